What follows belongs to an exercise in optimizing a design on an open flow for small area; a production flow would make more cautious choices. RTL that was checked went through simulation tests only; none was proved equivalent to the original. Runs are listed by start time; runs that overlapped did not see each other's results, and the first one shown may already differ from the original design. The series may have gaps, and a smaller design here may also do less where the tests do not look. Only the layout flow was run in runs 2, 4 and 5; the RTL was not checked for function there.

$ cat design.v
package npcPkg;
    typedef logic [31:0] wordT;
    typedef logic [4:0] regAddrT;
    typedef logic [11:0] immT;
    typedef enum logic [1:0] {
        instAddi,
        instJalr,
        instEbreak,
        instIllegal
    } instTypeE;
    typedef enum logic [1:0] {
        coreReset,
        coreRun,
        coreHalt
    } coreStateE;
    typedef enum logic [1:0] {
        haltNone,
        haltEbreak,
        haltIllegal
    } haltCauseE;
    typedef struct packed {
        instTypeE kind;
        regAddrT  rs1;
        regAddrT  rd;
        wordT     imm;
        logic     regWen;
    } decodeT;
    typedef struct packed {
        logic    valid;
        wordT    pc;
        wordT    inst;
        logic    wen;
        regAddrT rd;
        wordT    wdata;
    } commitT;
endpackage
`timescale 1ns/100ps
module npcPc
#(
    parameter logic [31:0] resetPc = 32'h8000_0000
) (
    input  logic clk,
    input  logic arstN,
    input  logic pcStep,
    input  logic pcLoad,
    input  npcPkg::wordT jumpTarget,
    output npcPkg::wordT pc
);
    npcPkg::wordT pcNext;
    npcPkg::wordT pcSeq;
    assign pcSeq = pc + 32'd4;
    always_comb begin
        pcNext = pc;
        if (pcLoad) begin
            pcNext = jumpTarget;
        end else if (pcStep) begin
            pcNext = pcSeq;
        end
    end
    always_ff @(posedge clk or negedge arstN) begin
        if (!arstN) begin
            pc <= resetPc;
        end else begin
            pc <= pcNext;
        end
    end
endmodule
`timescale 1ns/100ps
module npcDecoder
(
    input  npcPkg::wordT   inst,
    output npcPkg::decodeT dec
);
    localparam logic [6:0] opAluImm = 7'b0010011;
    localparam logic [6:0] opJalr   = 7'b1100111;
    localparam logic [2:0] f3Zero   = 3'b000;
    localparam npcPkg::wordT       ebreakWord = 32'h0010_0073;
    logic [6:0] opcode;
    logic [2:0] funct3;
    npcPkg::regAddrT    rs1;
    npcPkg::regAddrT    rd;
    npcPkg::immT        immRaw;
    npcPkg::wordT       immExt;
    assign opcode = inst[6:0];
    assign rd     = inst[11:7];
    assign funct3 = inst[14:12];
    assign rs1    = inst[19:15];
    assign immRaw = inst[31:20];
    assign immExt = {{20{immRaw[11]}}, immRaw};
    npcPkg::instTypeE kind;
    always_comb begin
        kind = npcPkg::instIllegal;
        if (inst == ebreakWord) begin
            kind = npcPkg::instEbreak;
        end else if (opcode == opAluImm && funct3 == f3Zero) begin
            kind = npcPkg::instAddi;
        end else if (opcode == opJalr && funct3 == f3Zero) begin
            kind = npcPkg::instJalr;
        end
    end
    always_comb begin
        dec.kind   = kind;
        dec.rs1    = rs1;
        dec.rd     = rd;
        dec.imm    = immExt;
        dec.regWen = (kind == npcPkg::instAddi) || (kind == npcPkg::instJalr);
    end
endmodule
`timescale 1ns/100ps
module npcRegFile
(
    input  logic    clk,
    input  logic    arstN,
    input  logic    wen,
    input  npcPkg::regAddrT waddr,
    input  npcPkg::wordT    wdata,
    input  npcPkg::regAddrT raddr,
    output npcPkg::wordT    rdata
);
    npcPkg::wordT regs [1:31];
    always_ff @(posedge clk or negedge arstN) begin
        if (!arstN) begin
            for (int i = 1; i < 32; i++) begin
                regs[i] <= '0;
            end
        end else begin
            if (wen && waddr != 5'd0) begin
                regs[waddr] <= wdata;
            end
        end
    end
    always_comb begin
        if (raddr == 5'd0) begin
            rdata = '0;
        end else begin
            rdata = regs[raddr];
        end
    end
endmodule
`timescale 1ns/100ps
module npcExecute
(
    input  npcPkg::wordT pc,
    input  npcPkg::wordT rs1Value,
    input  npcPkg::wordT imm,
    output npcPkg::wordT aluResult,
    output npcPkg::wordT jumpTarget,
    output npcPkg::wordT linkValue
);
    npcPkg::wordT jumpSum;
    assign aluResult = rs1Value + imm;
    assign jumpSum = rs1Value + imm;
    assign jumpTarget = {jumpSum[31:1], 1'b0};
    assign linkValue = pc + 32'd4;
endmodule
`timescale 1ns/100ps
module npcControl
(
    input  logic      clk,
    input  logic      arstN,
    input  npcPkg::decodeT    dec,
    output logic      regWrite,
    output logic      pcStep,
    output logic      pcLoad,
    output logic      retire,
    output npcPkg::coreStateE state,
    output npcPkg::haltCauseE haltCause
);
    npcPkg::coreStateE stateNext;
    npcPkg::haltCauseE causeNext;
    logic      running;
    logic      stopInst;
    assign running  = (state == npcPkg::coreRun);
    assign stopInst = (dec.kind == npcPkg::instEbreak) || (dec.kind == npcPkg::instIllegal);
    assign retire   = running;
    assign regWrite = running && dec.regWen;
    assign pcStep   = running && (dec.kind == npcPkg::instAddi);
    assign pcLoad   = running && (dec.kind == npcPkg::instJalr);
    always_comb begin
        stateNext = state;
        causeNext = haltCause;
        case (state)
            npcPkg::coreReset: stateNext = npcPkg::coreRun;
            npcPkg::coreRun: begin
                if (stopInst) begin
                    stateNext = npcPkg::coreHalt;
                    causeNext = (dec.kind == npcPkg::instEbreak) ? npcPkg::haltEbreak : npcPkg::haltIllegal;
                end
            end
            npcPkg::coreHalt: stateNext = npcPkg::coreHalt;
            default:  stateNext = npcPkg::coreReset;
        endcase
    end
    always_ff @(posedge clk or negedge arstN) begin
        if (!arstN) begin
            state     <= npcPkg::coreReset;
            haltCause <= npcPkg::haltNone;
        end else begin
            state     <= stateNext;
            haltCause <= causeNext;
        end
    end
endmodule
`timescale 1ns/100ps
module npcCore
#(
    parameter logic [31:0] resetPc = 32'h8000_0000
) (
    input  logic      clk,
    input  logic      arstN,
    output npcPkg::wordT      instAddr,
    input  npcPkg::wordT      instData,
    output npcPkg::commitT    commit,
    output npcPkg::coreStateE state,
    output npcPkg::haltCauseE haltCause
);
    npcPkg::wordT   pc;
    npcPkg::decodeT dec;
    npcPkg::wordT   rs1Value;
    npcPkg::wordT   aluResult;
    npcPkg::wordT   jumpTarget;
    npcPkg::wordT   linkValue;
    npcPkg::wordT   wbData;
    logic   regWrite;
    logic   pcStep;
    logic   pcLoad;
    logic   retire;
    assign instAddr = pc;
    npcPc #(
        .resetPc(resetPc)
    ) pc0 (
        .clk       (clk),
        .arstN     (arstN),
        .pcStep    (pcStep),
        .pcLoad    (pcLoad),
        .jumpTarget(jumpTarget),
        .pc        (pc)
    );
    npcDecoder decoder0 (
        .inst(instData),
        .dec (dec)
    );
    assign wbData = (dec.kind == npcPkg::instJalr) ? linkValue : aluResult;
    npcRegFile regFile0 (
        .clk  (clk),
        .arstN(arstN),
        .wen  (regWrite),
        .waddr(dec.rd),
        .wdata(wbData),
        .raddr(dec.rs1),
        .rdata(rs1Value)
    );
    npcExecute execute0 (
        .pc        (pc),
        .rs1Value  (rs1Value),
        .imm       (dec.imm),
        .aluResult (aluResult),
        .jumpTarget(jumpTarget),
        .linkValue (linkValue)
    );
    npcControl control0 (
        .clk      (clk),
        .arstN    (arstN),
        .dec      (dec),
        .regWrite (regWrite),
        .pcStep   (pcStep),
        .pcLoad   (pcLoad),
        .retire   (retire),
        .state    (state),
        .haltCause(haltCause)
    );
    always_comb begin
        commit.valid = retire;
        commit.pc    = pc;
        commit.inst  = instData;
        commit.wen   = regWrite;
        commit.rd    = dec.rd;
        commit.wdata = wbData;
    end
endmodule
`timescale 1ns/100ps
module npcTop
(
    input  logic        clk,
    input  logic        arstN,
    output logic [31:0] instAddr,
    input  logic [31:0] instData,
    output logic        commitValid,
    output logic [31:0] commitPc,
    output logic [31:0] commitInst,
    output logic        commitWen,
    output logic [4:0]  commitRd,
    output logic [31:0] commitWdata,
    output logic [1:0]  state,
    output logic [1:0]  haltCause
);
    npcPkg::commitT    commit;
    npcPkg::coreStateE coreState;
    npcPkg::haltCauseE coreCause;
    npcCore #(
        .resetPc(32'h8000_0000)
    ) core0 (
        .clk      (clk),
        .arstN    (arstN),
        .instAddr (instAddr),
        .instData (instData),
        .commit   (commit),
        .state    (coreState),
        .haltCause(coreCause)
    );
    assign commitValid = commit.valid;
    assign commitPc    = commit.pc;
    assign commitInst  = commit.inst;
    assign commitWen   = commit.wen;
    assign commitRd    = commit.rd;
    assign commitWdata = commit.wdata;
    assign state       = coreState;
    assign haltCause   = coreCause;
endmodule
$ cat run.sh
#!/bin/bash
# synth_recipe.tcl (not shown) runs the flow's synth.tcl, then flattens the netlist and writes it again
# the make line also repeats each setting of config.mk as NAME=value (left out here)
make -C /OpenROAD-flow-scripts/flow DESIGN_CONFIG=/design/flow/config.mk WORK_HOME=/design/flow/orfs CLKGATE_MAP_FILE= SYNTH_SCRIPT=/design/flow/synth_recipe.tcl finish
$ cat config.mk
export PLATFORM = sky130hd
export DESIGN_NAME = npcTop
export DESIGN_NICKNAME = npcTop
export VERILOG_FILES = /design/flow/design.v
export SDC_FILE = /design/flow/constraint.sdc
export NUM_CORES = 4
export LEC_CHECK = 0
export CAP_MARGIN = 20
export CORE_MARGIN = 2
export CORE_UTILIZATION = 40
export SETUP_SLACK_MARGIN = 0.3
export SLEW_MARGIN = 20
$ cat constraint.sdc
create_clock -name core_clock -period 9.0 [get_ports {clk}]
set_input_delay 1.8000 -clock core_clock [delete_from_list [all_inputs] [get_ports {clk}]]
set_output_delay 1.8000 -clock core_clock [all_outputs]
set_load 0.01 [all_outputs]
==> flow_summary_export.csv, run 1 <==
group,metric,value,unit
sta,period_share,0.9731,
worst_setup_path,cp-start-kind,"input port",
sta,hold_viol,0,
global_route,grt_max_degree,186,
routing,drc,0,
floorplanning,row_count,126,
final_layout,final_area,58050,um^2
worst_setup_path,cp_common_cell,"buf_4",
place,portBuffers,170,
hold_path,min-delay-path-class,"reg -> reg",
final_layout,final_cell_mix,"dfrtp_1 (1026), nand2_1 (868), o21ai_0 (818), nor2_1 (384), buf_4 (348)",
clock_network,cts_made_buffers,107,
place,dp_hpwl,131.5,mm
synth,synth_edf_count,0,
place,place_area,53470,um^2
worst_setup_path,timing.rr.end,"core0.regFile0.regs[4][29]",
clock_network,cts.sink_count,1027,
synth,synthTopCellsByArea,"dfrtp_1 (54%), o21ai_0 (8.7%), nand2_1 (7.0%)",
synth,ys.flop_type,"dfrtp_1",
floorplanning,num_io_pins,173,
routing,vias,44530,
floorplanning,die_area,121700,um^2
final_layout,final_common_cell,"dfrtp_1",
synth,synth-seq-area-share,0.5402,
routing,drt-initial-drc-count,6890,
sta,finClkSkew,0.05212,ns
global_route,grt_usage,0.3459,
clock_network,clockBufferDepth,3,
global_route,grt_pass1_wl,306.0,mm
sta,fin_crit,8.758,ns
global_route,overflow,0,
clock_network,clk_pin_slew,0.06,ns
synth,postSynth.asyncResetShare,1.000,
worst_setup_path,path_class,"in -> out",
worst_setup_path,worst-path-max-fanout,9,
synth,synth_top_area_cell,"dfrtp_1",
final_layout,drive_above_1_share,0.1587,
worst_setup_path,critPathRequiredTime,7.20,ns
hold_path,holdPathStages,2,
hold_path,min_from,"core0.regFile0.regs[1][0]",
clock_network,cts_hold_buf,0,
sta,fmax,114.2,MHz
clock_network,tritoncts,"built",
sta,rsz0062_at_grt,"true",
worst_setup_path,reg2reg_from,"core0.regFile0.regs[6][11]",
routing,routedWlPerCell,30.63,um
worst_setup_path,rrSetupSlack,4.35,ns
routing,drt_pass1_iterations,8,
final_layout,finalNetCount,5428,
synth,synth_area_per_cell,9.186,um^2
place,preCtsSetupSlack,-0.4410,ns
hold_path,holdPathEnd,"core0.regFile0.regs[1][0]",
place,gp_congestion,0.9536,
synth,synth_cells,5179,
sta,setup_viol,0,
sta,setup_slack,0.2421,ns
clock_network,clk_latency,0.75,ns
worst_setup_path,cp_slowest_cell,"clkdlybuf4s50_1",
floorplanning,floorplan.initialDensity,0.4029,
flow_run,max_cap_viol_count,0,
worst_setup_path,crit_path_end_kind,"output pin",
synth,synth_warnings,6,
routing,postRouteAntennaNets,0,
sta,slew_headroom,0.2176,
synth,mappedNetlistArea,47580,um^2
synth,synth.top_cell.area_share,0.5397,
clock_network,htreeDepth,3,
global_route,antenna_found_initial,13,
sta,drv_slew,0,
final_layout,syn_to_final_growth,22.01,%
floorplanning,dieWidth,348.9,um
clock_network,cts-root-buf,"clkbuf_16",
synth,synth.distinct_cells,79,
floorplanning,core-area,118100,um^2
routing,drt-vias-per-instance,6.373,
synth,synth_seq_cells,1027,
worst_setup_path,rr_worst_depth,20,
global_route,grt_pass1_vias,42060,
floorplanning,die_h,348.9,um
worst_setup_path,slowest_delay,0.48,ns
sta,max_slew.worst_pin.slew,1.169,ns
outcome,run_status,"no timing/DRC/antenna violations",
routing,drt_wl_total,214.0,mm
worst_setup_path,cp.arrival,6.96,ns
[cell type report]
cell class / instances / area, um^2
flip-flops and latches: 1027 / 25700
multi-input cells: 3571 / 20450
repair buffers: 602 / 5968
inverters: 50 / 187.7
diodes: 2 / 5.005
clock buffers: 152 / 3147
fillers: 10990 / 60030
well taps: 1536 / 1922
clock inverters: 47 / 663.1
[cells in the mapped netlist (6+ instances only)]
cell,instances
a21o_1,14
buf_4,71
inv_1,49
o21ai_0,825
clkbuf_1,395
nand3b_1,9
nor2_1,420
nand3_1,100
buf_1,12
a22o_1,94
a222oi_1,33
or4_1,19
nor3_1,63
o21a_1,7
and2_1,12
dfrtp_1,1026
nand4_1,102
a22oi_1,237
nand2_1,890
a31oi_1,7
o22ai_1,65
o211ai_1,7
xor2_1,22
nor4_1,12
or2_2,8
nor2_2,9
xnor2_1,29
and3_1,42
mux2_2,36
or3_1,6
buf_2,52
a221oi_1,96
mux2i_1,29
ha_1,34
a211oi_1,26
a21oi_1,235
[worst max-delay path by stage]
| stage | startpoint | end | slack [ns] | cells after the start |
|---|---|---|---|---|
| after floorplan | instData[16] | commitWdata[29] | 1.12 | 20 |
| after global placement | instData[19] | commitWdata[28] | -0.52 | 20 |
| after detailed placement | instData[19] | commitWdata[28] | -0.44 | 20 |
| final | instData[16] | commitWdata[29] | 0.24 | 27 |
| after global routing | instData[16] | commitWdata[19] | 0.11 | 25 |
| after CTS | instData[16] | commitWdata[18] | 0.15 | 23 |
[per-layer routing]
metal / track usage / up-vias / part of all wire
met5: 0 / - / 0.00016
li1: - / 18660 / -
met3: 0.1077 / 789 / 0.14
met2: 0.5107 / 3116 / 0.42
met4: 0.1749 / 6 / 0.066
met1: 0.4581 / 21960 / 0.38
[registers in the layout, indices dropped and copies added (netlist names)]
register,cells
core0.control0.state,2
core0.regFile0.regs,992
core0.pc0.pc,31
core0.control0.haltCause,2
[critical path, delay by kind of cell]
family / cells / cell delay [ns]
buf+inv: 14 / 2.51
simple gates: 7 / 1.29
compound gates: 5 / 1.10
fa+ha+maj: 1 / 0.23
[what timing repair did]
| action | CTS | global route |
|---|---|---|
| pin swaps | 18 | 44 |
| gates resized for setup | 49 | 85 |
| setup endpoints to repair | 26 | 25 |
| gates cloned | 0 | 1 |
| endpoints found under the hold margin | 0 | 0 |
| setup buffers | 12 | 9 |
[kinds of logic after synthesis]
kind of cell | synth area share
flops | 0.5402
fa+ha+maj | 0.009363
buf+inv | 0.05294
simple gates | 0.1565
other cells | 0.00007882
compound gates | 0.2169
xor+xnor | 0.009389
mux | 0.01462
[through the flow]
stage	instances	TNS, ns	hold WS [ns]	util
4_1_cts	6975	0	0.4778	0.4875
5_1_grt	6986	0	0.4894	0.4916
3_3_place_gp	6764	-3.996	0.4559	0.4528
2_1_floorplan	5180	0	0.4447	-
6_report	6987	0	0.4768	0.4916
3_5_place_dp	6764	-3.897	0.4642	0.4528
Power of run 1 is not shown: the default activity estimate is doubtful for this run.
==> run 2, diff against run 1 <==
==> design.v (replaced) <==
package npcPkg;
    typedef logic [31:0] wordT;
    typedef logic [4:0] regAddrT;
    typedef logic [11:0] immT;
    typedef enum logic [1:0] {
        instAddi,
        instJalr,
        instEbreak,
        instIllegal
    } instTypeE;
    typedef enum logic [1:0] {
        coreReset,
        coreRun,
        coreHalt
    } coreStateE;
    typedef enum logic [1:0] {
        haltNone,
        haltEbreak,
        haltIllegal
    } haltCauseE;
    typedef struct packed {
        instTypeE kind;
        regAddrT  rs1;
        regAddrT  rd;
        wordT     imm;
        logic     regWen;
    } decodeT;
    typedef struct packed {
        logic    valid;
        wordT    pc;
        wordT    inst;
        logic    wen;
        regAddrT rd;
        wordT    wdata;
    } commitT;
endpackage
`timescale 1ns/100ps
module npcRegRow
(
    input  logic        clk,
    input  logic        we,
    input  logic        keep,
    input  logic [31:0] wd,
    output logic [31:0] q
);
    always_ff @(posedge clk) begin
        q <= (q & {32{keep}}) | (wd & {32{we}});
    end
endmodule
`timescale 1ns/100ps
module npcTop
(
    input  logic        clk,
    input  logic        arstN,
    output logic [31:0] instAddr,
    input  logic [31:0] instData,
    output logic        commitValid,
    output logic [31:0] commitPc,
    output logic [31:0] commitInst,
    output logic        commitWen,
    output logic [4:0]  commitRd,
    output logic [31:0] commitWdata,
    output logic [1:0]  state,
    output logic [1:0]  haltCause
);
    logic [4:0]  rd, rs1;
    logic [31:0] imm;
    logic        isAddi, isJalr, isEbreak;
    assign rd       = instData[11:7];
    assign rs1      = instData[19:15];
    assign imm      = {{20{instData[31]}}, instData[31:20]};
    assign isAddi   = (instData[6:0] == 7'b0010011) && (instData[14:12] == 3'b000);
    assign isJalr   = (instData[6:0] == 7'b1100111) && (instData[14:12] == 3'b000);
    assign isEbreak = (instData == 32'h0010_0073);
    logic running;
    logic regWrite;
    assign running  = (state == 2'd1);
    assign regWrite = running && (isAddi || isJalr);
    always_ff @(posedge clk or negedge arstN) begin
        if (!arstN) begin
            state     <= 2'd0;
            haltCause <= 2'd0;
        end else begin
            case (state)
                2'd0: state <= 2'd1;
                2'd1: if (!(isAddi || isJalr)) begin
                    state     <= 2'd2;
                    haltCause <= isEbreak ? 2'd1 : 2'd2;
                end
                2'd2: ;
                default: state <= 2'd0;
            endcase
        end
    end
    logic [31:0] regs [1:31];
    logic [31:1] valid;
    logic [31:1] wsel;
    logic [31:1] rsel;
    logic [31:0] rs1Value;
    logic [31:0] wbData;
    always_comb begin
        rs1Value = '0;
        for (int i = 1; i < 32; i++) begin
            wsel[i] = regWrite && (rd == i[4:0]);
            rsel[i] = valid[i] && (rs1 == i[4:0]);
            rs1Value = rs1Value | (regs[i] & {32{rsel[i]}});
        end
    end
    for (genvar i = 1; i < 32; i++) begin : g_reg
        npcRegRow row (
            .clk (clk),
            .we  (wsel[i]),
            .keep(~wsel[i]),
            .wd  (wbData),
            .q   (regs[i])
        );
    end
    always_ff @(posedge clk or negedge arstN) begin
        if (!arstN) begin
            valid <= '0;
        end else begin
            valid <= valid | wsel;
        end
    end
    logic [31:1] pcHi;
    logic [31:0] pc;
    logic [31:0] sum;
    logic [31:0] pcPlus4;
    assign pc      = {pcHi, 1'b0};
    assign sum     = rs1Value + imm;
    assign pcPlus4 = pc + 32'd4;
    assign wbData  = isJalr ? pcPlus4 : sum;
    always_ff @(posedge clk or negedge arstN) begin
        if (!arstN) begin
            pcHi <= 31'h4000_0000;
        end else if (running) begin
            if (isJalr)      pcHi <= sum[31:1];
            else if (isAddi) pcHi <= pcPlus4[31:1];
        end
    end
    assign instAddr    = pc;
    assign commitValid = running;
    assign commitPc    = pc;
    assign commitInst  = instData;
    assign commitWen   = regWrite;
    assign commitRd    = rd;
    assign commitWdata = wbData;
endmodule
--- a/config.mk
+++ b/config.mk
@@ -9,4 +9,6 @@
 export CORE_MARGIN = 2
-export CORE_UTILIZATION = 40
+export CORE_UTILIZATION = 65
 export SETUP_SLACK_MARGIN = 0.3
 export SLEW_MARGIN = 20
+export SYNTH_HIERARCHICAL = 1
+export SYNTH_MINIMUM_KEEP_SIZE = 0
==> flow_summary_export.csv, run 2 <==
group,metric,value,unit
synth,synth-seq-area-share,0.5071,
global_route,grt_pass1_vias,38730,
synth,synth.top_cell.area_share,0.4682,
synth,synth_area_per_cell,11.21,um^2
floorplanning,core-area,64460,um^2
floorplanning,num_io_pins,173,
synth,synth_cells,3784,
routing,routedWlPerCell,38.93,um
worst_setup_path,cp-start-kind,"input port",
worst_setup_path,worst-path-max-fanout,10,
worst_setup_path,cp.arrival,6.85,ns
sta,fmax,115.6,MHz
place,dp_hpwl,116.0,mm
outcome,run_status,"no timing/DRC/antenna violations",
place,gp_congestion,0.9625,
worst_setup_path,rr_worst_depth,21,
flow_run,max_cap_viol_count,0,
sta,max_slew.worst_pin.slew,1.335,ns
sta,period_share,0.9615,
place,portBuffers,170,
synth,mappedNetlistArea,42420,um^2
floorplanning,dieWidth,259.5,um
sta,fin_crit,8.653,ns
global_route,overflow,0,
clock_network,htreeDepth,3,
routing,drt_pass1_iterations,12,
synth,synth_seq_cells,1058,
floorplanning,floorplan.initialDensity,0.6580,
final_layout,drive_above_1_share,0.1995,
synth,postSynth.asyncResetShare,0.06238,
routing,postRouteAntennaNets,0,
final_layout,final_cell_mix,"a22o_1 (1019), dfxtp_1 (992), buf_4 (353), a22oi_1 (268), clkdlybuf4s50_1 (156)",
worst_setup_path,critPathRequiredTime,7.20,ns
sta,setup_viol,0,
synth,synth_warnings,9,
synth,synthTopCellsByCount,"a22o_1 (1019), dfxtp_1 (992), a22oi_1 (272)",
clock_network,cts.sink_count,1058,
synth,synth_top_area_cell,"dfxtp_1",
global_route,grt_max_degree,67,
routing,drc,0,
clock_network,clk_pin_slew,0.06,ns
synth,ys.flop_type,"dfxtp_1",
clock_network,clockBufferDepth,3,
routing,drt_wl_total,194.5,mm
final_layout,final_common_cell,"a22o_1",
sta,rsz0062_at_grt,"false",
sta,drv_slew,0,
synth,synth.distinct_cells,74,
routing,drt-initial-drc-count,8552,
global_route,antenna_found_initial,7,
clock_network,cts_made_buffers,102,
final_layout,final_core_util,0.7728,
clock_network,clk_latency,0.71,ns
synth,synth.most_common_cell,"a22o_1",
floorplanning,row_count,93,
routing,drt-vias-per-instance,8.120,
sta,hold_viol,0,
floorplanning,die_area,67320,um^2
final_layout,largest_register,"g.row.q",
hold_path,min-delay-path-class,"reg -> reg",
final_layout,top_regs,"g.row.q: 992 flops, pcHi: 31 flops, valid: 31 flops",
clock_network,tritoncts,"built",
final_layout,largest_register_ffs,992,
clock_network,cts-root-buf,"clkbuf_16",
sta,slew_headroom,0.1092,
final_layout,finalNetCount,4130,
worst_setup_path,crit_path_end_kind,"output pin",
global_route,grt_usage,0.5591,
hold_path,holdPathStages,1,
synth,synthTopCellsByArea,"dfxtp_1 (47%), a22o_1 (21%), buf_6 (5.0%)",
final_layout,syn_to_final_growth,17.44,%
global_route,grt_pass1_wl,272.2,mm
synth,synth_edf_count,0,
sta,finClkSkew,0.03458,ns
worst_setup_path,path_class,"in -> out",
floorplanning,die_h,259.5,um
routing,vias,40560,
[run 2: cell types whose count changed after synthesis, sizes merged, moves of 54 or more]
cell / change
o22ai: -61
nor3: -54
nand2: -769
clkbuf: -271
dfxtp: +992
buf: +142
a21oi: -171
nor2: -378
o21ai: -756
nand4: -64
dfrtp: -961
a22o: +987
[run 2: what timing repair did]
action / 4_1_cts / 5_1_grt
endpoints found under the hold margin: 0 / 0
endpoints found under the setup margin: 19 / 19
pin swaps: 24 / 25
hold buffers: 0 / 0
setup buffers: 16 / 5
gates resized for setup: 104 / 49
[run 2: cells by family after synthesis]
kind of cell    synth area share
other cells           0.00008841
buf+inv                  0.07955
flops                     0.5071
fa+ha+maj                0.01050
xor+xnor                 0.01218
simple gates             0.06365
mux                    0.0009439
compound gates            0.3259
[run 2: area by class of cell]
class / count / area [um^2]
antenna: 5 / 12.51
clock buffer: 147 / 2915
clock inverter: 31 / 376.6
fill: 4265 / 14650
inverter: 51 / 193.9
multi-input combinational: 2273 / 18420
sequential: 1058 / 21510
tap: 855 / 1070
timing repair buffer: 575 / 5314
[run 2: path summary, 6_finish.rpt]
kind                                            end  slack, ns          from
worst max-delay path                commitWdata[30]       0.35  instData[19]
worst min-delay path                      valid[28]       0.47     valid[28]
worst max register to register  g_reg[15].row.q[30]       3.72     valid[20]
worst min register to register            valid[28]       0.47     valid[28]
max in group asynchronous                  pcHi[24]       7.00         arstN
min in group asynchronous                 valid[19]       1.26         arstN
[run 2: critical path: stages]
cell,delay (ns)
dlygate4sd2_1,0.27
nor2b_2,0.23
and3_4,0.21
buf_6,0.17
buf_12,0.14
buf_4,0.13
a22oi_1,0.20
nand4_1,0.38
or4_4,0.71
ha_4,0.27
and4_1,0.19
a221o_1,0.38
o2111ai_2,0.21
buf_6,0.15
buf_4,0.10
a31oi_1,0.09
a21o_1,0.21
a21oi_2,0.17
xor2_2,0.23
mux2i_4,0.11
buf_12,0.19
dlygate4sd2_1,0.28
[run 2: Yosys stat by module, one instance, submodules excluded]
module     times used  cells  cell area (um^2)
npcRegRow          31     70             991.0
npcTop              1   1614             11700
[run 2: stage by stage]
stage	instance area, um^2	setup WS [ns]	setup TNS [ns]	hold WS (ns)	std cells
6_report	49820	0.3469	0	0.4665	4995
4_1_cts	49560	0.08083	0	0.4670	4985
2_1_floorplan	42420	0.3015	0	0.4253	3785
5_1_grt	49800	0.2424	0	0.4828	4990
3_5_place_dp	45690	-0.5593	-2.776	0.4459	4791
3_3_place_gp	45690	-0.5511	-2.288	0.4411	4791
[run 2: metal layers]
layer	track usage	up-vias	wire length (um)
met2	0.7699	4479	75860
met5	0	-	138
li1	-	15410	-
met3	0.3001	1412	36330
met4	0.4029	12	18600
met1	0.6584	19250	63550
Power of run 2 is not shown: the default activity estimate is doubtful for this run.
==> run 3, diff against run 2 <==
--- a/design.v
+++ b/design.v
@@ -74,5 +74,6 @@
     assign isEbreak = (instData == 32'h0010_0073);
+    logic halted, low;
     logic running;
     logic regWrite;
-    assign running  = (state == 2'd1);
+    assign running  = !halted && low;
     assign regWrite = running && (isAddi || isJalr);
@@ -80,16 +81,15 @@
         if (!arstN) begin
-            state     <= 2'd0;
-            haltCause <= 2'd0;
-        end else begin
-            case (state)
-                2'd0: state <= 2'd1;
-                2'd1: if (!(isAddi || isJalr)) begin
-                    state     <= 2'd2;
-                    haltCause <= isEbreak ? 2'd1 : 2'd2;
-                end
-                2'd2: ;
-                default: state <= 2'd0;
-            endcase
+            halted <= 1'b0;
+            low    <= 1'b0;
+        end else if (!halted) begin
+            if (!low) begin
+                low <= 1'b1;
+            end else if (!(isAddi || isJalr)) begin
+                halted <= 1'b1;
+                low    <= !isEbreak;
+            end
         end
     end
+    assign state     = {halted, running};
+    assign haltCause = {halted && low, halted && !low};
     logic [31:0] regs [1:31];
==> flow/run.sh (new file) <==
#!/bin/bash
# The standard layout, with smaller port buffers and a clock tree of
# smaller buffers and no dummy loads. Each tool's log stays under orfs/logs.
set -euo pipefail
export BUFFER_PORTS_ARGS="-buffer_cell sky130_fd_sc_hd__buf_2"
export CTS_ARGS="-sink_clustering_enable -repair_clock_nets -dont_use_dummy_load -buf_list {sky130_fd_sc_hd__clkbuf_4 sky130_fd_sc_hd__clkbuf_8 sky130_fd_sc_hd__clkbuf_16} -sink_clustering_size 24 -sink_clustering_max_diameter 60"
bash standard.sh > standard.log 2>&1
==> standard.sh (new file) <==
#!/bin/bash
# synth_recipe.tcl (not shown) runs the flow's synth.tcl, then flattens the netlist and writes it again
# the make line also repeats each setting of config.mk as NAME=value (left out here)
make -C /OpenROAD-flow-scripts/flow DESIGN_CONFIG=/design/flow/config.mk WORK_HOME=/design/flow/orfs CLKGATE_MAP_FILE= SYNTH_SCRIPT=/design/flow/synth_recipe.tcl "${@:-finish}"
--- a/config.mk
+++ b/config.mk
@@ -10,3 +10,3 @@
 export CORE_UTILIZATION = 65
-export SETUP_SLACK_MARGIN = 0.3
+export SETUP_SLACK_MARGIN = 0.1
 export SLEW_MARGIN = 20
removed: run.sh
==> flow_summary_export.csv, run 3 <==
group,metric,value,unit
outcome,run_status,"no timing/DRC/antenna violations",
final_layout,final_core_util,0.6862,
worst_setup_path,slowest_delay,0.79,ns
sta,fmax,112.9,MHz
synth,ys.flop_type,"dfxtp_1",
synth,synth_cells,3759,
sta,max_slew.worst_pin.slew,1.365,ns
routing,postRouteAntennaNets,0,
clock_network,cts_made_buffers,58,
clock_network,clockBufferDepth,3,
routing,drt-vias-per-instance,8.268,
worst_setup_path,path_class,"in -> out",
worst_setup_path,cp-start-kind,"input port",
hold_path,holdPathStages,1,
floorplanning,row_count,93,
synth,synth_edf_count,0,
final_layout,final_area,44150,um^2
final_layout,final_common_cell,"a22o_1",
worst_setup_path,rr_worst_depth,20,
clock_network,cts_hold_buf,0,
worst_setup_path,crit_path_end_kind,"output pin",
clock_network,cts_resized,1,
floorplanning,core-area,64350,um^2
sta,finClkSkew,0.08934,ns
global_route,grt_usage,0.5351,
final_layout,final_cells,4620,
final_layout,largest_register,"g.row.q",
routing,drt_wl_total,186.3,mm
clock_network,htreeDepth,2,
final_layout,largest_register_ffs,992,
floorplanning,die_area,67050,um^2
worst_setup_path,cp_slowest_cell,"or4_1",
clock_network,cts-root-buf,"clkbuf_16",
final_layout,drive_above_1_share,0.1617,
global_route,grt_max_degree,43,
synth,synth.distinct_cells,70,
final_layout,final_cell_mix,"a22o_1 (1017), dfxtp_1 (992), a22oi_1 (282), buf_2 (170), buf_4 (169)",
final_layout,top_regs,"g.row.q: 992 flops, pcHi: 31 flops, valid: 31 flops",
routing,drc,0,
place,dp_hpwl,107.2,mm
floorplanning,floorplan.initialDensity,0.6566,
sta,drv_slew,0,
final_layout,finalNetCount,3826,
synth,synth_seq_cells,1056,
final_layout,syn_to_final_growth,4.507,%
synth,synthTopCellsByArea,"dfxtp_1 (47%), a22o_1 (21%), a22oi_1 (5.0%)",
clock_network,cts.sink_count,1056,
clock_network,tritoncts,"built",
synth,synthTopCellsByCount,"a22o_1 (1017), dfxtp_1 (992), a22oi_1 (282)",
sta,setup_viol,0,
worst_setup_path,cp_common_cell,"buf_4",
worst_setup_path,cp_cell_sequence,"buf_2 > nor2b_1 > and3_2 > buf_4 > a22o_1 > a221oi_1 > nand3_1 > or4_1 > ha_1 > o21ai_0 > a211oi_1 > o21ai_1 > a2111oi_0 > buf_4 > o21ai_1 > a21oi_1 > a31oi_1 > xor2_1 > o21ai_2 > buf_4 > buf_2",
sta,rsz0062_at_grt,"true",
worst_setup_path,worst-path-max-fanout,13,
global_route,grt_pass1_wl,258.4,mm
routing,drt_pass1_iterations,8,
synth,synth-seq-area-share,0.5080,
flow_run,max_cap_viol_count,0,
synth,mappedNetlistArea,42250,um^2
routing,drt-initial-drc-count,7668,
synth,synth_area_per_cell,11.24,um^2
worst_setup_path,cp.arrival,7.05,ns
place,place_inst,4550,
worst_setup_path,critPathRequiredTime,7.20,ns
sta,period_share,0.9838,
sta,slew_headroom,0.08851,
global_route,antenna_found_initial,13,
place,portBuffers,170,
synth,synth_warnings,9,
global_route,overflow,0,
sta,hold_viol,0,
sta,holdWs,0.4633,ns
clock_network,clk_pin_slew,0.06,ns
place,gp_congestion,0.9768,
routing,routedWlPerCell,40.33,um
sta,fin_crit,8.854,ns
synth,synth.most_common_cell,"a22o_1",
place,place_area,42570,um^2
clock_network,post_cts_buffers,0,
hold_path,min-delay-path-class,"reg -> reg",
clock_network,clk_latency,0.69,ns
floorplanning,dieWidth,258.9,um
global_route,grt_pass1_vias,35940,
floorplanning,die_h,258.9,um
floorplanning,num_io_pins,173,
synth,postSynth.asyncResetShare,0.06061,
synth,synth_top_area_cell,"dfxtp_1",
synth,synth.top_cell.area_share,0.4701,
routing,vias,38200,
run 3: area by class of cell:
| class | instances | area (um^2) |
|---|---|---|
| sequential | 1056 | 21460 |
| fill | 4862 | 20200 |
| multi-input combinational | 2253 | 17750 |
| timing repair buffer | 344 | 2220 |
| clock buffer | 58 | 1451 |
| tap | 855 | 1070 |
| inverter | 44 | 171.4 |
| antenna | 10 | 25.02 |
run 3: cells by family after synthesis:
family	after synthesis	share of synthesized area
compound gates	1670	0.3286
xor+xnor	56	0.01161
fa+ha+maj	35	0.01054
buf+inv	451	0.07967
flops	1056	0.5080
mux	2	0.0004739
other cells	1	0.00008876
simple gates	488	0.06104
run 3: metrics by stage:
step           setup slack [ns]  TNS, ns
2_1_floorplan            0.1542        0
3_3_place_gp            -0.2690   -1.079
3_5_place_dp            -0.1264  -0.2201
4_1_cts                  0.1881        0
5_1_grt                0.008357        0
6_report                 0.1461        0
run 3: modules after synthesis, one instance, submodules excluded:
module	cells inside	cell area [um^2]
npcTop	1589	11530
npcRegRow	70	991.0
run 3: path summary, 6_finish.rpt:
check                                  start                  end  slack (ns)
worst min-delay path               valid[23]            valid[23]        0.46
min in group asynchronous              arstN             pcHi[25]        1.22
max in group asynchronous              arstN            valid[30]        6.70
worst max register to register      valid[1]  g_reg[11].row.q[30]        3.38
worst max-delay path            instData[15]      commitWdata[30]        0.15
worst min register to register     valid[23]            valid[23]        0.46
run 3: critical path, delay by kind of cell:
family | cells | cell delay [ns]
AO/OA/AOI/OAI | 10 | 2.00
buffers and inverters | 5 | 1.01
adder cells (fa/ha/maj) | 1 | 0.47
AND/OR/NAND/NOR | 4 | 1.55
XOR/XNOR | 1 | 0.17
run 3: routing by layer:
layer  vias up  part of all wire  track usage
li1      14650                 -            -
met1     18170              0.33       0.6478
met2      4103              0.39       0.7462
met3      1264              0.18       0.2463
met4        14             0.095       0.3882
met5         -           0.00060            0
Power of run 3 is not shown: the default activity estimate is doubtful for this run.
==> run 4, diff against run 3 <==
--- a/design.v
+++ b/design.v
@@ -49,2 +49,59 @@
 endmodule
+module npcAoi222
+(
+    input  logic a0, b0, a1, b1, a2, b2,
+    output logic y
+);
+    assign y = ~((a0 & b0) | (a1 & b1) | (a2 & b2));
+endmodule
+module npcNand2
+(
+    input  logic a, b,
+    output logic y
+);
+    assign y = ~(a & b);
+endmodule
+module npcNand3
+(
+    input  logic a, b, c,
+    output logic y
+);
+    assign y = ~(a & b & c);
+endmodule
+module npcNand4
+(
+    input  logic a, b, c, d,
+    output logic y
+);
+    assign y = ~(a & b & c & d);
+endmodule
+module npcOr3
+(
+    input  logic a, b, c,
+    output logic y
+);
+    assign y = a | b | c;
+endmodule
+module npcReadBit
+(
+    input  logic [30:0] q,
+    input  logic [30:0] sel,
+    output logic        y
+);
+    logic [10:0] t;
+    logic [2:0]  n;
+    for (genvar g = 0; g < 10; g++) begin : g_aoi
+        npcAoi222 aoi (
+            .a0(q[3*g]),   .b0(sel[3*g]),
+            .a1(q[3*g+1]), .b1(sel[3*g+1]),
+            .a2(q[3*g+2]), .b2(sel[3*g+2]),
+            .y (t[g])
+        );
+    end
+    npcNand2 last (.a(q[30]), .b(sel[30]), .y(t[10]));
+    npcNand4 n0 (.a(t[0]), .b(t[1]), .c(t[2]), .d(t[3]), .y(n[0]));
+    npcNand4 n1 (.a(t[4]), .b(t[5]), .c(t[6]), .d(t[7]), .y(n[1]));
+    npcNand3 n2 (.a(t[8]), .b(t[9]), .c(t[10]), .y(n[2]));
+    npcOr3   o  (.a(n[0]), .b(n[1]), .c(n[2]), .y(y));
+endmodule
 `timescale 1ns/100ps
@@ -65,2 +122,12 @@
 );
+    function automatic logic [18:0] prefixAnd20(input logic [18:0] x);
+        logic [18:0] p;
+        p = x;
+        for (int k = 0; k < 5; k++) begin
+            for (int i = 0; i < 19; i++) begin
+                if ((i >> k) & 1) p[i] = p[i] & p[((i >> k) << k) - 1];
+            end
+        end
+        prefixAnd20 = p;
+    endfunction
     logic [4:0]  rd, rs1;
@@ -101,3 +168,2 @@
     always_comb begin
-        rs1Value = '0;
         for (int i = 1; i < 32; i++) begin
@@ -105,4 +171,14 @@
             rsel[i] = valid[i] && (rs1 == i[4:0]);
-            rs1Value = rs1Value | (regs[i] & {32{rsel[i]}});
-        end
+        end
+    end
+    for (genvar b = 0; b < 32; b++) begin : g_rd
+        logic [30:0] qb;
+        for (genvar i = 1; i < 32; i++) begin : g_q
+            assign qb[i-1] = regs[i][b];
+        end
+        npcReadBit rdBit (
+            .q  (qb),
+            .sel(rsel),
+            .y  (rs1Value[b])
+        );
     end
@@ -117,8 +193,4 @@
     end
-    always_ff @(posedge clk or negedge arstN) begin
-        if (!arstN) begin
-            valid <= '0;
-        end else begin
-            valid <= valid | wsel;
-        end
+    always_ff @(posedge clk) begin
+        valid <= {31{arstN}} & (valid | wsel);
     end
@@ -129,4 +201,19 @@
     assign pc      = {pcHi, 1'b0};
-    assign sum     = rs1Value + imm;
-    assign pcPlus4 = pc + 32'd4;
+    logic [12:0] sumLo;
+    logic [19:0] hi;
+    logic [19:0] hiOnes, hiZeros;
+    logic        hiInc, hiDec;
+    assign sumLo   = {1'b0, rs1Value[11:0]} + {1'b0, imm[11:0]};
+    assign hi      = rs1Value[31:12];
+    assign hiInc   = sumLo[12] && !imm[11];
+    assign hiDec   = !sumLo[12] && imm[11];
+    assign hiOnes  = {prefixAnd20(hi[18:0]), 1'b1};
+    assign hiZeros = {prefixAnd20(~hi[18:0]), 1'b1};
+    assign sum     = {hi ^ (({20{hiInc}} & hiOnes) | ({20{hiDec}} & hiZeros)), sumLo[11:0]};
+    logic [29:0] pcOnes;
+    always_comb begin
+        pcOnes[0] = 1'b1;
+        for (int i = 1; i < 30; i++) pcOnes[i] = pcOnes[i-1] & pc[i+1];
+    end
+    assign pcPlus4 = {pc[31:2] ^ pcOnes, pc[1:0]};
     assign wbData  = isJalr ? pcPlus4 : sum;
==> flow_summary_export.csv, run 4 <==
group,metric,value,unit
synth,synth_edf_count,0,
worst_setup_path,rrSetupSlack,2.18,ns
place,dp_hpwl,95.98,mm
routing,drt_pass1_iterations,13,
worst_setup_path,worst-path-max-fanout,7,
sta,max_slew.worst_pin.slew,1.137,ns
place,preCtsSetupSlack,-0.2187,ns
synth,synth.most_common_cell,"dfxtp_1",
global_route,overflow,0,
sta,fin_tns_setup,-0.03614,ns
place,gp_congestion,0.9821,
floorplanning,die_h,253.5,um
sta,setup_viol,1,
synth,synth.distinct_cells,63,
sta,slew_headroom,0.2400,
floorplanning,dieWidth,253.5,um
clock_network,clockBufferDepth,3,
clock_network,cts-root-buf,"clkbuf_16",
flow_run,max_cap_viol_count,0,
final_layout,finalNetCount,3716,
global_route,grt_pass1_vias,32450,
global_route,grt_usage,0.4385,
synth,synth_warnings,9,
final_layout,final_common_cell,"dfxtp_1",
floorplanning,floorplan.initialDensity,0.6567,
global_route,grt_max_degree,65,
worst_setup_path,cp_cell_sequence,"buf_12 > nor2b_4 > and3_4 > buf_4 > a222oi_1 > nand4_1 > or3_4 > ha_4 > a21oi_4 > o21ai_2 > nor2_2 > a21oi_2 > or2_4 > a21oi_2 > ha_2 > or4b_4 > or4b_4 > nand4bb_4 > mux2i_1 > xor2_1 > mux2_4 > buf_6",
place,portBuffers,170,
final_layout,largest_register,"g.row.q",
synth,synth-seq-area-share,0.5267,
worst_setup_path,cp_slowest_cell,"or4b_4",
hold_path,min_from,"valid[3]",
final_layout,top_regs,"g.row.q: 992 flops, pcHi: 31 flops, valid: 31 flops",
routing,drt-initial-drc-count,6439,
synth,synth.top_cell.area_share,0.5063,
worst_setup_path,reg2reg_from,"pcHi[2]",
clock_network,cts_made_buffers,56,
sta,period_share,1.004,
floorplanning,die_area,64240,um^2
final_layout,largest_register_ffs,992,
worst_setup_path,timing.rr.end,"g_reg[30].row.q[30]",
place,place_inst,4392,
routing,drt-vias-per-instance,7.686,
final_layout,fill_cells,4458,
synth,mappedNetlistArea,40450,um^2
final_layout,drive_above_1_share,0.1982,
hold_path,holdPathStages,1,
sta,fin_crit,9.036,ns
sta,rsz0062_at_grt,"true",
synth,synth_area_per_cell,11.94,um^2
sta,fmax,110.7,MHz
synth,ys.flop_type,"dfxtp_1",
clock_network,htreeDepth,2,
hold_path,holdPathEnd,"valid[3]",
hold_path,min-delay-path-class,"reg -> reg",
routing,routedWlPerCell,32.47,um
routing,drc,0,
final_layout,final_area,44120,um^2
synth,postSynth.asyncResetShare,0.03125,
outcome,run_status,"finished with violations",
worst_setup_path,slowest_delay,0.58,ns
global_route,antenna_found_initial,9,
worst_setup_path,crit_path_end_kind,"output pin",
synth,synth_top_area_cell,"dfxtp_1",
clock_network,cts.sink_count,1056,
outcome,check.faults,"setup timing",
synth,synthTopCellsByCount,"dfxtp_1 (1023), a22o_1 (930), a222oi_1 (320)",
synth,synth_seq_cells,1056,
routing,vias,34450,
clock_network,clk_latency,0.67,ns
global_route,grt_pass1_wl,212.2,mm
sta,hold_viol,0,
synth,synth_cells,3387,
worst_setup_path,rr_worst_depth,31,
floorplanning,core-area,61600,um^2
worst_setup_path,cp.arrival,7.24,ns
synth,synthTopCellsByArea,"dfxtp_1 (51%), a22o_1 (20%), a222oi_1 (7.9%)",
sta,setup_slack,-0.03614,ns
clock_network,clk_pin_slew,0.08,ns
sta,finClkSkew,0.06038,ns
final_layout,final_cells,4482,
worst_setup_path,path_class,"in -> out",
floorplanning,row_count,91,
routing,drt_wl_total,145.5,mm
sta,drv_slew,0,
worst_setup_path,critPathRequiredTime,7.20,ns
floorplanning,num_io_pins,173,
final_layout,final_cell_mix,"dfxtp_1 (1023), a22o_1 (930), a222oi_1 (320), buf_4 (292), buf_2 (162)",
final_layout,syn_to_final_growth,9.075,%
routing,postRouteAntennaNets,0,
worst_setup_path,startpoint,"instData[18]",
clock_network,tritoncts,"built",
place,place_area,42000,um^2
worst_setup_path,cp-start-kind,"input port",
[run 4: per-layer routing]
metal / track usage / part of all wire / routed length, um / up-vias
li1: - / - / - / 14270
met1: 0.5863 / 0.37 / 54470 / 16960
met2: 0.6427 / 0.42 / 61520 / 2768
met3: 0.1089 / 0.14 / 19660 / 441
met4: 0.2614 / 0.068 / 9846 / 6
met5: 0 / 0.00027 / 40 / -
[run 4: repair_timing]
action                     in CTS  in global routing
pin swaps                      53                 26
setup endpoints to repair      12                 14
cloned                          1                  0
resized for setup              94                 41
setup buffers                  21                  6
hold buffers                    0                  0
[run 4: layout make-up]
class / instances / area [um^2] / share of cell area
antenna: 8 / 20.02 / 0.0004537
tap: 837 / 1047 / 0.02374
clock buffer: 56 / 1401 / 0.03176
multi-input combinational: 2006 / 16830 / 0.3816
inverter: 41 / 153.9 / 0.003488
timing repair buffer: 478 / 3356 / 0.07605
sequential: 1056 / 21310 / 0.4830
[run 4: logic make-up after synthesis]
| kind of cell | count (synthesis) | synth area share |
|---|---|---|
| multiplexers | 11 | 0.002877 |
| XOR/XNOR | 29 | 0.006279 |
| adder cells (fa/ha/maj) | 43 | 0.01349 |
| flip-flops | 1056 | 0.5267 |
| AND/OR/NAND/NOR | 466 | 0.06007 |
| other | 1 | 0.00009270 |
| buffers and inverters | 327 | 0.07188 |
| AO/OA/AOI/OAI | 1454 | 0.3186 |
[run 4: through the flow]
stage / hold slack (ns) / util
after global placement: 0.4446 / 0.6818
final: 0.4781 / 0.7163
after global routing: 0.4892 / 0.7161
after detailed placement: 0.4508 / 0.6818
after CTS: 0.4745 / 0.7121
after floorplan: 0.4323 / -
[run 4: how the worst max path moves through the flow]
stage / end / slack [ns] / cells past startpoint
2_1_floorplan: commitWdata[31] / -0.34 / 21
3_3_place_gp: commitWdata[30] / -0.21 / 22
3_5_place_dp: commitWdata[30] / -0.22 / 22
4_1_cts: commitWdata[30] / 0.07 / 24
5_1_grt: commitWdata[30] / -0.10 / 24
6_report: commitWdata[30] / -0.04 / 22
[run 4: worst max-delay path, delay by kind of cell]
family          cells  cell delay [ns]
simple gates        9             2.87
compound gates      5             0.97
xor+xnor            1             0.29
buf+inv             3             0.39
mux                 2             0.44
fa+ha+maj           2             0.46
[run 4: per-module statistics from Yosys, one instance, submodules excluded, excerpt]
module     copies in the design  flops+latches  area [um^2]
npcAoi222                   320              0        10.01
npcOr3                       32              0        6.256
npcTop                        1             64         5648
npcNand3                     32              0        5.005
npcRegRow                    31             32        991.0
npcNand2                     32              0        3.754
npcNand4                     64              0        6.256
Power of run 4 is not shown: the default activity estimate is doubtful for this run.
==> run 5, diff against run 4 <==
--- a/design.v
+++ b/design.v
@@ -42,3 +42,3 @@
     input  logic        keep,
-    input  logic [31:0] wd,
+    input  logic [31:0] col,
     output logic [31:0] q
@@ -46,3 +46,3 @@
     always_ff @(posedge clk) begin
-        q <= (q & {32{keep}}) | (wd & {32{we}});
+        q <= ~((q | {32{we}}) & ({32{keep}} | col));
     end
@@ -166,2 +166,5 @@
     logic [31:0] rs1Value;
+    logic [31:0] rs1Stored;
+    logic        toggle;
+    logic [31:0] wcol;
     logic [31:0] wbData;
@@ -181,3 +184,3 @@
             .sel(rsel),
-            .y  (rs1Value[b])
+            .y  (rs1Stored[b])
         );
@@ -189,3 +192,3 @@
             .keep(~wsel[i]),
-            .wd  (wbData),
+            .col (wcol),
             .q   (regs[i])
@@ -193,2 +196,11 @@
     end
+    always_ff @(posedge clk or negedge arstN) begin
+        if (!arstN) begin
+            toggle <= 1'b0;
+        end else begin
+            toggle <= !toggle;
+        end
+    end
+    assign rs1Value = rs1Stored ^ {32{toggle}};
+    assign wcol     = wbData ^ {32{toggle}};
     always_ff @(posedge clk) begin
==> flow/run.sh (replaced) <==
#!/bin/bash
# The standard layout, with smaller port buffers and a clock tree of
# smaller buffers and no dummy loads. Each tool's log stays under orfs/logs.
set -euo pipefail
export BUFFER_PORTS_ARGS="-buffer_cell sky130_fd_sc_hd__buf_2"
export CTS_ARGS="-sink_clustering_enable -repair_clock_nets -dont_use_dummy_load -buf_list {sky130_fd_sc_hd__clkbuf_4 sky130_fd_sc_hd__clkbuf_8 sky130_fd_sc_hd__clkbuf_16} -sink_clustering_buffer sky130_fd_sc_hd__clkbuf_8 -sink_clustering_size 16 -sink_clustering_max_diameter 60"
bash standard.sh > standard.log 2>&1
==> flow_summary_export.csv, run 5 <==
group,metric,value,unit
synth,synth.most_common_cell,"dfxtp_1",
final_layout,largest_register,"g.row.q",
routing,routedWlPerCell,30.76,um
routing,postRouteAntennaNets,0,
synth,synth.top_cell.area_share,0.5313,
sta,setup_viol,7,
synth,mappedNetlistArea,38550,um^2
global_route,grt_pass1_vias,34300,
synth,synth_edf_count,0,
worst_setup_path,crit_path_end_kind,"output pin",
final_layout,final_core_util,0.7383,
final_layout,top_regs,"g.row.q: 992 flops, pcHi: 31 flops, valid: 31 flops",
final_layout,largest_register_ffs,992,
synth,synth_cells,3557,
routing,drt_pass1_iterations,11,
sta,rsz0062_at_grt,"true",
synth,synth-seq-area-share,0.5534,
sta,finClkSkew,0.05796,ns
final_layout,fill_cells,4206,
sta,slew_headroom,0.3680,
worst_setup_path,worst-path-max-fanout,8,
routing,drt-vias-per-instance,7.712,
sta,period_share,1.017,
synth,synth_seq_cells,1057,
worst_setup_path,cp_slowest_cell,"or3_4",
sta,setup_slack,-0.1525,ns
final_layout,multi_input_area,15560,um^2
clock_network,cts-root-buf,"clkbuf_16",
final_layout,final_common_cell,"dfxtp_1",
final_layout,seq_area,21330,um^2
final_layout,final_cell_mix,"dfxtp_1 (1023), o22ai_1 (993), buf_4 (334), a222oi_1 (320), buf_2 (164)",
place,dp_hpwl,91.01,mm
floorplanning,core-area,58800,um^2
routing,vias,35940,
sta,max_slew.worst_pin.slew,0.9480,ns
clock_network,htreeDepth,3,
final_layout,syn_to_final_growth,12.61,%
worst_setup_path,cp.arrival,7.35,ns
synth,synth_area_per_cell,10.84,um^2
clock_network,clockBufferDepth,3,
worst_setup_path,path_class,"in -> out",
final_layout,finalNetCount,3963,
synth,synthTopCellsByCount,"dfxtp_1 (1023), o22ai_1 (993), a222oi_1 (320)",
place,portBuffers,170,
floorplanning,dieWidth,247.5,um
floorplanning,die_area,61270,um^2
synth,synth_top_area_cell,"dfxtp_1",
global_route,grt_pass1_wl,210.3,mm
worst_setup_path,cp_common_cell,"buf_6",
synth,synth_warnings,9,
clock_network,cts.sink_count,1057,
routing,drt-initial-drc-count,6173,
sta,drv_slew,0,
worst_setup_path,slowest_delay,0.50,ns
floorplanning,floorplan.initialDensity,0.6556,
floorplanning,die_h,247.5,um
synth,postSynth.asyncResetShare,0.03217,
final_layout,drive_above_1_share,0.2060,
synth,synthTopCellsByArea,"dfxtp_1 (53%), o22ai_1 (16%), a222oi_1 (8.3%)",
worst_setup_path,critPathRequiredTime,7.20,ns
sta,holdWs,0.4484,ns
clock_network,clk_pin_slew,0.08,ns
flow_run,max_cap_viol_count,0,
hold_path,min-delay-path-class,"reg -> reg",
global_route,overflow,0,
clock_network,tritoncts,"built",
sta,fmax,109.3,MHz
outcome,check.faults,"setup timing",
worst_setup_path,cp-start-kind,"input port",
routing,drc,0,
floorplanning,num_io_pins,173,
global_route,antenna_found_initial,6,
sta,fin_crit,9.152,ns
clock_network,cts_made_buffers,79,
sta,hold_viol,0,
synth,synth.distinct_cells,79,
floorplanning,row_count,89,
global_route,grt_usage,0.4538,
place,gp_congestion,0.9582,
global_route,grt_max_degree,66,
routing,drt_wl_total,143.3,mm
outcome,run_status,"finished with violations",
synth,ys.flop_type,"dfxtp_1",
clock_network,clk_latency,0.62,ns
-- run 5: logic make-up after synthesis --
logic type / share of synthesized area
xor gates and xnor gates: 0.01977
adders and majority gates: 0.01415
buffers and inverters: 0.06291
other: 0.00009728
and+or+nand+nor: 0.06648
AOI/OAI and AO/OA: 0.2739
DFF: 0.5534
muxes: 0.009348
-- run 5: Yosys stat by module, one instance, submodules excluded, excerpt --
| module | cells | flip-flops and latches |
|---|---|---|
| npcTop | 907 | 65 |
| npcNand3 | 1 | 0 |
| npcNand2 | 1 | 0 |
| npcAoi222 | 1 | 0 |
| npcRegRow | 70 | 32 |
| npcNand4 | 1 | 0 |
| npcOr3 | 1 | 0 |
-- run 5: critical path: cells and delay by family --
kind	cells	cell delay, ns
XOR/XNOR	2	0.29
AND/OR/NAND/NOR	10	1.92
AO/OA/AOI/OAI	7	1.46
buffers and inverters	8	1.15
adder cells (fa/ha/maj)	2	0.45
multiplexers	1	0.28
-- run 5: final timing paths --
path | from | endpoint | slack, ns | cells past startpoint
max | instData[17] | commitWdata[21] | -0.15 | 30
min | g_reg[29].row.q[18] | g_reg[29].row.q[18] | 0.45 | 1
max reg2reg | valid[16] | pcHi[21] | 1.31 | 47
min reg2reg | g_reg[29].row.q[18] | g_reg[29].row.q[18] | 0.45 | 1
max in group asynchronous | arstN | pcHi[2] | 6.94 | 2
min in group asynchronous | arstN | pcHi[14] | 1.38 | 2
-- run 5: layout make-up --
class / instances / share of cell area
Antenna cell: 3 / 0.0001730
Tap cell: 773 / 0.02228
Multi-Input combinational cell: 2150 / 0.3586
Sequential cell: 1057 / 0.4915
Clock buffer: 79 / 0.02738
Inverter: 42 / 0.003632
Timing Repair Buffer: 556 / 0.09648
-- run 5: through the flow --
| stage | std cells | setup TNS [ns] | cell area [um^2] | setup WS [ns] |
|---|---|---|---|---|
| after floorplan | 3558 | 0 | 38550 | 0.2937 |
| after global placement | 4513 | -3.951 | 40900 | -0.3676 |
| after detailed placement | 4513 | -4.890 | 40900 | -0.3920 |
| after CTS | 4642 | 0 | 43040 | 0.05808 |
| after global routing | 4657 | -1.904 | 43400 | -0.2567 |
| final | 4660 | -0.5888 | 43410 | -0.1525 |
-- run 5: per-layer routing --
metal	track usage	wire length [um]	vias to the layer above	part of all wire
met4	0.3082	11050	10	0.077
li1	-	-	15110	-
met2	0.6411	59060	2813	0.41
met1	0.5945	52310	17420	0.36
met3	0.1408	20870	584	0.15
met5	0	56	-	0.00039
-- run 5: repair_timing --
item                                    in CTS  in global routing
endpoints found under the setup margin      18                 19
setup buffers                               47                 16
gates resized for setup                    132                 59
gates cloned                                 3                  0
hold buffers                                 0                  0
hold endpoints to repair                     0                  0
pin swaps                                   77                 46
Power of run 5 is not shown: the default activity estimate is doubtful for this run.
==> run 6, diff against run 5 <==
--- a/design.v
+++ b/design.v
@@ -107,2 +107,124 @@
 `timescale 1ns/100ps
+module npcXor2
+(
+    input  logic a, b,
+    output logic y
+);
+    assign y = a ^ b;
+endmodule
+module npcXnor2
+(
+    input  logic a, b,
+    output logic y
+);
+    assign y = ~(a ^ b);
+endmodule
+module npcAnd2
+(
+    input  logic a, b,
+    output logic y
+);
+    assign y = a & b;
+endmodule
+module npcAnd3
+(
+    input  logic a, b, c,
+    output logic y
+);
+    assign y = a & b & c;
+endmodule
+module npcAnd4
+(
+    input  logic a, b, c, d,
+    output logic y
+);
+    assign y = a & b & c & d;
+endmodule
+module npcA21o
+(
+    input  logic p1, g0, g1,
+    output logic y
+);
+    assign y = (p1 & g0) | g1;
+endmodule
+module npcAddImm
+(
+    input  logic [31:0] stored,
+    input  logic        toggle,
+    input  logic [11:0] imm,
+    output logic [31:0] value,
+    output logic [31:0] sum
+);
+    logic [31:0] a;
+    logic [11:0] g, p;
+    logic        hiFlip;
+    for (genvar i = 0; i < 32; i++) begin : g_val
+        npcXor2 x (.a(stored[i]), .b(toggle), .y(a[i]));
+    end
+    assign value = a;
+    for (genvar i = 0; i < 12; i++) begin : g_gp
+        npcAnd2 gg (.a(a[i]), .b(imm[i]), .y(g[i]));
+        npcXor2 pp (.a(a[i]), .b(imm[i]), .y(p[i]));
+    end
+    logic [11:0] gl [0:4];
+    logic [11:0] pl [0:4];
+    assign gl[0] = g;
+    assign pl[0] = p;
+    for (genvar k = 0; k < 4; k++) begin : g_lvl
+        for (genvar i = 0; i < 12; i++) begin : g_node
+            if ((i >> k) & 1) begin : g_comb
+                localparam int J = ((i >> k) << k) - 1;
+                npcA21o gn (.p1(pl[k][i]), .g0(gl[k][J]), .g1(gl[k][i]), .y(gl[k+1][i]));
+                npcAnd2 pn (.a(pl[k][i]), .b(pl[k][J]), .y(pl[k+1][i]));
+            end else begin : g_pass
+                assign gl[k+1][i] = gl[k][i];
+                assign pl[k+1][i] = pl[k][i];
+            end
+        end
+    end
+    assign sum[0] = p[0];
+    for (genvar i = 1; i < 12; i++) begin : g_sum
+        npcXor2 s (.a(p[i]), .b(gl[4][i-1]), .y(sum[i]));
+    end
+    logic [18:0] ah;
+    logic        signT;
+    npcXor2 st (.a(toggle), .b(imm[11]), .y(signT));
+    for (genvar i = 0; i < 19; i++) begin : g_ah
+        npcXor2 x (.a(stored[12+i]), .b(signT), .y(ah[i]));
+    end
+    logic [19:1] run;
+    logic [4:0]  grp;
+    logic [19:1] loc;
+    for (genvar q = 0; q < 5; q++) begin : g_grp
+        localparam int B = 4 * q;
+        localparam int N = (q == 4) ? 3 : 4;
+        assign loc[B+1] = ah[B];
+        npcAnd2 l2 (.a(ah[B]), .b(ah[B+1]), .y(loc[B+2]));
+        npcAnd3 l3 (.a(ah[B]), .b(ah[B+1]), .c(ah[B+2]), .y(loc[B+3]));
+        if (N == 4) begin : g_full
+            npcAnd4 l4 (.a(ah[B]), .b(ah[B+1]), .c(ah[B+2]), .d(ah[B+3]), .y(loc[B+4]));
+        end
+        assign grp[q] = (N == 4) ? loc[B+4] : 1'b0;
+    end
+    logic [4:1] pre;
+    assign pre[1] = grp[0];
+    npcAnd2 x2 (.a(grp[0]), .b(grp[1]), .y(pre[2]));
+    npcAnd3 x3 (.a(grp[0]), .b(grp[1]), .c(grp[2]), .y(pre[3]));
+    npcAnd4 x4 (.a(grp[0]), .b(grp[1]), .c(grp[2]), .d(grp[3]), .y(pre[4]));
+    for (genvar j = 1; j < 20; j++) begin : g_run
+        if (j <= 4) begin : g_first
+            assign run[j] = loc[j];
+        end else begin : g_later
+            npcAnd2 r (.a(pre[(j-1)/4]), .b(loc[j]), .y(run[j]));
+        end
+    end
+    npcXor2 hf (.a(gl[4][11]), .b(imm[11]), .y(hiFlip));
+    npcXor2 s12 (.a(a[12]), .b(hiFlip), .y(sum[12]));
+    for (genvar j = 1; j < 20; j++) begin : g_hi
+        logic n;
+        npcNand2 nn (.a(run[j]), .b(hiFlip), .y(n));
+        npcXnor2 s (.a(a[12+j]), .b(n), .y(sum[12+j]));
+    end
+endmodule
+`timescale 1ns/100ps
 module npcTop
@@ -122,12 +244,2 @@
 );
-    function automatic logic [18:0] prefixAnd20(input logic [18:0] x);
-        logic [18:0] p;
-        p = x;
-        for (int k = 0; k < 5; k++) begin
-            for (int i = 0; i < 19; i++) begin
-                if ((i >> k) & 1) p[i] = p[i] & p[((i >> k) << k) - 1];
-            end
-        end
-        prefixAnd20 = p;
-    endfunction
     logic [4:0]  rd, rs1;
@@ -203,3 +315,2 @@
     end
-    assign rs1Value = rs1Stored ^ {32{toggle}};
     assign wcol     = wbData ^ {32{toggle}};
@@ -213,13 +324,11 @@
     assign pc      = {pcHi, 1'b0};
-    logic [12:0] sumLo;
-    logic [19:0] hi;
-    logic [19:0] hiOnes, hiZeros;
-    logic        hiInc, hiDec;
-    assign sumLo   = {1'b0, rs1Value[11:0]} + {1'b0, imm[11:0]};
-    assign hi      = rs1Value[31:12];
-    assign hiInc   = sumLo[12] && !imm[11];
-    assign hiDec   = !sumLo[12] && imm[11];
-    assign hiOnes  = {prefixAnd20(hi[18:0]), 1'b1};
-    assign hiZeros = {prefixAnd20(~hi[18:0]), 1'b1};
-    assign sum     = {hi ^ (({20{hiInc}} & hiOnes) | ({20{hiDec}} & hiZeros)), sumLo[11:0]};
+    logic readToggle;
+    assign readToggle = toggle && (|rsel);
+    npcAddImm add0 (
+        .stored(rs1Stored),
+        .toggle(readToggle),
+        .imm   (instData[31:20]),
+        .value (rs1Value),
+        .sum   (sum)
+    );
     logic [29:0] pcOnes;
==> flow_summary_export.csv, run 6 <==
group,metric,value,unit
routing,drc,0,
sta,hold_viol,0,
synth,synthTopCellsByCount,"dfxtp_1 (1023), o22ai_1 (992), a222oi_1 (320)",
global_route,antenna_found_initial,8,
sta,max_slew.worst_pin.slew,1.099,ns
final_layout,largest_register_ffs,992,
synth,synth_area_per_cell,10.89,um^2
sta,setup_viol,0,
worst_setup_path,path_class,"in -> out",
floorplanning,die_h,246.6,um
clock_network,clockBufferDepth,3,
final_layout,fill_cells,4311,
routing,drt_pass1_iterations,13,
clock_network,clk_pin_slew,0.06,ns
synth,synth.most_common_cell,"dfxtp_1",
clock_network,cts_made_buffers,79,
final_layout,seq_area,21330,um^2
synth,synth.top_cell.area_share,0.5353,
synth,synth_edf_count,0,
routing,postRouteAntennaNets,0,
synth,synth_top_area_cell,"dfxtp_1",
synth,ys.flop_type,"dfxtp_1",
routing,drt_wl_total,139.9,mm
outcome,run_status,"no timing/DRC/antenna violations",
floorplanning,floorplan.initialDensity,0.6606,
sta,period_share,0.9681,
place,place_area,39180,um^2
place,preCtsSetupSlack,0.4538,ns
routing,drt-vias-per-instance,7.887,
sta,finClkSkew,0.09478,ns
routing,vias,34500,
synth,postSynth.asyncResetShare,0.03217,
final_layout,syn_to_final_growth,5.546,%
clock_network,post_cts_buffers,0,
floorplanning,dieWidth,246.6,um
final_layout,drive_above_1_share,0.1253,
clock_network,htreeDepth,3,
worst_setup_path,critical_path.endpoint,"commitWdata[19]",
clock_network,tritoncts,"built",
sta,fin_tns_setup,0,ns
clock_network,cts-root-buf,"clkbuf_16",
synth,synthTopCellsByArea,"dfxtp_1 (54%), o22ai_1 (16%), a222oi_1 (8.4%)",
final_layout,final_common_cell,"dfxtp_1",
worst_setup_path,timing.rr.end,"g_reg[1].row.q[31]",
final_layout,multi_input_area,14880,um^2
sta,setup_slack,0.2872,ns
place,dp_hpwl,89.05,mm
worst_setup_path,startpoint,"instData[15]",
final_layout,finalNetCount,3671,
floorplanning,num_io_pins,173,
sta,drv_slew,0,
synth,synth_cells,3513,
worst_setup_path,rr_worst_depth,33,
worst_setup_path,cp-start-kind,"input port",
global_route,grt_pass1_wl,206.1,mm
routing,routedWlPerCell,31.98,um
global_route,overflow,0,
synth,synth-seq-area-share,0.5576,
synth,synth_seq_cells,1057,
floorplanning,die_area,60820,um^2
worst_setup_path,reg2reg_from,"pcHi[2]",
flow_run,max_cap_viol_count,0,
worst_setup_path,worst-path-max-fanout,25,
floorplanning,core-area,57920,um^2
global_route,grt_pass1_vias,32700,
place,gp_congestion,0.9702,
worst_setup_path,crit_path_end_kind,"output pin",
sta,fin_crit,8.713,ns
place,portBuffers,170,
worst_setup_path,cp.arrival,6.91,ns
final_layout,final_cell_mix,"dfxtp_1 (1023), o22ai_1 (992), a222oi_1 (320), nand2_1 (215), buf_2 (170)",
hold_path,min-delay-path-class,"reg -> reg",
final_layout,final_area,40380,um^2
final_layout,top_regs,"g.row.q: 992 flops, pcHi: 31 flops, valid: 31 flops",
sta,slew_headroom,0.2672,
synth,mappedNetlistArea,38260,um^2
final_layout,largest_register,"g.row.q",
synth,synth_warnings,14,
global_route,grt_usage,0.4474,
global_route,grt_max_degree,69,
floorplanning,row_count,88,
clock_network,clk_latency,0.63,ns
clock_network,cts.sink_count,1057,
worst_setup_path,rrSetupSlack,1.90,ns
routing,drt-initial-drc-count,6377,
worst_setup_path,critPathRequiredTime,7.20,ns
synth,synth.distinct_cells,57,
sta,fmax,114.8,MHz
sta,rsz0062_at_grt,"false",
==> run 6: cell count changes in the layout (fill, tap and decap cells not counted), sizes merged, moves of 14 or more <==
cell	change
nor2	-60
a21oi	-25
o21ai	-22
ha	-14
and2	+41
a21o	+17
nand2	+80
buf	-247
xor2	+42
==> run 6: cells by family after synthesis <==
group | Yosys count | share of synthesized area
flops | 1057 | 0.5576
other cells | 1 | 0.00009802
fa+ha+maj | 28 | 0.009157
mux | 31 | 0.008143
buf+inv | 328 | 0.06174
simple gates | 532 | 0.07165
compound gates | 1407 | 0.2621
xor+xnor | 129 | 0.02953
==> run 6: layout make-up <==
type	count	share of cell area
Antenna cell	2	0.0001239
Clock buffer	79	0.02944
Inverter	34	0.003191
Multi-Input combinational cell	2129	0.3684
Sequential cell	1057	0.5283
Tap cell	765	0.02370
Timing Repair Buffer	308	0.04691
==> run 6: Yosys stat by module (local to each module, per instance), a selection <==
module	times used	area [um^2]
npcAnd4	5	8.758
npcAddImm	1	7.507
npcA21o	20	7.507
npcRegRow	31	889.6
npcNand3	32	5.005
npcNand4	64	6.256
npcTop	1	5184
npcXor2	77	8.758
npcAnd2	42	6.256
npcAnd3	6	6.256
npcOr3	32	6.256
npcXnor2	19	8.758
npcNand2	51	3.754
npcAoi222	320	10.01
==> run 6: how the worst min path moves through the flow <==
stage / startpoint / end / cells after the start
2_1_floorplan: g_reg[10].row.q[0] / g_reg[10].row.q[0] / 1
3_3_place_gp: g_reg[1].row.q[14] / g_reg[1].row.q[14] / 1
3_5_place_dp: g_reg[22].row.q[18] / g_reg[22].row.q[18] / 1
4_1_cts: g_reg[25].row.q[25] / g_reg[25].row.q[25] / 1
5_1_grt: g_reg[31].row.q[3] / g_reg[31].row.q[3] / 1
6_report: g_reg[31].row.q[11] / g_reg[31].row.q[11] / 1
==> run 6: routing by layer <==
layer / vias up / GRT usage / share of wire
met5: - / 0 / 0.00056
met4: 12 / 0.2303 / 0.059
met3: 596 / 0.1424 / 0.15
met2: 2912 / 0.6768 / 0.43
met1: 16660 / 0.5746 / 0.36
li1: 14310 / - / -
==> run 6: repair_timing <==
action	CTS	global route
endpoints found under the setup margin	0	3
resized for setup	0	3
hold buffers	0	0
==> run 6: worst max-delay path: stages <==
cell and delay [ns]:
buf_2 0.22, nor2b_1 0.60, and3_1 0.51, buf_4 0.46, a222oi_1 0.17, nand4_1 0.32, or3_1 0.30, xor2_1 0.25
xor2_1 0.34, and2_1 0.20, and2_1 0.13, a21o_1 0.22, a21o_1 0.15, xor2_1 0.14, buf_4 0.25, nand2_1 0.10
xnor2_1 0.27, nand2_1 0.10, nand2_1 0.18, buf_2 0.16
==> run 6: per-stage QoR <==
step | util | instances | hold slack (ns)
final | 0.6972 | 4374 | 0.4452
after global routing | 0.6972 | 4372 | 0.4593
after CTS | 0.6970 | 4372 | 0.4470
after detailed placement | 0.6765 | 4293 | 0.4363
after global placement | 0.6762 | 4292 | 0.4291
after floorplan | - | 3514 | 0.4213
Power of run 6 is not shown: the default activity estimate is doubtful for this run.
==> run 7, diff against run 6 <==
--- a/design.v
+++ b/design.v
@@ -274,3 +274,2 @@
     logic [31:0] regs [1:31];
-    logic [31:1] valid;
     logic [31:1] wsel;
@@ -284,4 +283,4 @@
         for (int i = 1; i < 32; i++) begin
-            wsel[i] = regWrite && (rd == i[4:0]);
-            rsel[i] = valid[i] && (rs1 == i[4:0]);
+            wsel[i] = (regWrite && (rd == i[4:0])) || !arstN;
+            rsel[i] = (rs1 == i[4:0]);
         end
@@ -315,6 +314,3 @@
     end
-    assign wcol     = wbData ^ {32{toggle}};
-    always_ff @(posedge clk) begin
-        valid <= {31{arstN}} & (valid | wsel);
-    end
+    assign wcol     = wbData ^ {32{toggle || !arstN}};
     logic [31:1] pcHi;
@@ -325,3 +321,3 @@
     logic readToggle;
-    assign readToggle = toggle && (|rsel);
+    assign readToggle = toggle && (rs1 != 5'd0);
     npcAddImm add0 (
@@ -339,3 +335,3 @@
     assign pcPlus4 = {pc[31:2] ^ pcOnes, pc[1:0]};
-    assign wbData  = isJalr ? pcPlus4 : sum;
+    assign wbData  = ({32{isJalr && arstN}} & pcPlus4) | ({32{!isJalr && arstN}} & sum);
     always_ff @(posedge clk or negedge arstN) begin
--- a/flow/run.sh
+++ b/flow/run.sh
@@ -4,3 +4,3 @@
 set -euo pipefail
-export BUFFER_PORTS_ARGS="-buffer_cell sky130_fd_sc_hd__buf_2"
+export BUFFER_PORTS_ARGS="-buffer_cell sky130_fd_sc_hd__buf_1"
 export CTS_ARGS="-sink_clustering_enable -repair_clock_nets -dont_use_dummy_load -buf_list {sky130_fd_sc_hd__clkbuf_4 sky130_fd_sc_hd__clkbuf_8 sky130_fd_sc_hd__clkbuf_16} -sink_clustering_buffer sky130_fd_sc_hd__clkbuf_8 -sink_clustering_size 16 -sink_clustering_max_diameter 60"
--- a/config.mk
+++ b/config.mk
@@ -7,3 +7,3 @@
 export LEC_CHECK = 0
-export CAP_MARGIN = 20
+export CAP_MARGIN = 10
 export CORE_MARGIN = 2
@@ -11,3 +11,3 @@
 export SETUP_SLACK_MARGIN = 0.1
-export SLEW_MARGIN = 20
+export SLEW_MARGIN = 10
 export SYNTH_HIERARCHICAL = 1
==> flow_summary_export.csv, run 7 <==
group,metric,value,unit
floorplanning,num_io_pins,173,
final_layout,finalNetCount,3676,
routing,drt-initial-drc-count,6272,
clock_network,htreeDepth,3,
synth,synth-seq-area-share,0.5489,
clock_network,cts-root-buf,"clkbuf_16",
worst_setup_path,critPathRequiredTime,7.20,ns
synth,mappedNetlistArea,37730,um^2
global_route,overflow,0,
routing,drt_pass1_iterations,13,
routing,routedWlPerCell,32.72,um
sta,rsz0062_at_grt,"true",
sta,slew_headroom,0.1885,
final_layout,final_cells,4378,
sta,setup_viol,0,
worst_setup_path,cp-start-kind,"flop",
clock_network,clk_pin_slew,0.10,ns
synth,synth_seq_cells,1026,
place,dp_hpwl,91.54,mm
clock_network,tritoncts,"built",
worst_setup_path,path_class,"reg -> out",
synth,synth.top_cell.area_share,0.5263,
final_layout,largest_register,"g.row.q",
synth,synth_top_area_cell,"dfxtp_1",
routing,drc,0,
place,place_inst,4297,
synth,synth_cells,3504,
final_layout,drive_above_1_share,0.1049,
global_route,grt_usage,0.4596,
place,preCtsSetupSlack,0.4452,ns
global_route,grt_max_degree,62,
sta,holdWs,0.4472,ns
worst_setup_path,cp_common_cell,"ha_1",
routing,drt_wl_total,143.3,mm
sta,fmax,113.9,MHz
worst_setup_path,rr_worst_depth,33,
hold_path,min-delay-path-class,"reg -> reg",
sta,hold_viol,0,
sta,period_share,0.9757,
final_layout,syn_to_final_growth,5.919,%
worst_setup_path,path_buf_inv,1,
synth,synth_area_per_cell,10.77,um^2
worst_setup_path,worst-path-max-fanout,3,
worst_setup_path,cpLargestDelayFamily,"adder cells",
worst_setup_path,crit_path_end_kind,"output pin",
global_route,grt_pass1_wl,208.0,mm
synth,ys.flop_type,"dfxtp_1",
sta,setup_slack,0.2185,ns
global_route,antenna_found_initial,7,
clock_network,cts_made_buffers,78,
sta,max_slew.worst_pin.slew,1.206,ns
floorplanning,die_h,244.9,um
outcome,run_status,"no timing/DRC/antenna violations",
synth,synth_edf_count,0,
final_layout,top_regs,"g.row.q: 992 flops, pcHi: 31 flops",
floorplanning,floorplan.initialDensity,0.6553,
synth,synth.most_common_cell,"o22ai_1",
hold_path,holdPathStages,1,
floorplanning,die_area,60000,um^2
final_layout,final_common_cell,"o22ai_1",
routing,vias,34920,
place,gp_congestion,0.9670,
final_layout,largest_register_ffs,992,
synth,postSynth.asyncResetShare,0.03314,
sta,finClkSkew,0.09735,ns
clock_network,cts.sink_count,1026,
worst_setup_path,cp.depth,32,
routing,postRouteAntennaNets,0,
sta,fin_crit,8.782,ns
routing,drt-vias-per-instance,7.977,
worst_setup_path,cp.arrival,6.98,ns
synth,synthTopCellsByArea,"dfxtp_1 (53%), o22ai_1 (16%), a222oi_1 (8.5%)",
floorplanning,core-area,57590,um^2
clock_network,clockBufferDepth,3,
final_layout,final_cell_mix,"o22ai_1 (993), dfxtp_1 (992), a222oi_1 (320), buf_4 (181), buf_1 (168)",
sta,drv_slew,0,
clock_network,clk_latency,0.64,ns
worst_setup_path,cp_slowest_cell,"dfrtp_1",
worst_setup_path,slowest_delay,0.42,ns
place,portBuffers,170,
floorplanning,row_count,88,
floorplanning,dieWidth,244.9,um
synth,synth_warnings,14,
global_route,grt_pass1_vias,32000,
sta,fin_tns_setup,0,ns
synth,synth.distinct_cells,49,
flow_run,max_cap_viol_count,0,
synth,synthTopCellsByCount,"o22ai_1 (993), dfxtp_1 (992), a222oi_1 (320)",
[run 7: changes by cell type in the layout (fill, tap and decap cells not counted), sizes merged, moves of 31 or more]
cell    change
a21boi     +31
buf        +42
dfxtp      -31
nand2      -99
nor2       +36
o21ai      +32
xnor2      -33
[run 7: path summary, 6_finish.rpt]
kind / endpoint / startpoint / slack, ns
max in group asynchronous: pcHi[1] / arstN / 6.43
hold reg to reg: g_reg[31].row.q[23] / g_reg[31].row.q[23] / 0.45
hold / removal: g_reg[31].row.q[23] / g_reg[31].row.q[23] / 0.45
setup reg to reg: g_reg[1].row.q[30] / pcHi[2] / 1.68
min in group asynchronous: pcHi[22] / arstN / 1.30
setup / recovery: commitWdata[31] / pcHi[2] / 0.22
[run 7: logic make-up (layout without fill, tap and decap cells)]
| kind of cell | Yosys count | after routing | share of synthesized area |
|---|---|---|---|
| multiplexers | 1 | 1 | 0.0002984 |
| AND/OR/NAND/NOR | 469 | 469 | 0.06609 |
| adder cells (fa/ha/maj) | 28 | 28 | 0.009285 |
| AO/OA/AOI/OAI | 1556 | 1556 | 0.2915 |
| flip-flops | 1026 | 1026 | 0.5489 |
| buffers and inverters | 326 | 433 | 0.06134 |
| other | 1 | 3 | 0.00009938 |
| XOR/XNOR | 97 | 97 | 0.02251 |
[run 7: per-module statistics from Yosys (local to each module, per instance), a selection]
module / cells / copies in the design
npcAnd3: 1 / 6
npcNand3: 1 / 32
npcA21o: 1 / 20
npcXnor2: 1 / 19
npcOr3: 1 / 32
npcXor2: 1 / 77
npcAddImm: 1 / 1
npcRegRow: 70 / 31
npcNand4: 1 / 64
npcAnd2: 1 / 42
npcTop: 665 / 1
npcAoi222: 1 / 320
npcAnd4: 1 / 5
npcNand2: 1 / 51
[run 7: routing by layer]
metal  vias to the layer above  global-route usage  wire length [um]
met4                         6              0.3088             11610
met2                      2746              0.6581             59760
li1                      14520                   -                 -
met1                     17070              0.5925             51080
met3                       577              0.1479             20780
met5                         -                   0                46
[run 7: cell type report]
class | count | area, um^2
sequential | 1026 | 20710
fill | 4316 | 17620
multi-input combinational | 2153 | 15100
timing repair buffer | 351 | 2002
clock buffer | 78 | 1175
tap | 765 | 957.2
inverter | 4 | 15.01
antenna | 1 | 2.502
[run 7: metrics by stage]
step	instance area (um^2)	util
after floorplan	37740	-
after global placement	38720	0.6724
after detailed placement	38720	0.6724
after CTS	39900	0.6929
after global routing	39960	0.6940
final	39970	0.6941
[run 7: timing repair]
item / 4_1_cts / 5_1_grt
setup buffers: 0 / 2
endpoints found under the setup margin: 1 / 8
gates resized for setup: 1 / 15
hold buffers: 0 / 0
endpoints found under the hold margin: 0 / 0
pin swaps: 0 / 2
[run 7: worst reg2reg max path, delay by kind of cell (launching register included)]
| kind | cells | cell delay [ns] |
|---|---|---|
| AO/OA/AOI/OAI | 2 | 0.60 |
| adder cells (fa/ha/maj) | 28 | 5.33 |
| buffers and inverters | 1 | 0.52 |
| AND/OR/NAND/NOR | 2 | 0.35 |
| flip-flops | 1 | 0.42 |
Power of run 7 is not shown: the default activity estimate is doubtful for this run.
==> run 8, diff against run 7 <==
--- a/config.mk
+++ b/config.mk
@@ -9,3 +9,3 @@
 export CORE_MARGIN = 2
-export CORE_UTILIZATION = 65
+export CORE_UTILIZATION = 75
 export SETUP_SLACK_MARGIN = 0.1
==> flow_summary_export.csv, run 8 <==
group,metric,value,unit
outcome,run_status,"no timing/DRC/antenna violations",
synth,synthTopCellsByArea,"dfxtp_1 (53%), o22ai_1 (16%), a222oi_1 (8.5%)",
final_layout,final_common_cell,"o22ai_1",
final_layout,fill_cells,3200,
synth,ys.flop_type,"dfxtp_1",
synth,synth_top_area_cell,"dfxtp_1",
worst_setup_path,cp_cell_sequence,"buf_1 > or2_2 > nor2_2 > a222oi_1 > nand4_1 > or3_1 > xor2_1 > xor2_1 > and2_1 > and2_1 > a21o_1 > a21o_1 > xor2_1 > buf_4 > nand2_1 > xnor2_1 > o31ai_1 > a21boi_0 > buf_1",
sta,drv_slew,0,
routing,drt-vias-per-instance,8.345,
worst_setup_path,worst-path-max-fanout,20,
routing,vias,35630,
global_route,overflow,0,
worst_setup_path,critPathRequiredTime,7.20,ns
worst_setup_path,cp_slowest_cell,"a222oi_1",
global_route,grt_max_degree,62,
place,gp_congestion,1.034,
clock_network,tritoncts,"built",
place,place_inst,4185,
global_route,antenna_found_initial,12,
clock_network,cts_made_buffers,78,
floorplanning,row_count,82,
floorplanning,die_h,228.3,um
synth,synth_warnings,14,
worst_setup_path,slowest_delay,0.76,ns
clock_network,clockBufferDepth,3,
final_layout,seq_area,20710,um^2
floorplanning,core-area,49860,um^2
synth,synth_seq_cells,1026,
worst_setup_path,cp.arrival,6.99,ns
global_route,grt_use_met2,0.7374,
worst_setup_path,path_buf_inv,3,
routing,drt-initial-drc-count,7658,
synth,synth_cells,3504,
synth,synth_edf_count,0,
synth,synth.most_common_cell,"o22ai_1",
final_layout,final_core_util,0.7983,
sta,finClkSkew,0.08405,ns
worst_setup_path,crit_path_end_kind,"output pin",
final_layout,syn_to_final_growth,5.494,%
routing,routedWlPerCell,33.18,um
final_layout,multi_input_area,15140,um^2
routing,postRouteAntennaNets,0,
hold_path,min-delay-path-class,"reg -> reg",
routing,drc,0,
sta,slew_headroom,0.09698,
sta,max_slew.worst_pin.slew,1.355,ns
clock_network,cts-root-buf,"clkbuf_16",
place,portBuffers,170,
final_layout,top_regs,"g.row.q: 992 flops, pcHi: 31 flops",
worst_setup_path,path_class,"in -> out",
clock_network,clk_latency,0.63,ns
global_route,grt_usage,0.5209,
floorplanning,dieWidth,228.3,um
worst_setup_path,cp-start-kind,"input port",
sta,setup_viol,0,
global_route,grt_use_met1,0.6517,
sta,fin_crit,8.788,ns
final_layout,finalNetCount,3661,
final_layout,largest_register_ffs,992,
sta,fmax,113.8,MHz
clock_network,htreeDepth,3,
floorplanning,floorplan.initialDensity,0.7567,
sta,hold_viol,0,
global_route,grt_pass1_vias,33060,
synth,synth.distinct_cells,49,
global_route,use_met3,0.1927,
synth,mappedNetlistArea,37730,um^2
place,dp_hpwl,89.69,mm
global_route,grt_pass1_wl,207.9,mm
synth,synth-seq-area-share,0.5489,
worst_setup_path,cpLargestDelayFamily,"simple AND/OR/NAND/NOR gates",
synth,synthTopCellsByCount,"o22ai_1 (993), dfxtp_1 (992), a222oi_1 (320)",
final_layout,drive_above_1_share,0.1056,
sta,period_share,0.9765,
sta,rsz0062_at_grt,"false",
flow_run,max_cap_viol_count,0,
routing,drt_pass1_iterations,15,
sta,holdWs,0.4481,ns
floorplanning,die_area,52120,um^2
clock_network,cts.sink_count,1026,
final_layout,final_cells,4270,
sta,fin_tns_setup,0,ns
routing,drt_wl_total,141.7,mm
final_layout,largest_register,"g.row.q",
clock_network,clk_pin_slew,0.05,ns
synth,postSynth.asyncResetShare,0.03314,
worst_setup_path,cp_common_cell,"xor2_1",
global_route,busiest_layer,"met2",
floorplanning,num_io_pins,173,
synth,synth.top_cell.area_share,0.5263,
final_layout,final_cell_mix,"o22ai_1 (993), dfxtp_1 (992), a222oi_1 (320), buf_1 (164), buf_4 (161)",
synth,synth_area_per_cell,10.77,um^2
[run 8: cell types whose count changed in the layout (fill, tap and decap cells not counted), sizes merged]
| cell | delta |
|---|---|
| buf | -21 |
| clkbuf | +6 |
[run 8: logic make-up (layout without fill, tap and decap cells)]
| family | count (synthesis) | count (layout) | synth area share |
|---|---|---|---|
| AO/OA/AOI/OAI | 1556 | 1556 | 0.2915 |
| flip-flops | 1026 | 1026 | 0.5489 |
| AND/OR/NAND/NOR | 469 | 469 | 0.06609 |
| buffers and inverters | 326 | 418 | 0.06134 |
| XOR/XNOR | 97 | 97 | 0.02251 |
| adder cells (fa/ha/maj) | 28 | 28 | 0.009285 |
| other | 1 | 3 | 0.00009938 |
| multiplexers | 1 | 1 | 0.0002984 |
[run 8: per-module statistics from Yosys (local to each module, per instance), excerpt]
module | copies in the design | cells inside | cell area [um^2]
npcTop | 1 | 665 | 4658
npcRegRow | 31 | 70 | 889.6
npcAoi222 | 320 | 1 | 10.01
npcAnd4 | 5 | 1 | 8.758
npcXnor2 | 19 | 1 | 8.758
npcXor2 | 77 | 1 | 8.758
npcA21o | 20 | 1 | 7.507
npcAddImm | 1 | 1 | 7.507
npcAnd2 | 42 | 1 | 6.256
npcAnd3 | 6 | 1 | 6.256
npcNand4 | 64 | 1 | 6.256
npcOr3 | 32 | 1 | 6.256
npcNand3 | 32 | 1 | 5.005
npcNand2 | 51 | 1 | 3.754
[run 8: cell type report]
type                            count  share of cell area
Sequential cell                  1026              0.5203
Inverter                            4           0.0003772
Antenna cell                        1          0.00006286
Timing Repair Buffer              336             0.04815
Clock buffer                       78             0.02951
Tap cell                          672             0.02112
Multi-Input combinational cell   2153              0.3804
[run 8: worst register-to-register path: cells and delay by family (launching register included)]
kind,cells,cell delay [ns]
fa+ha+maj,28,5.12
buf+inv,1,0.54
simple gates,2,0.50
flops,1,0.43
compound gates,2,0.39
xor+xnor,1,0.15
[run 8: timing repair]
item                                    4_1_cts  5_1_grt
gates resized for setup                       5       23
hold buffers                                  0        0
pin swaps                                     2        7
endpoints found under the setup margin        2       21
setup buffers                                 2        1
[run 8: worst paths after layout]
path	end	slack, ns	cells past startpoint	start
min	g_reg[23].row.q[4]	0.45	1	g_reg[23].row.q[4]
min in group asynchronous	pcHi[25]	1.26	1	arstN
max reg2reg	g_reg[22].row.q[31]	1.67	34	pcHi[2]
min reg2reg	g_reg[23].row.q[4]	0.45	1	g_reg[23].row.q[4]
max	commitWdata[24]	0.21	19	instData[18]
max in group asynchronous	pcHi[7]	6.37	2	arstN
[run 8: metal layers]
layer,part of all wire,up-vias
met5,0.0012,-
met4,0.096,14
met3,0.17,824
met2,0.41,3392
met1,0.33,16910
li1,-,14500
[run 8: metrics by stage]
step	area [um^2]	setup slack [ns]
floorplan	37740	0.6204
global placement	38490	0.5126
detailed placement	38490	0.2832
CTS	39690	0.1339
global route	39810	0.06320
finish	39810	0.2118
Power of run 8 is not shown: the default activity estimate is doubtful for this run.
==> run 9, diff against run 8 <==
==> flow/run.sh (replaced) <==
#!/bin/bash
# The standard layout, with smaller port buffers and a clock tree of
# smaller buffers and no dummy loads. Each tool's log stays under orfs/logs.
set -euo pipefail
export BUFFER_PORTS_ARGS="-buffer_cell sky130_fd_sc_hd__buf_1"
export CTS_ARGS="-sink_clustering_enable -repair_clock_nets -dont_use_dummy_load -buf_list {sky130_fd_sc_hd__clkbuf_4 sky130_fd_sc_hd__clkbuf_8 sky130_fd_sc_hd__clkbuf_16} -sink_clustering_buffer sky130_fd_sc_hd__clkbuf_4 -sink_clustering_size 10 -sink_clustering_max_diameter 60"
bash standard.sh > standard.log 2>&1
--- a/config.mk
+++ b/config.mk
@@ -9,3 +9,3 @@
 export CORE_MARGIN = 2
-export CORE_UTILIZATION = 75
+export CORE_UTILIZATION = 65
 export SETUP_SLACK_MARGIN = 0.1
==> flow_summary_export.csv, run 9 <==
group,metric,value,unit
outcome,run_status,"no timing/DRC/antenna violations",
global_route,grt_pass1_wl,209.1,mm
place,dp_hpwl,91.54,mm
synth,synthTopCellsByArea,"dfxtp_1 (53%), o22ai_1 (16%), a222oi_1 (8.5%)",
final_layout,multi_input_area,15110,um^2
worst_setup_path,critPathRequiredTime,7.20,ns
routing,drc,0,
clock_network,tritoncts,"built",
final_layout,drive_above_1_share,0.1140,
sta,setup_viol,0,
routing,postRouteAntennaNets,0,
global_route,overflow,0,
sta,fin_tns_setup,0,ns
floorplanning,die_area,60000,um^2
clock_network,cts_made_buffers,115,
clock_network,cts.sink_count,1026,
synth,synth_edf_count,0,
synth,synth_seq_cells,1026,
final_layout,largest_register,"g.row.q",
worst_setup_path,cp-start-kind,"input port",
sta,drv_slew,0,
floorplanning,core-area,57590,um^2
global_route,antenna_found_initial,10,
routing,routedWlPerCell,32.44,um
clock_network,cts-root-buf,"clkbuf_16",
worst_setup_path,startpoint,"instData[16]",
synth,synth_area_per_cell,10.77,um^2
routing,wl_met1,50.43,mm
final_layout,syn_to_final_growth,5.511,%
global_route,grt_max_degree,62,
synth,synth.most_common_cell,"o22ai_1",
sta,period_share,0.9744,
final_layout,final_common_cell,"o22ai_1",
floorplanning,floorplan.initialDensity,0.6553,
global_route,grt_usage,0.4622,
hold_path,min_from,"g_reg[21].row.q[31]",
final_layout,fill_cells,4364,
worst_setup_path,path_class,"in -> out",
sta,holdWs,0.4469,ns
routing,drt_pass1_iterations,14,
flow_run,max_cap_viol_count,0,
routing,drt-initial-drc-count,6249,
sta,fin_crit,8.770,ns
global_route,grt_pass1_vias,32420,
routing,wl_met3,21.29,mm
sta,fmax,114.0,MHz
routing,drt_wl_total,143.2,mm
worst_setup_path,cp_slowest_cell,"nor2_2",
worst_setup_path,cp.arrival,6.97,ns
clock_network,clk_pin_slew,0.07,ns
synth,synth_top_area_cell,"dfxtp_1",
routing,met2_length,59.85,mm
synth,postSynth.asyncResetShare,0.03314,
worst_setup_path,crit_path_end_kind,"output pin",
floorplanning,dieWidth,244.9,um
final_layout,seq_area,20710,um^2
worst_setup_path,cp_cell_sequence,"buf_1 > nand3b_1 > nor2_2 > a222oi_1 > nand4_1 > or3_1 > xor2_1 > xor2_1 > and2_1 > a21o_1 > a21o_1 > a21o_1 > xor2_1 > buf_4 > nand2_1 > xnor2_1 > o31ai_1 > a21boi_0 > buf_1",
synth,synth.distinct_cells,49,
clock_network,clockBufferDepth,3,
final_layout,final_core_util,0.6914,
synth,ys.flop_type,"dfxtp_1",
routing,routed.top_layer,"met5",
floorplanning,row_count,88,
synth,synth-seq-area-share,0.5489,
place,gp_congestion,0.9670,
clock_network,clk_latency,0.66,ns
place,portBuffers,170,
synth,synth_cells,3504,
sta,finClkSkew,0.1092,ns
synth,synthTopCellsByCount,"o22ai_1 (993), dfxtp_1 (992), a222oi_1 (320)",
sta,slew_headroom,0.07939,
synth,mappedNetlistArea,37730,um^2
sta,setup_slack,0.2301,ns
place,preCtsSetupSlack,0.4452,ns
final_layout,largest_register_ffs,992,
clock_network,htreeDepth,3,
sta,rsz0062_at_grt,"true",
worst_setup_path,slowest_delay,0.92,ns
floorplanning,num_io_pins,173,
routing,drt-vias-per-instance,7.898,
synth,synth.top_cell.area_share,0.5263,
synth,synth_warnings,14,
sta,hold_viol,0,
routing,vias,34880,
final_layout,top_regs,"g.row.q: 992 flops, pcHi: 31 flops",
sta,max_slew.worst_pin.slew,1.368,ns
final_layout,finalNetCount,3712,
worst_setup_path,worst-path-max-fanout,20,
hold_path,min-delay-path-class,"reg -> reg",
worst_setup_path,reg2reg_from,"pcHi[3]",
floorplanning,die_h,244.9,um
final_layout,final_cell_mix,"o22ai_1 (993), dfxtp_1 (992), a222oi_1 (320), buf_4 (180), buf_1 (168)",
## run 9: kinds of logic after synthesis
| kind of cell | Yosys count | synth area share |
|---|---|---|
| AO/OA/AOI/OAI | 1556 | 0.2915 |
| flip-flops | 1026 | 0.5489 |
| AND/OR/NAND/NOR | 469 | 0.06609 |
| buffers and inverters | 326 | 0.06134 |
| XOR/XNOR | 97 | 0.02251 |
| adder cells (fa/ha/maj) | 28 | 0.009285 |
| other | 1 | 0.00009938 |
| multiplexers | 1 | 0.0002984 |
## run 9: per-layer routing
metal / track usage / vias to the layer above
met5: 0 / -
met4: 0.3067 / 14
met3: 0.1595 / 599
met2: 0.6641 / 2776
met1: 0.5886 / 16840
li1: - / 14650
## run 9: critical path, delay by kind of cell
kind            cells  cell delay [ns]
simple gates        6             1.96
compound gates      6             1.37
buf+inv             3             0.90
xor+xnor            4             0.89
## run 9: worst paths after layout
check                      slack [ns]  cells after the start             endpoint
hold / removal                   0.45                      1  g_reg[21].row.q[31]
hold reg to reg                  0.45                      1  g_reg[21].row.q[31]
setup / recovery                 0.23                     19      commitWdata[29]
setup reg to reg                 1.70                     33   g_reg[1].row.q[30]
min in group asynchronous        1.27                      1             pcHi[22]
max in group asynchronous        6.42                      2              pcHi[1]
## run 9: cell type report
type	count	area share
Tap cell	765	0.02404
Clock buffer	115	0.02564
Multi-Input combinational cell	2153	0.3794
Sequential cell	1026	0.5202
Inverter	4	0.0003771
Antenna cell	3	0.0001886
Timing Repair Buffer	350	0.05009
## run 9: timing repair
action,CTS,global route
endpoints found under the setup margin,0,8
hold buffers,0,0
resized for setup,0,17
setup buffers,0,1
hold endpoints to repair,0,0
## run 9: through the flow
step                      cell area, um^2  instances
after floorplan                     37740       3505
after global placement              38720       4297
after detailed placement            38720       4297
after CTS                           39740       4412
after global routing                39810       4413
final                               39810       4416
## run 9: modules after synthesis (local to each module, per instance), a selection
| module | cells | flip-flops and latches |
|---|---|---|
| npcXor2 | 1 | 0 |
| npcNand2 | 1 | 0 |
| npcXnor2 | 1 | 0 |
| npcA21o | 1 | 0 |
| npcOr3 | 1 | 0 |
| npcAddImm | 1 | 0 |
| npcTop | 665 | 34 |
| npcAoi222 | 1 | 0 |
| npcNand4 | 1 | 0 |
| npcAnd2 | 1 | 0 |
| npcAnd3 | 1 | 0 |
| npcAnd4 | 1 | 0 |
Power of run 9 is not shown: the default activity estimate is doubtful for this run.

==> re-timing with driven ports <==
Ports are ideal in the flow. The routed layouts listed here were re-timed in OpenROAD.
Step 1: set_driving_cell puts a clkbuf_16 on clk and a buf_2 on each other input, an assumption about the parent block.
Step 2 also shifts input and output timing later by t, the mid clock arrival at the registers, as if the neighbouring blocks saw the same clock.
a / b / c = no drivers / after step 1 / after step 2; a / b = the first two.
| run | t, ns | setup slack, ns | worst setup path at the end | latest minus earliest clock arrival (ns) | slew at the worst register clock pin (ns) |
|---|---|---|---|---|---|
| run 1 | 0.810 | 0.242 / 0.212 / 0.212 | input to output | 0.052 / 0.052 | 0.07 / 0.07 |
| run 2 | 0.752 | 0.347 / 0.328 / 0.328 | input to output | 0.035 / 0.035 | 0.07 / 0.07 |
| run 3 | 0.709 | 0.146 / 0.124 / 0.124 | input to output | 0.090 / 0.089 | 0.10 / 0.10 |
| run 4 | 0.706 | -0.036 / -0.085 / -0.085 | input to output | 0.060 / 0.061 | 0.09 / 0.09 |
| run 5 | 0.668 | -0.152 / -0.236 / -0.562 | input to register | 0.058 / 0.058 | 0.10 / 0.10 |
| run 6 | 0.643 | 0.287 / 0.262 / 0.262 | input to output | 0.095 / 0.095 | 0.11 / 0.11 |
| run 7 | 0.653 | 0.218 / 0.152 / 0.210 | input to output | 0.098 / 0.098 | 0.10 / 0.10 |
| run 8 | 0.657 | 0.212 / 0.183 / 0.183 | input to output | 0.084 / 0.084 | 0.11 / 0.11 |
| run 9 | 0.669 | 0.230 / 0.191 / 0.204 | input to output | 0.110 / 0.110 | 0.12 / 0.12 |
For run 5, which loses most, drivers alone change the setup slack by -0.084 ns; drivers and shift together by -0.410 ns.
